This is an optimization exercise on Yosys and OpenROAD, whose aim is small area, a short achievable clock period and few clock cycles per item, not a production implementation.
Only simulation tests tie the RTL to the original design; equivalence was not proved.
Runs are listed by start time; runs that overlapped did not see each other's results, and the first one shown may already differ from the original design.
Some runs may be left out. An edit can pass the tests and still lose a function that they never use.

File: flow/run.sh
#!/bin/bash
# synth_recipe.tcl (not shown) runs the flow's synth.tcl, then flattens the netlist and writes it again
# the make line also repeats each setting of config.mk as NAME=value (left out here)
make -C /OpenROAD-flow-scripts/flow DESIGN_CONFIG=/design/flow/config.mk WORK_HOME=/design/flow/orfs CLKGATE_MAP_FILE= SYNTH_SCRIPT=/design/flow/synth_recipe.tcl finish
File: flow/constraint.sdc
create_clock -name core_clock -period 15.0 [get_ports {clock}]
set_input_delay 3.0000 -clock core_clock [delete_from_list [all_inputs] [get_ports {clock}]]
set_output_delay 3.0000 -clock core_clock [all_outputs]
set_load 0.01 [all_outputs]
File: flow/config.mk
export PLATFORM = sky130hd
export DESIGN_NAME = drum_patch
export DESIGN_NICKNAME = drum_patch
export VERILOG_FILES = /design/flow/design.v
export SDC_FILE = /design/flow/constraint.sdc
export NUM_CORES = 4
export LEC_CHECK = 0
export CAP_MARGIN = 20
export CORE_MARGIN = 2
export CORE_UTILIZATION = 50
export PLACE_DENSITY = 0.65
export SETUP_SLACK_MARGIN = 4
export SLEW_MARGIN = 20
File: flow/design.v
package drum_pkg;
	typedef logic signed [18-1:0] node_t;	 
	typedef logic [4-1:0] node_addr_t;	 
	typedef enum logic [1:0] {
		role_prev = 2'd0,
		role_cur  = 2'd1,
		role_next = 2'd2
	} plane_role_e;
	typedef struct packed {
		logic        req;	 
		logic        we;
		plane_role_e role;
		node_addr_t  addr;
		node_t       wdata;
	} mem_req_t;
	typedef enum logic [2:0] {
		idle,
		read_prev,
		read_cur,
		read_nbr,	 
		compute,	 
		write_next,
		rotate		 
	} engine_state_e;
endpackage
`timescale 1ns/100ps
module node_plane_ram
(
	input  logic                 clock,
	input  logic                 step,
	input  logic [16-1:0][18-1:0] new_cur,
	input  logic                 we,
	input  logic [1:0]           role,
	input  drum_pkg::node_addr_t addr,
	input  drum_pkg::node_t      wdata,
	output logic [16-1:0][18-1:0] prev_q,
	output logic [16-1:0][18-1:0] cur_q,
	output logic [16-1:0][18-1:0] next_q
);
	always_ff @(posedge clock) begin
		for (int n = 0; n < 16; n++) begin
			if (we && role == 2'd0 && addr == n) begin
				prev_q[n] <= wdata;
			end else if (step) begin
				prev_q[n] <= cur_q[n];
			end
			if (we && role == 2'd1 && addr == n) begin
				cur_q[n] <= wdata;
			end else if (step) begin
				cur_q[n] <= new_cur[n];
			end
			if (we && role == 2'd2 && addr == n) begin
				next_q[n] <= wdata;
			end else if (step) begin
				next_q[n] <= prev_q[n];
			end
		end
	end
endmodule
`timescale 1ns/100ps
module node_update (
	input  drum_pkg::node_t u_prev,
	input  drum_pkg::node_t u_cur,
	input  drum_pkg::node_t u_right,
	input  drum_pkg::node_t u_left,
	input  drum_pkg::node_t u_up,
	input  drum_pkg::node_t u_down,
	input  logic [8:0]     bone,
	input  logic [8:0]     btwo,
	input  logic [8:0]     bneg,
	output drum_pkg::node_t u_next
);
	logic s1, c1;
	logic s2, c2;
	logic s3, c3;
	logic s4, c4;
	logic s5, c5;
	logic s6, c6;
	logic s7, c7;
	logic s8, c8;
	logic s9, c9;
	logic s10, c10;
	logic s11, c11;
	logic s12, c12;
	logic s13, c13;
	logic s14, c14;
	logic s15, c15;
	logic s16, c16;
	logic s17, c17;
	logic s18, c18;
	logic s19, c19;
	logic s20, c20;
	logic s21, c21;
	logic s22, c22;
	logic s23, c23;
	logic s24, c24;
	logic s25, c25;
	logic s26, c26;
	logic s27, c27;
	logic s28, c28;
	logic s29, c29;
	logic s30, c30;
	logic s31, c31;
	logic s32, c32;
	logic s33, c33;
	logic s34, c34;
	logic s35, c35;
	logic s36, c36;
	logic s37, c37;
	logic s38, c38;
	logic s39, c39;
	logic s40, c40;
	logic s41, c41;
	logic s42, c42;
	logic s43, c43;
	logic s44, c44;
	logic s45, c45;
	logic s46, c46;
	logic s47, c47;
	logic s48, c48;
	logic s49, c49;
	logic s50, c50;
	logic s51, c51;
	logic s52, c52;
	logic s53, c53;
	logic s54, c54;
	logic s55, c55;
	logic s56, c56;
	logic s57, c57;
	logic s58, c58;
	logic s59, c59;
	logic s60, c60;
	logic s61, c61;
	logic s62, c62;
	logic s63, c63;
	logic s64, c64;
	logic s65, c65;
	logic s66, c66;
	logic s67, c67;
	logic s68, c68;
	logic s69, c69;
	logic s70, c70;
	logic s71, c71;
	logic s72, c72;
	logic s73, c73;
	logic s74, c74;
	logic s75, c75;
	logic s76, c76;
	logic s77, c77;
	logic s78, c78;
	logic s79, c79;
	logic s80, c80;
	logic s81, c81;
	logic s82, c82;
	logic s83, c83;
	logic s84, c84;
	logic s85, c85;
	logic s86, c86;
	logic s87, c87;
	logic s88, c88;
	logic s89, c89;
	logic s90, c90;
	logic s91, c91;
	logic s92, c92;
	logic s93, c93;
	logic s94, c94;
	logic s95, c95;
	logic s96, c96;
	logic s97, c97;
	logic s98, c98;
	logic s99, c99;
	logic s100, c100;
	logic s101, c101;
	logic s102, c102;
	logic s103, c103;
	logic s104, c104;
	logic s105, c105;
	logic s106, c106;
	logic s107, c107;
	logic s108, c108;
	logic s109, c109;
	logic s110, c110;
	logic s111, c111;
	logic s112, c112;
	logic s113, c113;
	logic s114, c114;
	logic s115, c115;
	logic s116, c116;
	logic s117, c117;
	logic s118, c118;
	logic s119, c119;
	logic s120, c120;
	logic s121, c121;
	logic s122, c122;
	logic s123, c123;
	logic s124, c124;
	logic s125, c125;
	logic s126, c126;
	logic s127, c127;
	logic s128, c128;
	logic s129, c129;
	logic s130, c130;
	logic s131, c131;
	logic s132, c132;
	logic s133, c133;
	logic s134, c134;
	logic s135, c135;
	logic s136, c136;
	logic s137, c137;
	logic s138, c138;
	logic s139, c139;
	logic s140, c140;
	logic s141, c141;
	logic s142, c142;
	logic s143, c143;
	logic s144, c144;
	logic s145, c145;
	logic s146, c146;
	logic s147, c147;
	logic s148, c148;
	logic s149, c149;
	logic s150, c150;
	logic s151, c151;
	logic s152, c152;
	logic s153, c153;
	logic s154, c154;
	logic s155, c155;
	logic s156, c156;
	logic s157, c157;
	logic s158, c158;
	logic s159, c159;
	logic s160, c160;
	logic s161, c161;
	logic s162, c162;
	logic s163, c163;
	logic s164, c164;
	logic s165, c165;
	logic s166, c166;
	logic s167, c167;
	logic s168, c168;
	logic s169, c169;
	logic s170, c170;
	logic s171, c171;
	logic s172, c172;
	logic s173, c173;
	logic s174, c174;
	logic s175, c175;
	logic s176, c176;
	logic s177, c177;
	logic s178, c178;
	logic s179, c179;
	logic s180, c180;
	logic s181, c181;
	logic s182, c182;
	logic s183, c183;
	logic s184, c184;
	logic s185, c185;
	logic s186, c186;
	logic s187, c187;
	logic s188, c188;
	logic s189, c189;
	logic s190, c190;
	logic s191, c191;
	logic s192, c192;
	logic s193, c193;
	logic s194, c194;
	logic s195, c195;
	logic s196, c196;
	logic s197, c197;
	logic s198, c198;
	logic s199, c199;
	logic s200, c200;
	logic s201, c201;
	logic s202, c202;
	logic s203, c203;
	logic s204, c204;
	logic s205, c205;
	logic s206, c206;
	logic s207, c207;
	logic s208, c208;
	logic s209, c209;
	logic s210, c210;
	logic s211, c211;
	logic s212, c212;
	logic s213, c213;
	logic s214, c214;
	logic s215, c215;
	logic s216, c216;
	logic s217, c217;
	logic s218, c218;
	logic s219, c219;
	logic s220, c220;
	logic s221, c221;
	logic s222, c222;
	logic s223, c223;
	logic s224, c224;
	logic s225, c225;
	logic s226, c226;
	logic s227, c227;
	logic s228, c228;
	logic s229, c229;
	logic s230, c230;
	logic s231, c231;
	logic s232, c232;
	logic s233, c233;
	logic s234, c234;
	logic s235, c235;
	logic s236, c236;
	logic s237, c237;
	logic s238, c238;
	logic s239, c239;
	logic s240, c240;
	logic s241, c241;
	logic s242, c242;
	logic s243, c243;
	logic s244, c244;
	logic s245, c245;
	logic s246, c246;
	logic s247, c247;
	logic s248, c248;
	logic s249, c249;
	logic s250, c250;
	logic s251, c251;
	logic s252, c252;
	logic s253, c253;
	logic s254, c254;
	logic s255, c255;
	logic s256, c256;
	logic s257, c257;
	logic s258, c258;
	logic s259, c259;
	logic s260, c260;
	logic s261, c261;
	logic s262, c262;
	logic s263, c263;
	logic s264, c264;
	logic s265, c265;
	logic s266, c266;
	logic s267, c267;
	logic s268, c268;
	logic s269, c269;
	logic s270, c270;
	logic s271, c271;
	logic s272, c272;
	logic s273, c273;
	logic s274, c274;
	logic s275, c275;
	logic s276, c276;
	logic s277, c277;
	logic s278, c278;
	logic s279, c279;
	logic s280, c280;
	logic s281, c281;
	logic s282, c282;
	logic s283, c283;
	logic s284, c284;
	logic s285, c285;
	logic s286, c286;
	logic s287, c287;
	logic s288, c288;
	logic s289, c289;
	logic s290, c290;
	logic s291, c291;
	logic s292, c292;
	logic s293, c293;
	logic s294, c294;
	logic s295, c295;
	logic s296, c296;
	logic s297, c297;
	logic s298, c298;
	logic s299, c299;
	logic s300, c300;
	logic s301, c301;
	logic s302, c302;
	logic s303, c303;
	logic s304, c304;
	logic s305, c305;
	logic s306, c306;
	logic s307, c307;
	logic s308, c308;
	logic s309, c309;
	logic s310, c310;
	logic s311, c311;
	logic s312, c312;
	logic s313, c313;
	logic s314, c314;
	logic s315, c315;
	logic s316, c316;
	logic s317, c317;
	logic s318, c318;
	logic s319, c319;
	logic s320, c320;
	logic s321, c321;
	logic s322, c322;
	logic s323, c323;
	logic s324, c324;
	logic s325, c325;
	logic s326, c326;
	logic s327, c327;
	logic s328, c328;
	logic s329, c329;
	logic s330, c330;
	logic s331, c331;
	logic s332, c332;
	logic s333, c333;
	logic s334, c334;
	logic s335, c335;
	logic s336, c336;
	logic s337, c337;
	logic s338, c338;
	logic s339, c339;
	logic s340, c340;
	logic s341, c341;
	logic s342, c342;
	logic s343, c343;
	logic s344, c344;
	logic s345, c345;
	logic s346, c346;
	logic s347, c347;
	logic s348, c348;
	logic s349, c349;
	logic s350, c350;
	logic s351, c351;
	logic s352, c352;
	logic s353, c353;
	logic s354, c354;
	logic s355, c355;
	logic s356, c356;
	logic s357, c357;
	logic s358, c358;
	logic s359, c359;
	logic s360, c360;
	logic s361, c361;
	logic s362, c362;
	logic s363, c363;
	logic s364, c364;
	logic s365, c365;
	logic s366, c366;
	logic s367, c367;
	logic s368, c368;
	logic s369, c369;
	logic s370, c370;
	logic s371, c371;
	logic s372, c372;
	logic s373, c373;
	logic s374, c374;
	logic s375, c375;
	logic s376, c376;
	logic s377, c377;
	logic s378, c378;
	logic s379, c379;
	logic s380, c380;
	logic s381, c381;
	logic s382, c382;
	logic s383, c383;
	logic s384, c384;
	logic s385, c385;
	logic s386, c386;
	logic s387, c387;
	logic s388, c388;
	logic s389, c389;
	logic s390, c390;
	logic s391, c391;
	logic s392, c392;
	logic s393, c393;
	logic s394, c394;
	logic s395, c395;
	logic s396, c396;
	logic s397, c397;
	logic s398, c398;
	logic s399, c399;
	logic s400, c400;
	logic s401, c401;
	logic s402, c402;
	logic s403, c403;
	logic s404, c404;
	logic s405, c405;
	logic s406, c406;
	logic s407, c407;
	logic s408, c408;
	logic s409, c409;
	logic s410, c410;
	logic s411, c411;
	logic s412, c412;
	logic s413, c413;
	logic s414, c414;
	logic s415, c415;
	logic s416, c416;
	logic s417, c417;
	logic s418, c418;
	logic s419, c419;
	logic s420, c420;
	logic s421, c421;
	logic s422, c422;
	logic s423, c423;
	logic s424, c424;
	logic s425, c425;
	logic s426, c426;
	logic s427, c427;
	logic s428, c428;
	logic s429, c429;
	logic s430, c430;
	logic s431, c431;
	logic s432, c432;
	logic s433, c433;
	logic s434, c434;
	logic s435, c435;
	logic s436, c436;
	logic s437, c437;
	logic s438, c438;
	logic s439, c439;
	logic s440, c440;
	logic s441, c441;
	logic s442, c442;
	logic s443, c443;
	logic s444, c444;
	logic s445, c445;
	logic s446, c446;
	logic s447, c447;
	logic s448, c448;
	logic s449, c449;
	logic s450, c450;
	logic s451, c451;
	logic s452, c452;
	logic s453, c453;
	logic s454, c454;
	logic s455, c455;
	logic s456, c456;
	logic s457, c457;
	logic s458, c458;
	logic s459, c459;
	logic s460, c460;
	logic s461, c461;
	logic s462, c462;
	logic s463, c463;
	logic s464, c464;
	logic s465, c465;
	logic s466, c466;
	logic s467, c467;
	logic s468, c468;
	logic s469, c469;
	logic s470, c470;
	logic s471, c471;
	logic s472, c472;
	logic s473, c473;
	logic s474, c474;
	logic s475, c475;
	logic s476, c476;
	logic s477, c477;
	logic s478, c478;
	logic s479, c479;
	logic s480, c480;
	logic s481, c481;
	logic s482, c482;
	logic s483, c483;
	logic s484, c484;
	logic s485, c485;
	logic s486, c486;
	logic s487, c487;
	logic s488, c488;
	logic s489, c489;
	logic s490, c490;
	logic s491, c491;
	logic s492, c492;
	logic s493, c493;
	logic s494, c494;
	logic s495, c495;
	logic s496, c496;
	logic s497, c497;
	logic s498, c498;
	logic s499, c499;
	logic s500, c500;
	logic s501, c501;
	logic s502, c502;
	logic s503, c503;
	logic s504, c504;
	logic s505, c505;
	logic s506, c506;
	logic s507, c507;
	logic s508, c508;
	logic s509, c509;
	logic s510, c510;
	logic [20:0] la, lb, lap;
	logic [21:0] lx;	 
	logic [21:0] pp0;
	logic [21:0] pp1;
	logic [21:0] pp2;
	logic [21:0] pp3;
	logic [21:0] pp4;
	logic [21:0] pp5;
	logic [21:0] pp6;
	logic [21:0] pp7;
	logic [21:0] pp8;
	logic [38:0] sa, sb, s;
	logic ovf;
	assign s1 = u_right[2] ^ u_left[2] ^ u_up[2];
	assign c2 = (u_right[2] & u_left[2]) | (u_right[2] & u_up[2]) | (u_left[2] & u_up[2]);
	assign s3 = u_right[3] ^ u_left[3] ^ u_up[3];
	assign c4 = (u_right[3] & u_left[3]) | (u_right[3] & u_up[3]) | (u_left[3] & u_up[3]);
	assign s5 = u_right[4] ^ u_left[4] ^ u_up[4];
	assign c6 = (u_right[4] & u_left[4]) | (u_right[4] & u_up[4]) | (u_left[4] & u_up[4]);
	assign s7 = u_right[5] ^ u_left[5] ^ u_up[5];
	assign c8 = (u_right[5] & u_left[5]) | (u_right[5] & u_up[5]) | (u_left[5] & u_up[5]);
	assign s9 = u_right[6] ^ u_left[6] ^ u_up[6];
	assign c10 = (u_right[6] & u_left[6]) | (u_right[6] & u_up[6]) | (u_left[6] & u_up[6]);
	assign s11 = u_right[7] ^ u_left[7] ^ u_up[7];
	assign c12 = (u_right[7] & u_left[7]) | (u_right[7] & u_up[7]) | (u_left[7] & u_up[7]);
	assign s13 = u_right[8] ^ u_left[8] ^ u_up[8];
	assign c14 = (u_right[8] & u_left[8]) | (u_right[8] & u_up[8]) | (u_left[8] & u_up[8]);
	assign s15 = u_right[9] ^ u_left[9] ^ u_up[9];
	assign c16 = (u_right[9] & u_left[9]) | (u_right[9] & u_up[9]) | (u_left[9] & u_up[9]);
	assign s17 = u_right[10] ^ u_left[10] ^ u_up[10];
	assign c18 = (u_right[10] & u_left[10]) | (u_right[10] & u_up[10]) | (u_left[10] & u_up[10]);
	assign s19 = u_right[11] ^ u_left[11] ^ u_up[11];
	assign c20 = (u_right[11] & u_left[11]) | (u_right[11] & u_up[11]) | (u_left[11] & u_up[11]);
	assign s21 = u_right[12] ^ u_left[12] ^ u_up[12];
	assign c22 = (u_right[12] & u_left[12]) | (u_right[12] & u_up[12]) | (u_left[12] & u_up[12]);
	assign s23 = u_right[13] ^ u_left[13] ^ u_up[13];
	assign c24 = (u_right[13] & u_left[13]) | (u_right[13] & u_up[13]) | (u_left[13] & u_up[13]);
	assign s25 = u_right[14] ^ u_left[14] ^ u_up[14];
	assign c26 = (u_right[14] & u_left[14]) | (u_right[14] & u_up[14]) | (u_left[14] & u_up[14]);
	assign s27 = u_right[15] ^ u_left[15] ^ u_up[15];
	assign c28 = (u_right[15] & u_left[15]) | (u_right[15] & u_up[15]) | (u_left[15] & u_up[15]);
	assign s29 = u_right[16] ^ u_left[16] ^ u_up[16];
	assign c30 = (u_right[16] & u_left[16]) | (u_right[16] & u_up[16]) | (u_left[16] & u_up[16]);
	assign s31 = ~u_right[17] ^ ~u_left[17] ^ ~u_up[17];
	assign c32 = (~u_right[17] & ~u_left[17]) | (~u_right[17] & ~u_up[17]) | (~u_left[17] & ~u_up[17]);
	assign s33 = u_right[0] ^ u_left[0];
	assign c34 = u_right[0] & u_left[0];
	assign s35 = u_right[1] ^ u_left[1] ^ u_up[1];
	assign c36 = (u_right[1] & u_left[1]) | (u_right[1] & u_up[1]) | (u_left[1] & u_up[1]);
	assign s37 = u_down[2] ^ ~u_cur[0] ^ 1'b1;
	assign c38 = (u_down[2] & ~u_cur[0]) | (u_down[2] & 1'b1) | (~u_cur[0] & 1'b1);
	assign s39 = u_down[3] ^ ~u_cur[1] ^ c2;
	assign c40 = (u_down[3] & ~u_cur[1]) | (u_down[3] & c2) | (~u_cur[1] & c2);
	assign s41 = u_down[4] ^ ~u_cur[2] ^ c4;
	assign c42 = (u_down[4] & ~u_cur[2]) | (u_down[4] & c4) | (~u_cur[2] & c4);
	assign s43 = u_down[5] ^ ~u_cur[3] ^ c6;
	assign c44 = (u_down[5] & ~u_cur[3]) | (u_down[5] & c6) | (~u_cur[3] & c6);
	assign s45 = u_down[6] ^ ~u_cur[4] ^ c8;
	assign c46 = (u_down[6] & ~u_cur[4]) | (u_down[6] & c8) | (~u_cur[4] & c8);
	assign s47 = u_down[7] ^ ~u_cur[5] ^ c10;
	assign c48 = (u_down[7] & ~u_cur[5]) | (u_down[7] & c10) | (~u_cur[5] & c10);
	assign s49 = u_down[8] ^ ~u_cur[6] ^ c12;
	assign c50 = (u_down[8] & ~u_cur[6]) | (u_down[8] & c12) | (~u_cur[6] & c12);
	assign s51 = u_down[9] ^ ~u_cur[7] ^ c14;
	assign c52 = (u_down[9] & ~u_cur[7]) | (u_down[9] & c14) | (~u_cur[7] & c14);
	assign s53 = u_down[10] ^ ~u_cur[8] ^ c16;
	assign c54 = (u_down[10] & ~u_cur[8]) | (u_down[10] & c16) | (~u_cur[8] & c16);
	assign s55 = u_down[11] ^ ~u_cur[9] ^ c18;
	assign c56 = (u_down[11] & ~u_cur[9]) | (u_down[11] & c18) | (~u_cur[9] & c18);
	assign s57 = u_down[12] ^ ~u_cur[10] ^ c20;
	assign c58 = (u_down[12] & ~u_cur[10]) | (u_down[12] & c20) | (~u_cur[10] & c20);
	assign s59 = u_down[13] ^ ~u_cur[11] ^ c22;
	assign c60 = (u_down[13] & ~u_cur[11]) | (u_down[13] & c22) | (~u_cur[11] & c22);
	assign s61 = u_down[14] ^ ~u_cur[12] ^ c24;
	assign c62 = (u_down[14] & ~u_cur[12]) | (u_down[14] & c24) | (~u_cur[12] & c24);
	assign s63 = u_down[15] ^ ~u_cur[13] ^ c26;
	assign c64 = (u_down[15] & ~u_cur[13]) | (u_down[15] & c26) | (~u_cur[13] & c26);
	assign s65 = u_down[16] ^ ~u_cur[14] ^ c28;
	assign c66 = (u_down[16] & ~u_cur[14]) | (u_down[16] & c28) | (~u_cur[14] & c28);
	assign s67 = ~u_down[17] ^ ~u_cur[15] ^ c30;
	assign c68 = (~u_down[17] & ~u_cur[15]) | (~u_down[17] & c30) | (~u_cur[15] & c30);
	assign s69 = u_up[0] ^ u_down[0];
	assign c70 = u_up[0] & u_down[0];
	assign s71 = u_down[1] ^ c34 ^ s35;
	assign c72 = (u_down[1] & c34) | (u_down[1] & s35) | (c34 & s35);
	assign s73 = c36 ^ s37 ^ s1;
	assign c74 = (c36 & s37) | (c36 & s1) | (s37 & s1);
	assign s75 = c38 ^ s3 ^ s39;
	assign c76 = (c38 & s3) | (c38 & s39) | (s3 & s39);
	assign s77 = s5 ^ c40 ^ s41;
	assign c78 = (s5 & c40) | (s5 & s41) | (c40 & s41);
	assign s79 = s7 ^ c42 ^ s43;
	assign c80 = (s7 & c42) | (s7 & s43) | (c42 & s43);
	assign s81 = s9 ^ c44 ^ s45;
	assign c82 = (s9 & c44) | (s9 & s45) | (c44 & s45);
	assign s83 = s11 ^ c46 ^ s47;
	assign c84 = (s11 & c46) | (s11 & s47) | (c46 & s47);
	assign s85 = s13 ^ c48 ^ s49;
	assign c86 = (s13 & c48) | (s13 & s49) | (c48 & s49);
	assign s87 = s15 ^ c50 ^ s51;
	assign c88 = (s15 & c50) | (s15 & s51) | (c50 & s51);
	assign s89 = s17 ^ c52 ^ s53;
	assign c90 = (s17 & c52) | (s17 & s53) | (c52 & s53);
	assign s91 = s19 ^ c54 ^ s55;
	assign c92 = (s19 & c54) | (s19 & s55) | (c54 & s55);
	assign s93 = s21 ^ c56 ^ s57;
	assign c94 = (s21 & c56) | (s21 & s57) | (c56 & s57);
	assign s95 = s23 ^ c58 ^ s59;
	assign c96 = (s23 & c58) | (s23 & s59) | (c58 & s59);
	assign s97 = s25 ^ c60 ^ s61;
	assign c98 = (s25 & c60) | (s25 & s61) | (c60 & s61);
	assign s99 = s27 ^ c62 ^ s63;
	assign c100 = (s27 & c62) | (s27 & s63) | (c62 & s63);
	assign s101 = s29 ^ c64 ^ s65;
	assign c102 = (s29 & c64) | (s29 & s65) | (c64 & s65);
	assign s103 = s31 ^ c66 ^ s67;
	assign c104 = (s31 & c66) | (s31 & s67) | (c66 & s67);
	assign s105 = ~u_cur[16] ^ c32 ^ c68;
	assign c106 = (~u_cur[16] & c32) | (~u_cur[16] & c68) | (c32 & c68);
	assign la = {1'b1, u_cur[17], s105, s103, s101, s99, s97, s95, s93, s91, s89, s87, s85, s83, s81, s79, s77, s75, s73, s71, s69};
	assign lb = {1'b0, c106, c104, c102, c100, c98, c96, c94, c92, c90, c88, c86, c84, c82, c80, c78, c76, c74, c72, c70, s33};
	assign lap = la + lb;
	assign lx = {lap[20], lap};
	assign pp0 = ({22{bone[0]}} & lx | {22{btwo[0]}} & {lx[20:0], 1'b0}) ^ {22{bneg[0]}};
	assign pp1 = ({22{bone[1]}} & lx | {22{btwo[1]}} & {lx[20:0], 1'b0}) ^ {22{bneg[1]}};
	assign pp2 = ({22{bone[2]}} & lx | {22{btwo[2]}} & {lx[20:0], 1'b0}) ^ {22{bneg[2]}};
	assign pp3 = ({22{bone[3]}} & lx | {22{btwo[3]}} & {lx[20:0], 1'b0}) ^ {22{bneg[3]}};
	assign pp4 = ({22{bone[4]}} & lx | {22{btwo[4]}} & {lx[20:0], 1'b0}) ^ {22{bneg[4]}};
	assign pp5 = ({22{bone[5]}} & lx | {22{btwo[5]}} & {lx[20:0], 1'b0}) ^ {22{bneg[5]}};
	assign pp6 = ({22{bone[6]}} & lx | {22{btwo[6]}} & {lx[20:0], 1'b0}) ^ {22{bneg[6]}};
	assign pp7 = ({22{bone[7]}} & lx | {22{btwo[7]}} & {lx[20:0], 1'b0}) ^ {22{bneg[7]}};
	assign pp8 = ({22{bone[8]}} & lx | {22{btwo[8]}} & {lx[20:0], 1'b0}) ^ {22{bneg[8]}};
	assign s107 = bneg[8] ^ pp0[16];
	assign c108 = bneg[8] & pp0[16];
	assign s109 = ~u_prev[0] ^ 1'b1 ^ pp0[17];
	assign c110 = (~u_prev[0] & 1'b1) | (~u_prev[0] & pp0[17]) | (1'b1 & pp0[17]);
	assign s111 = pp1[15] ^ pp2[13];
	assign c112 = pp1[15] & pp2[13];
	assign s113 = u_cur[0] ^ ~u_prev[1] ^ pp0[18];
	assign c114 = (u_cur[0] & ~u_prev[1]) | (u_cur[0] & pp0[18]) | (~u_prev[1] & pp0[18]);
	assign s115 = pp1[16] ^ pp2[14] ^ pp3[12];
	assign c116 = (pp1[16] & pp2[14]) | (pp1[16] & pp3[12]) | (pp2[14] & pp3[12]);
	assign s117 = u_cur[1] ^ ~u_prev[2] ^ pp0[19];
	assign c118 = (u_cur[1] & ~u_prev[2]) | (u_cur[1] & pp0[19]) | (~u_prev[2] & pp0[19]);
	assign s119 = pp1[17] ^ pp2[15] ^ pp3[13];
	assign c120 = (pp1[17] & pp2[15]) | (pp1[17] & pp3[13]) | (pp2[15] & pp3[13]);
	assign s121 = u_cur[2] ^ ~u_prev[3] ^ pp0[20];
	assign c122 = (u_cur[2] & ~u_prev[3]) | (u_cur[2] & pp0[20]) | (~u_prev[3] & pp0[20]);
	assign s123 = pp1[18] ^ pp2[16] ^ pp3[14];
	assign c124 = (pp1[18] & pp2[16]) | (pp1[18] & pp3[14]) | (pp2[16] & pp3[14]);
	assign s125 = u_cur[3] ^ ~u_prev[4] ^ 1'b1;
	assign c126 = (u_cur[3] & ~u_prev[4]) | (u_cur[3] & 1'b1) | (~u_prev[4] & 1'b1);
	assign s127 = ~pp0[21] ^ pp1[19] ^ pp2[17];
	assign c128 = (~pp0[21] & pp1[19]) | (~pp0[21] & pp2[17]) | (pp1[19] & pp2[17]);
	assign s129 = pp3[15] ^ pp4[13];
	assign c130 = pp3[15] & pp4[13];
	assign s131 = u_cur[4] ^ ~u_prev[5] ^ 1'b1;
	assign c132 = (u_cur[4] & ~u_prev[5]) | (u_cur[4] & 1'b1) | (~u_prev[5] & 1'b1);
	assign s133 = pp1[20] ^ pp2[18] ^ pp3[16];
	assign c134 = (pp1[20] & pp2[18]) | (pp1[20] & pp3[16]) | (pp2[18] & pp3[16]);
	assign s135 = pp4[14] ^ pp5[12];
	assign c136 = pp4[14] & pp5[12];
	assign s137 = u_cur[5] ^ ~u_prev[6] ^ ~pp1[21];
	assign c138 = (u_cur[5] & ~u_prev[6]) | (u_cur[5] & ~pp1[21]) | (~u_prev[6] & ~pp1[21]);
	assign s139 = pp2[19] ^ pp3[17] ^ pp4[15];
	assign c140 = (pp2[19] & pp3[17]) | (pp2[19] & pp4[15]) | (pp3[17] & pp4[15]);
	assign s141 = u_cur[6] ^ ~u_prev[7] ^ 1'b1;
	assign c142 = (u_cur[6] & ~u_prev[7]) | (u_cur[6] & 1'b1) | (~u_prev[7] & 1'b1);
	assign s143 = pp2[20] ^ pp3[18];
	assign c144 = pp2[20] & pp3[18];
	assign s145 = u_cur[7] ^ ~u_prev[8] ^ ~pp2[21];
	assign c146 = (u_cur[7] & ~u_prev[8]) | (u_cur[7] & ~pp2[21]) | (~u_prev[8] & ~pp2[21]);
	assign s147 = u_cur[8] ^ ~u_prev[9];
	assign c148 = u_cur[8] & ~u_prev[9];
	assign s149 = bneg[5] ^ pp0[10];
	assign c150 = bneg[5] & pp0[10];
	assign s151 = pp0[11] ^ pp1[9];
	assign c152 = pp0[11] & pp1[9];
	assign s153 = bneg[6] ^ pp0[12] ^ pp1[10];
	assign c154 = (bneg[6] & pp0[12]) | (bneg[6] & pp1[10]) | (pp0[12] & pp1[10]);
	assign s155 = pp2[8] ^ pp3[6];
	assign c156 = pp2[8] & pp3[6];
	assign s157 = pp0[13] ^ pp1[11] ^ pp2[9];
	assign c158 = (pp0[13] & pp1[11]) | (pp0[13] & pp2[9]) | (pp1[11] & pp2[9]);
	assign s159 = pp3[7] ^ pp4[5];
	assign c160 = pp3[7] & pp4[5];
	assign s161 = bneg[7] ^ pp0[14] ^ pp1[12];
	assign c162 = (bneg[7] & pp0[14]) | (bneg[7] & pp1[12]) | (pp0[14] & pp1[12]);
	assign s163 = pp2[10] ^ pp3[8] ^ pp4[6];
	assign c164 = (pp2[10] & pp3[8]) | (pp2[10] & pp4[6]) | (pp3[8] & pp4[6]);
	assign s165 = pp5[4] ^ pp6[2];
	assign c166 = pp5[4] & pp6[2];
	assign s167 = pp0[15] ^ pp1[13] ^ pp2[11];
	assign c168 = (pp0[15] & pp1[13]) | (pp0[15] & pp2[11]) | (pp1[13] & pp2[11]);
	assign s169 = pp3[9] ^ pp4[7] ^ pp5[5];
	assign c170 = (pp3[9] & pp4[7]) | (pp3[9] & pp5[5]) | (pp4[7] & pp5[5]);
	assign s171 = pp6[3] ^ pp7[1];
	assign c172 = pp6[3] & pp7[1];
	assign s173 = pp1[14] ^ pp2[12] ^ pp3[10];
	assign c174 = (pp1[14] & pp2[12]) | (pp1[14] & pp3[10]) | (pp2[12] & pp3[10]);
	assign s175 = pp4[8] ^ pp5[6] ^ pp6[4];
	assign c176 = (pp4[8] & pp5[6]) | (pp4[8] & pp6[4]) | (pp5[6] & pp6[4]);
	assign s177 = pp7[2] ^ pp8[0] ^ s107;
	assign c178 = (pp7[2] & pp8[0]) | (pp7[2] & s107) | (pp8[0] & s107);
	assign s179 = pp3[11] ^ pp4[9] ^ pp5[7];
	assign c180 = (pp3[11] & pp4[9]) | (pp3[11] & pp5[7]) | (pp4[9] & pp5[7]);
	assign s181 = pp6[5] ^ pp7[3] ^ pp8[1];
	assign c182 = (pp6[5] & pp7[3]) | (pp6[5] & pp8[1]) | (pp7[3] & pp8[1]);
	assign s183 = s111 ^ c108 ^ s109;
	assign c184 = (s111 & c108) | (s111 & s109) | (c108 & s109);
	assign s185 = pp4[10] ^ pp5[8] ^ pp6[6];
	assign c186 = (pp4[10] & pp5[8]) | (pp4[10] & pp6[6]) | (pp5[8] & pp6[6]);
	assign s187 = pp7[4] ^ pp8[2] ^ c112;
	assign c188 = (pp7[4] & pp8[2]) | (pp7[4] & c112) | (pp8[2] & c112);
	assign s189 = c110 ^ s113 ^ s115;
	assign c190 = (c110 & s113) | (c110 & s115) | (s113 & s115);
	assign s191 = pp4[11] ^ pp5[9] ^ pp6[7];
	assign c192 = (pp4[11] & pp5[9]) | (pp4[11] & pp6[7]) | (pp5[9] & pp6[7]);
	assign s193 = pp7[5] ^ pp8[3] ^ c114;
	assign c194 = (pp7[5] & pp8[3]) | (pp7[5] & c114) | (pp8[3] & c114);
	assign s195 = c116 ^ s117 ^ s119;
	assign c196 = (c116 & s117) | (c116 & s119) | (s117 & s119);
	assign s197 = pp4[12] ^ pp5[10] ^ pp6[8];
	assign c198 = (pp4[12] & pp5[10]) | (pp4[12] & pp6[8]) | (pp5[10] & pp6[8]);
	assign s199 = pp7[6] ^ pp8[4] ^ c118;
	assign c200 = (pp7[6] & pp8[4]) | (pp7[6] & c118) | (pp8[4] & c118);
	assign s201 = c120 ^ s121 ^ s123;
	assign c202 = (c120 & s121) | (c120 & s123) | (s121 & s123);
	assign s203 = s125 ^ pp5[11] ^ pp6[9];
	assign c204 = (s125 & pp5[11]) | (s125 & pp6[9]) | (pp5[11] & pp6[9]);
	assign s205 = pp7[7] ^ pp8[5] ^ s129;
	assign c206 = (pp7[7] & pp8[5]) | (pp7[7] & s129) | (pp8[5] & s129);
	assign s207 = c122 ^ c124 ^ s127;
	assign c208 = (c122 & c124) | (c122 & s127) | (c124 & s127);
	assign s209 = c126 ^ s131 ^ pp6[10];
	assign c210 = (c126 & s131) | (c126 & pp6[10]) | (s131 & pp6[10]);
	assign s211 = pp7[8] ^ pp8[6] ^ s135;
	assign c212 = (pp7[8] & pp8[6]) | (pp7[8] & s135) | (pp8[6] & s135);
	assign s213 = c130 ^ c128 ^ s133;
	assign c214 = (c130 & c128) | (c130 & s133) | (c128 & s133);
	assign s215 = c132 ^ pp5[13] ^ pp6[11];
	assign c216 = (c132 & pp5[13]) | (c132 & pp6[11]) | (pp5[13] & pp6[11]);
	assign s217 = pp7[9] ^ pp8[7] ^ c136;
	assign c218 = (pp7[9] & pp8[7]) | (pp7[9] & c136) | (pp8[7] & c136);
	assign s219 = c134 ^ s137 ^ s139;
	assign c220 = (c134 & s137) | (c134 & s139) | (s137 & s139);
	assign s221 = s141 ^ pp4[16] ^ pp5[14];
	assign c222 = (s141 & pp4[16]) | (s141 & pp5[14]) | (pp4[16] & pp5[14]);
	assign s223 = pp6[12] ^ pp7[10] ^ pp8[8];
	assign c224 = (pp6[12] & pp7[10]) | (pp6[12] & pp8[8]) | (pp7[10] & pp8[8]);
	assign s225 = s143 ^ c138 ^ c140;
	assign c226 = (s143 & c138) | (s143 & c140) | (c138 & c140);
	assign s227 = c142 ^ pp3[19] ^ pp4[17];
	assign c228 = (c142 & pp3[19]) | (c142 & pp4[17]) | (pp3[19] & pp4[17]);
	assign s229 = pp5[15] ^ pp6[13] ^ pp7[11];
	assign c230 = (pp5[15] & pp6[13]) | (pp5[15] & pp7[11]) | (pp6[13] & pp7[11]);
	assign s231 = pp8[9] ^ c144 ^ s145;
	assign c232 = (pp8[9] & c144) | (pp8[9] & s145) | (c144 & s145);
	assign s233 = 1'b1 ^ s147 ^ pp3[20];
	assign c234 = (1'b1 & s147) | (1'b1 & pp3[20]) | (s147 & pp3[20]);
	assign s235 = pp4[18] ^ pp5[16] ^ pp6[14];
	assign c236 = (pp4[18] & pp5[16]) | (pp4[18] & pp6[14]) | (pp5[16] & pp6[14]);
	assign s237 = pp7[12] ^ pp8[10] ^ c146;
	assign c238 = (pp7[12] & pp8[10]) | (pp7[12] & c146) | (pp8[10] & c146);
	assign s239 = u_cur[9] ^ ~u_prev[10] ^ c148;
	assign c240 = (u_cur[9] & ~u_prev[10]) | (u_cur[9] & c148) | (~u_prev[10] & c148);
	assign s241 = ~pp3[21] ^ pp4[19] ^ pp5[17];
	assign c242 = (~pp3[21] & pp4[19]) | (~pp3[21] & pp5[17]) | (pp4[19] & pp5[17]);
	assign s243 = pp6[15] ^ pp7[13] ^ pp8[11];
	assign c244 = (pp6[15] & pp7[13]) | (pp6[15] & pp8[11]) | (pp7[13] & pp8[11]);
	assign s245 = u_cur[10] ^ ~u_prev[11] ^ 1'b1;
	assign c246 = (u_cur[10] & ~u_prev[11]) | (u_cur[10] & 1'b1) | (~u_prev[11] & 1'b1);
	assign s247 = pp4[20] ^ pp5[18] ^ pp6[16];
	assign c248 = (pp4[20] & pp5[18]) | (pp4[20] & pp6[16]) | (pp5[18] & pp6[16]);
	assign s249 = pp7[14] ^ pp8[12];
	assign c250 = pp7[14] & pp8[12];
	assign s251 = u_cur[11] ^ ~u_prev[12] ^ ~pp4[21];
	assign c252 = (u_cur[11] & ~u_prev[12]) | (u_cur[11] & ~pp4[21]) | (~u_prev[12] & ~pp4[21]);
	assign s253 = pp5[19] ^ pp6[17] ^ pp7[15];
	assign c254 = (pp5[19] & pp6[17]) | (pp5[19] & pp7[15]) | (pp6[17] & pp7[15]);
	assign s255 = u_cur[12] ^ ~u_prev[13] ^ 1'b1;
	assign c256 = (u_cur[12] & ~u_prev[13]) | (u_cur[12] & 1'b1) | (~u_prev[13] & 1'b1);
	assign s257 = pp5[20] ^ pp6[18];
	assign c258 = pp5[20] & pp6[18];
	assign s259 = u_cur[13] ^ ~u_prev[14] ^ ~pp5[21];
	assign c260 = (u_cur[13] & ~u_prev[14]) | (u_cur[13] & ~pp5[21]) | (~u_prev[14] & ~pp5[21]);
	assign s261 = u_cur[14] ^ ~u_prev[15];
	assign c262 = u_cur[14] & ~u_prev[15];
	assign s263 = bneg[3] ^ pp0[6];
	assign c264 = bneg[3] & pp0[6];
	assign s265 = pp0[7] ^ pp1[5];
	assign c266 = pp0[7] & pp1[5];
	assign s267 = bneg[4] ^ pp0[8] ^ pp1[6];
	assign c268 = (bneg[4] & pp0[8]) | (bneg[4] & pp1[6]) | (pp0[8] & pp1[6]);
	assign s269 = pp2[4] ^ pp3[2];
	assign c270 = pp2[4] & pp3[2];
	assign s271 = pp0[9] ^ pp1[7] ^ pp2[5];
	assign c272 = (pp0[9] & pp1[7]) | (pp0[9] & pp2[5]) | (pp1[7] & pp2[5]);
	assign s273 = pp3[3] ^ pp4[1];
	assign c274 = pp3[3] & pp4[1];
	assign s275 = pp1[8] ^ pp2[6] ^ pp3[4];
	assign c276 = (pp1[8] & pp2[6]) | (pp1[8] & pp3[4]) | (pp2[6] & pp3[4]);
	assign s277 = pp4[2] ^ pp5[0] ^ s149;
	assign c278 = (pp4[2] & pp5[0]) | (pp4[2] & s149) | (pp5[0] & s149);
	assign s279 = pp2[7] ^ pp3[5] ^ pp4[3];
	assign c280 = (pp2[7] & pp3[5]) | (pp2[7] & pp4[3]) | (pp3[5] & pp4[3]);
	assign s281 = pp5[1] ^ s151 ^ c150;
	assign c282 = (pp5[1] & s151) | (pp5[1] & c150) | (s151 & c150);
	assign s283 = pp4[4] ^ pp5[2] ^ pp6[0];
	assign c284 = (pp4[4] & pp5[2]) | (pp4[4] & pp6[0]) | (pp5[2] & pp6[0]);
	assign s285 = s155 ^ c152 ^ s153;
	assign c286 = (s155 & c152) | (s155 & s153) | (c152 & s153);
	assign s287 = pp5[3] ^ pp6[1] ^ s159;
	assign c288 = (pp5[3] & pp6[1]) | (pp5[3] & s159) | (pp6[1] & s159);
	assign s289 = c156 ^ c154 ^ s157;
	assign c290 = (c156 & c154) | (c156 & s157) | (c154 & s157);
	assign s291 = pp7[0] ^ s165 ^ c160;
	assign c292 = (pp7[0] & s165) | (pp7[0] & c160) | (s165 & c160);
	assign s293 = c158 ^ s161 ^ s163;
	assign c294 = (c158 & s161) | (c158 & s163) | (s161 & s163);
	assign s295 = s171 ^ c166 ^ c162;
	assign c296 = (s171 & c166) | (s171 & c162) | (c166 & c162);
	assign s297 = c164 ^ s167 ^ s169;
	assign c298 = (c164 & s167) | (c164 & s169) | (s167 & s169);
	assign s299 = c172 ^ c168 ^ c170;
	assign c300 = (c172 & c168) | (c172 & c170) | (c168 & c170);
	assign s301 = s173 ^ s175 ^ s177;
	assign c302 = (s173 & s175) | (s173 & s177) | (s175 & s177);
	assign s303 = c174 ^ c176 ^ s179;
	assign c304 = (c174 & c176) | (c174 & s179) | (c176 & s179);
	assign s305 = s181 ^ c178 ^ s183;
	assign c306 = (s181 & c178) | (s181 & s183) | (c178 & s183);
	assign s307 = c180 ^ c182 ^ s185;
	assign c308 = (c180 & c182) | (c180 & s185) | (c182 & s185);
	assign s309 = s187 ^ c184 ^ s189;
	assign c310 = (s187 & c184) | (s187 & s189) | (c184 & s189);
	assign s311 = c186 ^ s191 ^ c188;
	assign c312 = (c186 & s191) | (c186 & c188) | (s191 & c188);
	assign s313 = s193 ^ c190 ^ s195;
	assign c314 = (s193 & c190) | (s193 & s195) | (c190 & s195);
	assign s315 = c192 ^ s197 ^ c194;
	assign c316 = (c192 & s197) | (c192 & c194) | (s197 & c194);
	assign s317 = s199 ^ c196 ^ s201;
	assign c318 = (s199 & c196) | (s199 & s201) | (c196 & s201);
	assign s319 = c198 ^ s203 ^ s205;
	assign c320 = (c198 & s203) | (c198 & s205) | (s203 & s205);
	assign s321 = c200 ^ c202 ^ s207;
	assign c322 = (c200 & c202) | (c200 & s207) | (c202 & s207);
	assign s323 = c204 ^ s209 ^ c206;
	assign c324 = (c204 & s209) | (c204 & c206) | (s209 & c206);
	assign s325 = s211 ^ c208 ^ s213;
	assign c326 = (s211 & c208) | (s211 & s213) | (c208 & s213);
	assign s327 = c210 ^ s215 ^ c212;
	assign c328 = (c210 & s215) | (c210 & c212) | (s215 & c212);
	assign s329 = s217 ^ c214 ^ s219;
	assign c330 = (s217 & c214) | (s217 & s219) | (c214 & s219);
	assign s331 = c216 ^ s221 ^ s223;
	assign c332 = (c216 & s221) | (c216 & s223) | (s221 & s223);
	assign s333 = c218 ^ s225 ^ c220;
	assign c334 = (c218 & s225) | (c218 & c220) | (s225 & c220);
	assign s335 = c222 ^ c224 ^ s227;
	assign c336 = (c222 & c224) | (c222 & s227) | (c224 & s227);
	assign s337 = s229 ^ c226 ^ s231;
	assign c338 = (s229 & c226) | (s229 & s231) | (c226 & s231);
	assign s339 = c228 ^ c230 ^ s233;
	assign c340 = (c228 & c230) | (c228 & s233) | (c230 & s233);
	assign s341 = s235 ^ s237 ^ c232;
	assign c342 = (s235 & s237) | (s235 & c232) | (s237 & c232);
	assign s343 = s239 ^ c234 ^ c236;
	assign c344 = (s239 & c234) | (s239 & c236) | (c234 & c236);
	assign s345 = s241 ^ s243 ^ c238;
	assign c346 = (s241 & s243) | (s241 & c238) | (s243 & c238);
	assign s347 = s245 ^ c240 ^ s249;
	assign c348 = (s245 & c240) | (s245 & s249) | (c240 & s249);
	assign s349 = c242 ^ c244 ^ s247;
	assign c350 = (c242 & c244) | (c242 & s247) | (c244 & s247);
	assign s351 = c246 ^ pp8[13] ^ c250;
	assign c352 = (c246 & pp8[13]) | (c246 & c250) | (pp8[13] & c250);
	assign s353 = c248 ^ s251 ^ s253;
	assign c354 = (c248 & s251) | (c248 & s253) | (s251 & s253);
	assign s355 = s255 ^ pp7[16] ^ pp8[14];
	assign c356 = (s255 & pp7[16]) | (s255 & pp8[14]) | (pp7[16] & pp8[14]);
	assign s357 = s257 ^ c252 ^ c254;
	assign c358 = (s257 & c252) | (s257 & c254) | (c252 & c254);
	assign s359 = c256 ^ pp6[19] ^ pp7[17];
	assign c360 = (c256 & pp6[19]) | (c256 & pp7[17]) | (pp6[19] & pp7[17]);
	assign s361 = pp8[15] ^ c258 ^ s259;
	assign c362 = (pp8[15] & c258) | (pp8[15] & s259) | (c258 & s259);
	assign s363 = 1'b1 ^ s261 ^ pp6[20];
	assign c364 = (1'b1 & s261) | (1'b1 & pp6[20]) | (s261 & pp6[20]);
	assign s365 = pp7[18] ^ pp8[16] ^ c260;
	assign c366 = (pp7[18] & pp8[16]) | (pp7[18] & c260) | (pp8[16] & c260);
	assign s367 = u_cur[15] ^ ~u_prev[16] ^ c262;
	assign c368 = (u_cur[15] & ~u_prev[16]) | (u_cur[15] & c262) | (~u_prev[16] & c262);
	assign s369 = ~pp6[21] ^ pp7[19] ^ pp8[17];
	assign c370 = (~pp6[21] & pp7[19]) | (~pp6[21] & pp8[17]) | (pp7[19] & pp8[17]);
	assign s371 = u_cur[16] ^ u_prev[17] ^ 1'b1;
	assign c372 = (u_cur[16] & u_prev[17]) | (u_cur[16] & 1'b1) | (u_prev[17] & 1'b1);
	assign s373 = pp7[20] ^ pp8[18];
	assign c374 = pp7[20] & pp8[18];
	assign s375 = ~u_cur[17] ^ 1'b1 ^ ~pp7[21];
	assign c376 = (~u_cur[17] & 1'b1) | (~u_cur[17] & ~pp7[21]) | (1'b1 & ~pp7[21]);
	assign s377 = bneg[2] ^ pp0[4];
	assign c378 = bneg[2] & pp0[4];
	assign s379 = pp0[5] ^ pp1[3];
	assign c380 = pp0[5] & pp1[3];
	assign s381 = pp1[4] ^ pp2[2] ^ pp3[0];
	assign c382 = (pp1[4] & pp2[2]) | (pp1[4] & pp3[0]) | (pp2[2] & pp3[0]);
	assign s383 = pp2[3] ^ pp3[1] ^ s265;
	assign c384 = (pp2[3] & pp3[1]) | (pp2[3] & s265) | (pp3[1] & s265);
	assign s385 = pp4[0] ^ s269 ^ c266;
	assign c386 = (pp4[0] & s269) | (pp4[0] & c266) | (s269 & c266);
	assign s387 = s273 ^ c270 ^ c268;
	assign c388 = (s273 & c270) | (s273 & c268) | (c270 & c268);
	assign s389 = c274 ^ c272 ^ s275;
	assign c390 = (c274 & c272) | (c274 & s275) | (c272 & s275);
	assign s391 = c276 ^ s279 ^ c278;
	assign c392 = (c276 & s279) | (c276 & c278) | (s279 & c278);
	assign s393 = c280 ^ s283 ^ c282;
	assign c394 = (c280 & s283) | (c280 & c282) | (s283 & c282);
	assign s395 = c284 ^ s287 ^ c286;
	assign c396 = (c284 & s287) | (c284 & c286) | (s287 & c286);
	assign s397 = c288 ^ s291 ^ c290;
	assign c398 = (c288 & s291) | (c288 & c290) | (s291 & c290);
	assign s399 = c292 ^ s295 ^ c294;
	assign c400 = (c292 & s295) | (c292 & c294) | (s295 & c294);
	assign s401 = c296 ^ s299 ^ c298;
	assign c402 = (c296 & s299) | (c296 & c298) | (s299 & c298);
	assign s403 = c300 ^ s303 ^ c302;
	assign c404 = (c300 & s303) | (c300 & c302) | (s303 & c302);
	assign s405 = c304 ^ s307 ^ c306;
	assign c406 = (c304 & s307) | (c304 & c306) | (s307 & c306);
	assign s407 = c308 ^ s311 ^ c310;
	assign c408 = (c308 & s311) | (c308 & c310) | (s311 & c310);
	assign s409 = c312 ^ s315 ^ c314;
	assign c410 = (c312 & s315) | (c312 & c314) | (s315 & c314);
	assign s411 = c316 ^ s319 ^ c318;
	assign c412 = (c316 & s319) | (c316 & c318) | (s319 & c318);
	assign s413 = s323 ^ c320 ^ c322;
	assign c414 = (s323 & c320) | (s323 & c322) | (c320 & c322);
	assign s415 = c324 ^ s327 ^ c326;
	assign c416 = (c324 & s327) | (c324 & c326) | (s327 & c326);
	assign s417 = s331 ^ c328 ^ s333;
	assign c418 = (s331 & c328) | (s331 & s333) | (c328 & s333);
	assign s419 = c332 ^ s335 ^ c334;
	assign c420 = (c332 & s335) | (c332 & c334) | (s335 & c334);
	assign s421 = c336 ^ s339 ^ s341;
	assign c422 = (c336 & s339) | (c336 & s341) | (s339 & s341);
	assign s423 = s343 ^ c340 ^ s345;
	assign c424 = (s343 & c340) | (s343 & s345) | (c340 & s345);
	assign s425 = s347 ^ c344 ^ s349;
	assign c426 = (s347 & c344) | (s347 & s349) | (c344 & s349);
	assign s427 = c348 ^ s351 ^ c350;
	assign c428 = (c348 & s351) | (c348 & c350) | (s351 & c350);
	assign s429 = s355 ^ c352 ^ s357;
	assign c430 = (s355 & c352) | (s355 & s357) | (c352 & s357);
	assign s431 = c356 ^ s359 ^ c358;
	assign c432 = (c356 & s359) | (c356 & c358) | (s359 & c358);
	assign s433 = c360 ^ s363 ^ s365;
	assign c434 = (c360 & s363) | (c360 & s365) | (s363 & s365);
	assign s435 = s367 ^ c364 ^ s369;
	assign c436 = (s367 & c364) | (s367 & s369) | (c364 & s369);
	assign s437 = s371 ^ c368 ^ s373;
	assign c438 = (s371 & c368) | (s371 & s373) | (c368 & s373);
	assign s439 = c372 ^ pp8[19] ^ c374;
	assign c440 = (c372 & pp8[19]) | (c372 & c374) | (pp8[19] & c374);
	assign s441 = bneg[1] ^ pp0[2];
	assign c442 = bneg[1] & pp0[2];
	assign s443 = pp0[3] ^ pp1[1];
	assign c444 = pp0[3] & pp1[1];
	assign s445 = pp1[2] ^ pp2[0] ^ s377;
	assign c446 = (pp1[2] & pp2[0]) | (pp1[2] & s377) | (pp2[0] & s377);
	assign s447 = pp2[1] ^ s379 ^ c378;
	assign c448 = (pp2[1] & s379) | (pp2[1] & c378) | (s379 & c378);
	assign s449 = s263 ^ c380 ^ s381;
	assign c450 = (s263 & c380) | (s263 & s381) | (c380 & s381);
	assign s451 = c264 ^ c382 ^ s383;
	assign c452 = (c264 & c382) | (c264 & s383) | (c382 & s383);
	assign s453 = s267 ^ c384 ^ s385;
	assign c454 = (s267 & c384) | (s267 & s385) | (c384 & s385);
	assign s455 = s271 ^ c386 ^ s387;
	assign c456 = (s271 & c386) | (s271 & s387) | (c386 & s387);
	assign s457 = s277 ^ c388 ^ s389;
	assign c458 = (s277 & c388) | (s277 & s389) | (c388 & s389);
	assign s459 = s281 ^ c390 ^ s391;
	assign c460 = (s281 & c390) | (s281 & s391) | (c390 & s391);
	assign s461 = s285 ^ c392 ^ s393;
	assign c462 = (s285 & c392) | (s285 & s393) | (c392 & s393);
	assign s463 = s289 ^ c394 ^ s395;
	assign c464 = (s289 & c394) | (s289 & s395) | (c394 & s395);
	assign s465 = s293 ^ c396 ^ s397;
	assign c466 = (s293 & c396) | (s293 & s397) | (c396 & s397);
	assign s467 = s297 ^ c398 ^ s399;
	assign c468 = (s297 & c398) | (s297 & s399) | (c398 & s399);
	assign s469 = s301 ^ c400 ^ s401;
	assign c470 = (s301 & c400) | (s301 & s401) | (c400 & s401);
	assign s471 = c402 ^ s305 ^ s403;
	assign c472 = (c402 & s305) | (c402 & s403) | (s305 & s403);
	assign s473 = s309 ^ c404 ^ s405;
	assign c474 = (s309 & c404) | (s309 & s405) | (c404 & s405);
	assign s475 = s313 ^ c406 ^ s407;
	assign c476 = (s313 & c406) | (s313 & s407) | (c406 & s407);
	assign s477 = s317 ^ c408 ^ s409;
	assign c478 = (s317 & c408) | (s317 & s409) | (c408 & s409);
	assign s479 = s321 ^ c410 ^ s411;
	assign c480 = (s321 & c410) | (s321 & s411) | (c410 & s411);
	assign s481 = s325 ^ c412 ^ s413;
	assign c482 = (s325 & c412) | (s325 & s413) | (c412 & s413);
	assign s483 = s329 ^ c414 ^ s415;
	assign c484 = (s329 & c414) | (s329 & s415) | (c414 & s415);
	assign s485 = c330 ^ c416 ^ s417;
	assign c486 = (c330 & c416) | (c330 & s417) | (c416 & s417);
	assign s487 = s337 ^ s419 ^ c418;
	assign c488 = (s337 & s419) | (s337 & c418) | (s419 & c418);
	assign s489 = c338 ^ c420 ^ s421;
	assign c490 = (c338 & c420) | (c338 & s421) | (c420 & s421);
	assign s491 = c342 ^ s423 ^ c422;
	assign c492 = (c342 & s423) | (c342 & c422) | (s423 & c422);
	assign s493 = c346 ^ s425 ^ c424;
	assign c494 = (c346 & s425) | (c346 & c424) | (s425 & c424);
	assign s495 = s353 ^ s427 ^ c426;
	assign c496 = (s353 & s427) | (s353 & c426) | (s427 & c426);
	assign s497 = c354 ^ c428 ^ s429;
	assign c498 = (c354 & c428) | (c354 & s429) | (c428 & s429);
	assign s499 = s361 ^ s431 ^ c430;
	assign c500 = (s361 & s431) | (s361 & c430) | (s431 & c430);
	assign s501 = c362 ^ c432 ^ s433;
	assign c502 = (c362 & c432) | (c362 & s433) | (c432 & s433);
	assign s503 = c366 ^ s435 ^ c434;
	assign c504 = (c366 & s435) | (c366 & c434) | (s435 & c434);
	assign s505 = c370 ^ s437 ^ c436;
	assign c506 = (c370 & s437) | (c370 & c436) | (s437 & c436);
	assign s507 = s375 ^ c438 ^ s439;
	assign c508 = (s375 & c438) | (s375 & s439) | (c438 & s439);
	assign s509 = pp8[20] ^ c376 ^ c440;
	assign c510 = (pp8[20] & c376) | (pp8[20] & c440) | (c376 & c440);
	assign sa = {1'b1, ~pp8[21], s509, s507, s505, s503, s501, s499, s497, s495, s493, s491, s489, s487, s485, s483, s481, s479, s477, s475, s473, s471, s469, s467, s465, s463, s461, s459, s457, s455, s453, s451, s449, s447, s445, s443, s441, pp0[1], bneg[0]};
	assign sb = {1'b0, c510, c508, c506, c504, c502, c500, c498, c496, c494, c492, c490, c488, c486, c484, c482, c480, c478, c476, c474, c472, c470, c468, c466, c464, c462, c460, c458, c456, c454, c452, c450, c448, c446, c444, c442, pp1[0], 1'b0, pp0[0]};
	assign s = sa + sb;
	assign ovf = |s[38:35];
	assign u_next = ovf ? {s[38], {17{~s[38]}}} : {~s[34], s[33:17]};
endmodule
`timescale 1ns/100ps
module drum_patch
(
	input  logic        clock,
	input  logic        reset,
	input  logic        run,
	input  drum_pkg::node_t       rho,
	input  logic        host_we,
	input  logic        host_re,
	input  drum_pkg::plane_role_e host_role,
	input  drum_pkg::node_addr_t  host_addr,
	input  drum_pkg::node_t       host_wdata,
	output logic        host_rvalid,
	output drum_pkg::node_t       host_rdata,
	output logic        sweep_done,
	output logic        busy
);
	localparam int G = 4;
	logic [8:0] bone_q, btwo_q, bneg_q;
	logic [8:0] bone, btwo, bneg;
	logic [18:0] rho_x;
	logic [16-1:0][18-1:0] prev_q;
	logic [16-1:0][18-1:0] cur_q;
	logic [16-1:0][18-1:0] next_q;
	logic [16-1:0][18-1:0] new_cur;
	logic                 rd_q;	 
	logic [1:0]           rrole_q;
	drum_pkg::node_addr_t raddr_q;
	always_ff @(posedge clock) begin
		if (!reset) begin
			sweep_done  <= 1'b0;
			rd_q        <= 1'b0;
			host_rvalid <= 1'b0;
		end else begin
			sweep_done  <= run;
			rd_q        <= host_re;
			host_rvalid <= rd_q;
		end
	end
	assign rho_x = {rho, 1'b0};
	always_comb begin
		for (int j = 0; j < 9; j++) begin
			bone[j] = rho_x[2*j+1] ^ rho_x[2*j];
			btwo[j] = (rho_x[2*j+2] & ~rho_x[2*j+1] & ~rho_x[2*j]) |
				(~rho_x[2*j+2] & rho_x[2*j+1] & rho_x[2*j]);
			bneg[j] = rho_x[2*j+2] & ~(rho_x[2*j+1] & rho_x[2*j]);
		end
	end
	always_ff @(posedge clock) begin
		if (run) begin
			bone_q <= bone;
			btwo_q <= btwo;
			bneg_q <= bneg;
		end
	end
	node_plane_ram u_planes (
		.clock   (clock),
		.step    (sweep_done),
		.new_cur (new_cur),
		.we      (host_we),
		.role    (host_role),
		.addr    (host_addr),
		.wdata   (host_wdata),
		.prev_q  (prev_q),
		.cur_q   (cur_q),
		.next_q  (next_q)
	);
	for (genvar n = 0; n < 16; n++) begin : g_node
		localparam int R = n / G;
		localparam int C = n % G;
		node_update u_node_update (
			.u_prev  (prev_q[n]),
			.u_cur   (cur_q[n]),
			.u_right ((C < G - 1) ? cur_q[(C < G - 1) ? n + 1 : n] : '0),
			.u_left  ((C > 0)     ? cur_q[(C > 0)     ? n - 1 : n] : '0),
			.u_up    ((R > 0)     ? cur_q[(R > 0)     ? n - G : n] : '0),
			.u_down  ((R < G - 1) ? cur_q[(R < G - 1) ? n + G : n] : '0),
			.bone    (bone_q),
			.btwo    (btwo_q),
			.bneg    (bneg_q),
			.u_next  (new_cur[n])
		);
	end
	always_ff @(posedge clock) begin
		rrole_q <= host_role;
		raddr_q <= host_addr;
	end
	always_ff @(posedge clock) begin
		case (rrole_q)
			2'd0:    host_rdata <= prev_q[raddr_q];
			2'd1:    host_rdata <= cur_q[raddr_q];
			default: host_rdata <= next_q[raddr_q];
		endcase
	end
	assign busy = host_we | host_re | rd_q;
endmodule
==> flow_summary.toml, run 1 <==
[worst_setup_path]
crit_family = "adder cells"
crit_buf_inv = 6
crit_path_start_kind = "flip-flop"
worst_ep_required_time_ps = 15610
cpMaxStageDelayCell = "edfxtp_1"
slowest_delay_ps = 540
critPathCaptureType = "flip-flop"
cpMostUsedCell = "fa_1"
critPathArrivalTime_ps = 11400
crit_type = "flip-flop to flip-flop"
path_max_fanout = 18

[timing]
period_share_pct = 71.9
slew_violations = 0
worstMarginPinSlew_ps = 1330
slew_headroom_pct = 10.7
hold_slack_ps = 466
finalSetupTns_ps = 0
max_freq_mhz = 92.7
rsz0062_at_grt = "yes"
hold_viol_final = 0
min_period_ps = 10790
finalClockSkew_ps = 51.6
setup_viol = 0

[finish]
layout-drive-gt1-share_pct = 9.38
utilization_pct = 53.7
syn_to_final_growth_pct = 7.20
final_cell_mix = "3667 x inv_1, 3221 x fa_1, 2882 x a22oi_1"
nNetsFinal = 27738
layout_commonest_cell = "inv_1"

[global_route]
grt.total_usage_pct = 42.8
grt_pass1_vias = 188193
grt_pass1_wl_mm = 1390
gr-total-overflow = 0
grt_max_degree = 162
grt_antenna_before_repair = 116

[floorplanning]
fp.coreArea_um2 = 444000
die_h_um = 671
die_area_um2 = 451000
pin_count = 68
fp-row-count = 245
die_w_um = 671
start_util_pct = 50.1

[clocking]
cts_tree = "built"
cts-root-buf = "clkbuf_16"
htree_levels = 3
cts_sinks = 918
cts_buffers = 104
max-clock-path-buffers = 3
postCtsHoldBufs = 0
insertion_delay_ps = 840
clk_pin_slew_worst_paths_ps = 80

[placement]
io_buffers = 67
place.gp.congestion = 1.07
dpl.hpwl_mm = 703

[logic_synthesis]
ys_ff_latch = 918
synth_area_leaders = "fa_1 29%, edfxtp_1 12%, a22oi_1 9.7%"
netlist_area_um2 = 223000
synth_comb_area_leader = "adder cells"
synthSimpleGateAreaFrac_pct = 4.89
synth_edf_count = 891
seq_area_frac_synth_pct = 12.3
ys_types = 103
synthAdderAreaFrac_pct = 38.6
synth-compound-area-share_pct = 16.5
synth_flop_cell = "edfxtp_1"
syn-num-nets = 28318
yosysTopAreaCellShare_pct = 29.0
yosys_warnings = 2
avgSynthCellArea_um2 = 9.54
yosys.area.top_type = "fa_1"
synth-xor-area-share_pct = 14.3
synthMuxAreaShare_pct = 4.23
synthCells = 23337
synth-async-reset-ratio_pct = 0

[drt]
wl_mm = 982
drc = 0
firstDrtPassIters = 7
drt_iter0_drc = 27788
via_count = 191138
drt.antenna.violating_nets = 0
vias_per_cell = 6.62
wl_per_cell_um = 34.0

[flow_run]
maxCapViolations = 0

[min_path]
worst_hold_path_type = "flip-flop to flip-flop"

[outcome]
status = "no timing/DRC/antenna violations"
==> routing by layer <==
| metal | wire (um) | share of wire, % | GRT usage, % |
|---|---|---|---|
| met1 | 355000 | 36 | 55.3 |
| met3 | 142000 | 14 | 13.9 |
| met5 | 415 | 0.042 | 0.287 |
| met4 | 82600 | 8.4 | 29.2 |
| met2 | 403000 | 41 | 60.8 |
==> cells in the mapped netlist, types with 212 or more instances <==
library cell	count
clkbuf_1	1515
a21oi_1	525
a22oi_1	2882
a21o_1	267
ha_1	1712
edfxtp_1	891
o21ai_0	782
inv_1	3702
fa_1	3222
mux2_2	395
nor2_1	468
mux2i_1	294
buf_1	212
xor2_1	1580
nand2_1	1074
xnor2_1	2049
==> worst register-to-register path: cells and delay by family, from the launching register on <==
| kind | cells | cell delay [ps] |
|---|---|---|
| xor gates and xnor gates | 2 | 340 |
| AOI/OAI and AO/OA | 18 | 3370 |
| adders and majority gates | 9 | 4190 |
| DFF | 1 | 540 |
| buffers and inverters | 6 | 1280 |
| and+or+nand+nor | 3 | 840 |
==> cell families after synthesis <==
group / Yosys count
buffers and inverters: 5463
AOI/OAI and AO/OA: 5231
adders and majority gates: 4934
xor gates and xnor gates: 3629
and+or+nand+nor: 2383
DFF: 918
muxes: 779
==> worst paths after layout <==
path | start | endpoint | slack, ps | depth (start not counted)
max | u_planes.cur_q[42]$_DFFE_PP_ | u_planes.cur_q[39]$_DFFE_PP_ | 4210 | 38
min | rd_q$_SDFF_PN0_ | host_rvalid$_SDFF_PN0_ | 470 | 1
max reg2reg | u_planes.cur_q[42]$_DFFE_PP_ | u_planes.cur_q[39]$_DFFE_PP_ | 4210 | 38
min reg2reg | rd_q$_SDFF_PN0_ | host_rvalid$_SDFF_PN0_ | 470 | 1
==> flip-flops by register name, indices dropped and copies added (netlist names) <==
signal	cells
bneg_q	9
bone_q	9
btwo_q	9
host_rdata	18
host_rvalid	1
raddr_q	4
rd_q	1
rrole_q	2
sweep_done	1
u_planes.cur_q	288
u_planes.next_q	288
u_planes.prev_q	288
==> cell type report <==
cell class | instances | area, um2
Multi-Input combinational cell | 16958 | 177000
Sequential cell | 918 | 27300
Tap cell | 5928 | 7420
Fill cell | 40052 | 206000
Antenna cell | 94 | 235
Inverter | 3711 | 14000
Clock buffer | 116 | 2690
Clock inverter | 78 | 947
Timing Repair Buffer | 1064 | 9320
==> what timing repair did <==
| item | in CTS | in global routing |
|---|---|---|
| endpoints found under the hold margin | 0 | 0 |
| cloned | 0 | 3 |
| pin swaps | 4 | 29 |
| setup buffers | 64 | 180 |
| endpoints found under the setup margin | 251 | 288 |
| resized for setup | 49 | 150 |
==> metrics by stage <==
stage                     cell area, um2  setup WS [ps]  std cells
after detailed placement          232000           3260      28332
after global placement            232000           3320      28330
after floorplan                   223000           4820      23337
after CTS                         236000           4000      28590
after global routing              239000           3960      28788
final                             239000           4210      28867
Testbench counts, summed over its fixed seeds: cycles 136, sweeps 128.
Power of run 1 is left out: the tool's default activity adds up to more than one toggle a clock period on the data nets, which glitch-free logic cannot reach.
## Run 2: large edit since run 1, in outline
flow/design.v: 1220 -> 6792 lines; modules unchanged: 0
  drum_fa: new, 10 lines
  drum_ha: new, 9 lines
  node_update: edited, 1064 -> 1524 lines, shown in part
  node_lap_0101: new, 509 lines, not shown
  node_lap_0110: new, 509 lines
  node_lap_0111: new, 563 lines, not shown
  node_lap_1001: new, 509 lines, not shown
  node_lap_1010: new, 509 lines, not shown
  node_lap_1011: new, 563 lines, not shown
  node_lap_1101: new, 563 lines, not shown
  node_lap_1110: new, 563 lines, not shown
  node_lap_1111: new, 568 lines, not shown
  drum_patch: edited, 95 -> 366 lines
  removed: node_plane_ram
  code outside the modules changed too, not shown
==> module drum_fa as of run 2 <==
module drum_fa (
	input  logic a,
	input  logic b,
	input  logic c,
	output logic s,
	output logic co
);
	assign s  = a ^ b ^ c;
	assign co = (a & b) | (a & c) | (b & c);
endmodule
==> module drum_ha as of run 2 <==
module drum_ha (
	input  logic a,
	input  logic b,
	output logic s,
	output logic co
);
	assign s  = a ^ b;
	assign co = a & b;
endmodule
==> module node_update, changes in run 2, first 90 of 2557 lines <==
@@ -1,526 +1,871 @@
 module node_update (
-	input  drum_pkg::node_t u_prev,
+	input  logic [20:0] lap,
 	input  drum_pkg::node_t u_cur,
-	input  drum_pkg::node_t u_right,
-	input  drum_pkg::node_t u_left,
-	input  drum_pkg::node_t u_up,
-	input  drum_pkg::node_t u_down,
-	input  logic [8:0]     bone,
-	input  logic [8:0]     btwo,
-	input  logic [8:0]     bneg,
+	input  drum_pkg::node_t u_prev,
+	input  logic [8:0]  bone,
+	input  logic [8:0]  btwo,
+	input  logic [8:0]  bneg,
 	output drum_pkg::node_t u_next
 );
-	logic s1, c1;
-	logic s2, c2;
-	logic s3, c3;
-	logic s4, c4;
-	logic s5, c5;
-	logic s6, c6;
-	logic s7, c7;
-	logic s8, c8;
-	logic s9, c9;
-	logic s10, c10;
-	logic s11, c11;
-	logic s12, c12;
-	logic s13, c13;
-	logic s14, c14;
-	logic s15, c15;
-	logic s16, c16;
-	logic s17, c17;
-	logic s18, c18;
-	logic s19, c19;
-	logic s20, c20;
-	logic s21, c21;
-	logic s22, c22;
-	logic s23, c23;
-	logic s24, c24;
-	logic s25, c25;
-	logic s26, c26;
-	logic s27, c27;
-	logic s28, c28;
-	logic s29, c29;
-	logic s30, c30;
-	logic s31, c31;
-	logic s32, c32;
-	logic s33, c33;
-	logic s34, c34;
-	logic s35, c35;
-	logic s36, c36;
-	logic s37, c37;
-	logic s38, c38;
-	logic s39, c39;
-	logic s40, c40;
-	logic s41, c41;
-	logic s42, c42;
-	logic s43, c43;
-	logic s44, c44;
-	logic s45, c45;
-	logic s46, c46;
-	logic s47, c47;
-	logic s48, c48;
-	logic s49, c49;
-	logic s50, c50;
-	logic s51, c51;
-	logic s52, c52;
-	logic s53, c53;
-	logic s54, c54;
-	logic s55, c55;
-	logic s56, c56;
-	logic s57, c57;
-	logic s58, c58;
-	logic s59, c59;
-	logic s60, c60;
-	logic s61, c61;
-	logic s62, c62;
-	logic s63, c63;
-	logic s64, c64;
-	logic s65, c65;
-	logic s66, c66;
-	logic s67, c67;
-	logic s68, c68;
-	logic s69, c69;
-	logic s70, c70;
-	logic s71, c71;
-	logic s72, c72;
==> module node_lap_0110 as of run 2 <==
module node_lap_0110 (
	input  drum_pkg::node_t u_right,
	input  drum_pkg::node_t u_left,
	input  drum_pkg::node_t u_up,
	input  drum_pkg::node_t u_down,
	input  drum_pkg::node_t u_cur,
	output logic [20:0] lap
);
	logic s1;
	logic c2;
	logic s3;
	logic c4;
	logic s5;
	logic c6;
	logic s7;
	logic c8;
	logic s9;
	logic c10;
	logic s11;
	logic c12;
	logic s13;
	logic c14;
	logic s15;
	logic c16;
	logic s17;
	logic c18;
	logic s19;
	logic c20;
	logic s21;
	logic c22;
	logic s23;
	logic c24;
	logic s25;
	logic c26;
	logic s27;
	logic c28;
	logic s29;
	logic c30;
	logic s31;
	logic c32;
	logic s33;
	logic c34;
	logic s35;
	logic c36;
	logic s37;
	logic c38;
	logic s39;
	logic c40;
	logic s41;
	logic c42;
	logic s43;
	logic c44;
	logic s45;
	logic c46;
	logic s47;
	logic c48;
	logic s49;
	logic c50;
	logic s51;
	logic c52;
	logic s53;
	logic c54;
	logic s55;
	logic c56;
	logic s57;
	logic c58;
	logic s59;
	logic c60;
	logic s61;
	logic c62;
	logic s63;
	logic c64;
	logic s65;
	logic c66;
	logic s67;
	logic c68;
	logic s69;
	logic c70;
	logic s71;
	logic c72;
	logic s73;
	logic c74;
	logic s75;
	logic c76;
	logic s77;
	logic c78;
	logic s79;
	logic c80;
	logic s81;
	logic c82;
	logic s83;
	logic c84;
	logic s85;
	logic c86;
	logic s87;
	logic c88;
	logic s89;
	logic c90;
	logic s91;
	logic c92;
	logic s93;
	logic c94;
	logic s95;
	logic c96;
	logic s97;
	logic c98;
	logic s99;
	logic c100;
	logic s101;
	logic c102;
	logic s103;
	logic c104;
	logic s105;
	logic c106;
	logic ad_g0_1;
	logic ad_p0_1;
	logic ad_g0_2;
	logic ad_p0_2;
	logic ad_g0_3;
	logic ad_p0_3;
	logic ad_g0_4;
	logic ad_p0_4;
	logic ad_g0_5;
	logic ad_p0_5;
	logic ad_g0_6;
	logic ad_p0_6;
	logic ad_g0_7;
	logic ad_p0_7;
	logic ad_g0_8;
	logic ad_p0_8;
	logic ad_g0_9;
	logic ad_p0_9;
	logic ad_g0_10;
	logic ad_p0_10;
	logic ad_g0_11;
	logic ad_p0_11;
	logic ad_g0_12;
	logic ad_p0_12;
	logic ad_g0_13;
	logic ad_p0_13;
	logic ad_g0_14;
	logic ad_p0_14;
	logic ad_g0_15;
	logic ad_p0_15;
	logic ad_g0_16;
	logic ad_p0_16;
	logic ad_g0_17;
	logic ad_p0_17;
	logic ad_g0_18;
	logic ad_p0_18;
	logic ad_g0_19;
	logic ad_p0_19;
	logic ad_g0_20;
	logic ad_p0_20;
	logic ad_g1_2;
	logic ad_p1_2;
	logic ad_g1_3;
	logic ad_p1_3;
	logic ad_g1_4;
	logic ad_p1_4;
	logic ad_g1_5;
	logic ad_p1_5;
	logic ad_g1_6;
	logic ad_p1_6;
	logic ad_g1_7;
	logic ad_p1_7;
	logic ad_g1_8;
	logic ad_p1_8;
	logic ad_g1_9;
	logic ad_p1_9;
	logic ad_g1_10;
	logic ad_p1_10;
	logic ad_g1_11;
	logic ad_p1_11;
	logic ad_g1_12;
	logic ad_p1_12;
	logic ad_g1_13;
	logic ad_p1_13;
	logic ad_g1_14;
	logic ad_p1_14;
	logic ad_g1_15;
	logic ad_p1_15;
	logic ad_g1_16;
	logic ad_p1_16;
	logic ad_g1_17;
	logic ad_p1_17;
	logic ad_g1_18;
	logic ad_p1_18;
	logic ad_g1_19;
	logic ad_p1_19;
	logic ad_g1_20;
	logic ad_p1_20;
	logic ad_g2_4;
	logic ad_p2_4;
	logic ad_g2_5;
	logic ad_p2_5;
	logic ad_g2_6;
	logic ad_p2_6;
	logic ad_g2_7;
	logic ad_p2_7;
	logic ad_g2_8;
	logic ad_p2_8;
	logic ad_g2_9;
	logic ad_p2_9;
	logic ad_g2_10;
	logic ad_p2_10;
	logic ad_g2_11;
	logic ad_p2_11;
	logic ad_g2_12;
	logic ad_p2_12;
	logic ad_g2_13;
	logic ad_p2_13;
	logic ad_g2_14;
	logic ad_p2_14;
	logic ad_g2_15;
	logic ad_p2_15;
	logic ad_g2_16;
	logic ad_p2_16;
	logic ad_g2_17;
	logic ad_p2_17;
	logic ad_g2_18;
	logic ad_p2_18;
	logic ad_g2_19;
	logic ad_p2_19;
	logic ad_g2_20;
	logic ad_p2_20;
	logic ad_g3_8;
	logic ad_p3_8;
	logic ad_g3_9;
	logic ad_p3_9;
	logic ad_g3_10;
	logic ad_p3_10;
	logic ad_g3_11;
	logic ad_p3_11;
	logic ad_g3_12;
	logic ad_p3_12;
	logic ad_g3_13;
	logic ad_p3_13;
	logic ad_g3_14;
	logic ad_p3_14;
	logic ad_g3_15;
	logic ad_p3_15;
	logic ad_g3_16;
	logic ad_p3_16;
	logic ad_g3_17;
	logic ad_p3_17;
	logic ad_g3_18;
	logic ad_p3_18;
	logic ad_g3_19;
	logic ad_p3_19;
	logic ad_g3_20;
	logic ad_p3_20;
	logic ad_g4_16;
	logic ad_p4_16;
	logic ad_g4_17;
	logic ad_p4_17;
	logic ad_g4_18;
	logic ad_p4_18;
	logic ad_g4_19;
	logic ad_p4_19;
	logic ad_g4_20;
	logic ad_p4_20;
	logic ad_s0;
	logic ad_s1;
	logic ad_s2;
	logic ad_s3;
	logic ad_s4;
	logic ad_s5;
	logic ad_s6;
	logic ad_s7;
	logic ad_s8;
	logic ad_s9;
	logic ad_s10;
	logic ad_s11;
	logic ad_s12;
	logic ad_s13;
	logic ad_s14;
	logic ad_s15;
	logic ad_s16;
	logic ad_s17;
	logic ad_s18;
	logic ad_s19;
	logic ad_s20;
	drum_ha u_s1 (.a(u_left[2]), .b(u_up[2]), .s(s1), .co(c2));
	drum_ha u_s3 (.a(u_left[3]), .b(u_up[3]), .s(s3), .co(c4));
	drum_ha u_s5 (.a(u_left[4]), .b(u_up[4]), .s(s5), .co(c6));
	drum_ha u_s7 (.a(u_left[5]), .b(u_up[5]), .s(s7), .co(c8));
	drum_ha u_s9 (.a(u_left[6]), .b(u_up[6]), .s(s9), .co(c10));
	drum_ha u_s11 (.a(u_left[7]), .b(u_up[7]), .s(s11), .co(c12));
	drum_ha u_s13 (.a(u_left[8]), .b(u_up[8]), .s(s13), .co(c14));
	drum_ha u_s15 (.a(u_left[9]), .b(u_up[9]), .s(s15), .co(c16));
	drum_ha u_s17 (.a(u_left[10]), .b(u_up[10]), .s(s17), .co(c18));
	drum_ha u_s19 (.a(u_left[11]), .b(u_up[11]), .s(s19), .co(c20));
	drum_ha u_s21 (.a(u_left[12]), .b(u_up[12]), .s(s21), .co(c22));
	drum_ha u_s23 (.a(u_left[13]), .b(u_up[13]), .s(s23), .co(c24));
	drum_ha u_s25 (.a(u_left[14]), .b(u_up[14]), .s(s25), .co(c26));
	drum_ha u_s27 (.a(u_left[15]), .b(u_up[15]), .s(s27), .co(c28));
	drum_ha u_s29 (.a(u_left[16]), .b(u_up[16]), .s(s29), .co(c30));
	drum_ha u_s31 (.a(~u_left[17]), .b(~u_up[17]), .s(s31), .co(c32));
	assign s33 = ~~u_cur[0];
	assign c34 = ~u_cur[0];
	drum_fa u_s35 (.a(~u_cur[1]), .b(s3), .c(c2), .s(s35), .co(c36));
	drum_fa u_s37 (.a(~u_cur[2]), .b(s5), .c(c4), .s(s37), .co(c38));
	drum_fa u_s39 (.a(~u_cur[3]), .b(s7), .c(c6), .s(s39), .co(c40));
	drum_fa u_s41 (.a(~u_cur[4]), .b(s9), .c(c8), .s(s41), .co(c42));
	drum_fa u_s43 (.a(~u_cur[5]), .b(s11), .c(c10), .s(s43), .co(c44));
	drum_fa u_s45 (.a(~u_cur[6]), .b(s13), .c(c12), .s(s45), .co(c46));
	drum_fa u_s47 (.a(~u_cur[7]), .b(s15), .c(c14), .s(s47), .co(c48));
	drum_fa u_s49 (.a(~u_cur[8]), .b(s17), .c(c16), .s(s49), .co(c50));
	drum_fa u_s51 (.a(~u_cur[9]), .b(s19), .c(c18), .s(s51), .co(c52));
	drum_fa u_s53 (.a(~u_cur[10]), .b(s21), .c(c20), .s(s53), .co(c54));
	drum_fa u_s55 (.a(~u_cur[11]), .b(s23), .c(c22), .s(s55), .co(c56));
	drum_fa u_s57 (.a(~u_cur[12]), .b(s25), .c(c24), .s(s57), .co(c58));
	drum_fa u_s59 (.a(~u_cur[13]), .b(s27), .c(c26), .s(s59), .co(c60));
	drum_fa u_s61 (.a(~u_cur[14]), .b(s29), .c(c28), .s(s61), .co(c62));
	drum_fa u_s63 (.a(~u_cur[15]), .b(s31), .c(c30), .s(s63), .co(c64));
	assign s65 = ~(~u_cur[16] ^ c32);
	assign c66 = ~u_cur[16] | c32;
	drum_ha u_s67 (.a(u_left[0]), .b(u_up[0]), .s(s67), .co(c68));
	drum_ha u_s69 (.a(u_left[1]), .b(u_up[1]), .s(s69), .co(c70));
	drum_ha u_s71 (.a(s33), .b(s1), .s(s71), .co(c72));
	drum_ha u_s73 (.a(s35), .b(c34), .s(s73), .co(c74));
	drum_ha u_s75 (.a(s37), .b(c36), .s(s75), .co(c76));
	drum_ha u_s77 (.a(s39), .b(c38), .s(s77), .co(c78));
	drum_ha u_s79 (.a(s41), .b(c40), .s(s79), .co(c80));
	drum_ha u_s81 (.a(s43), .b(c42), .s(s81), .co(c82));
	drum_ha u_s83 (.a(s45), .b(c44), .s(s83), .co(c84));
	drum_ha u_s85 (.a(s47), .b(c46), .s(s85), .co(c86));
	drum_ha u_s87 (.a(s49), .b(c48), .s(s87), .co(c88));
	drum_ha u_s89 (.a(s51), .b(c50), .s(s89), .co(c90));
	drum_ha u_s91 (.a(s53), .b(c52), .s(s91), .co(c92));
	drum_ha u_s93 (.a(s55), .b(c54), .s(s93), .co(c94));
	drum_ha u_s95 (.a(s57), .b(c56), .s(s95), .co(c96));
	drum_ha u_s97 (.a(s59), .b(c58), .s(s97), .co(c98));
	drum_ha u_s99 (.a(s61), .b(c60), .s(s99), .co(c100));
	drum_ha u_s101 (.a(s63), .b(c62), .s(s101), .co(c102));
	drum_ha u_s103 (.a(s65), .b(c64), .s(s103), .co(c104));
	drum_ha u_s105 (.a(u_cur[17]), .b(c66), .s(s105), .co(c106));
	assign ad_g0_1 = c70 | (s69 & c68);
	assign ad_p0_1 = s69 & s67;
	assign ad_g0_2 = c72 | (s71 & c70);
	assign ad_p0_2 = s71 & s69;
	assign ad_g0_3 = c74 | (s73 & c72);
	assign ad_p0_3 = s73 & s71;
	assign ad_g0_4 = c76 | (s75 & c74);
	assign ad_p0_4 = s75 & s73;
	assign ad_g0_5 = c78 | (s77 & c76);
	assign ad_p0_5 = s77 & s75;
	assign ad_g0_6 = c80 | (s79 & c78);
	assign ad_p0_6 = s79 & s77;
	assign ad_g0_7 = c82 | (s81 & c80);
	assign ad_p0_7 = s81 & s79;
	assign ad_g0_8 = c84 | (s83 & c82);
	assign ad_p0_8 = s83 & s81;
	assign ad_g0_9 = c86 | (s85 & c84);
	assign ad_p0_9 = s85 & s83;
	assign ad_g0_10 = c88 | (s87 & c86);
	assign ad_p0_10 = s87 & s85;
	assign ad_g0_11 = c90 | (s89 & c88);
	assign ad_p0_11 = s89 & s87;
	assign ad_g0_12 = c92 | (s91 & c90);
	assign ad_p0_12 = s91 & s89;
	assign ad_g0_13 = c94 | (s93 & c92);
	assign ad_p0_13 = s93 & s91;
	assign ad_g0_14 = c96 | (s95 & c94);
	assign ad_p0_14 = s95 & s93;
	assign ad_g0_15 = c98 | (s97 & c96);
	assign ad_p0_15 = s97 & s95;
	assign ad_g0_16 = c100 | (s99 & c98);
	assign ad_p0_16 = s99 & s97;
	assign ad_g0_17 = c102 | (s101 & c100);
	assign ad_p0_17 = s101 & s99;
	assign ad_g0_18 = c104 | (s103 & c102);
	assign ad_p0_18 = s103 & s101;
	assign ad_g0_19 = c106 | (s105 & c104);
	assign ad_p0_19 = s105 & s103;
	assign ad_g0_20 = 1'b0 | (1'b1 & c106);
	assign ad_p0_20 = 1'b1 & s105;
	assign ad_g1_2 = ad_g0_2 | (ad_p0_2 & c68);
	assign ad_p1_2 = ad_p0_2 & s67;
	assign ad_g1_3 = ad_g0_3 | (ad_p0_3 & ad_g0_1);
	assign ad_p1_3 = ad_p0_3 & ad_p0_1;
	assign ad_g1_4 = ad_g0_4 | (ad_p0_4 & ad_g0_2);
	assign ad_p1_4 = ad_p0_4 & ad_p0_2;
	assign ad_g1_5 = ad_g0_5 | (ad_p0_5 & ad_g0_3);
	assign ad_p1_5 = ad_p0_5 & ad_p0_3;
	assign ad_g1_6 = ad_g0_6 | (ad_p0_6 & ad_g0_4);
	assign ad_p1_6 = ad_p0_6 & ad_p0_4;
	assign ad_g1_7 = ad_g0_7 | (ad_p0_7 & ad_g0_5);
	assign ad_p1_7 = ad_p0_7 & ad_p0_5;
	assign ad_g1_8 = ad_g0_8 | (ad_p0_8 & ad_g0_6);
	assign ad_p1_8 = ad_p0_8 & ad_p0_6;
	assign ad_g1_9 = ad_g0_9 | (ad_p0_9 & ad_g0_7);
	assign ad_p1_9 = ad_p0_9 & ad_p0_7;
	assign ad_g1_10 = ad_g0_10 | (ad_p0_10 & ad_g0_8);
	assign ad_p1_10 = ad_p0_10 & ad_p0_8;
	assign ad_g1_11 = ad_g0_11 | (ad_p0_11 & ad_g0_9);
	assign ad_p1_11 = ad_p0_11 & ad_p0_9;
	assign ad_g1_12 = ad_g0_12 | (ad_p0_12 & ad_g0_10);
	assign ad_p1_12 = ad_p0_12 & ad_p0_10;
	assign ad_g1_13 = ad_g0_13 | (ad_p0_13 & ad_g0_11);
	assign ad_p1_13 = ad_p0_13 & ad_p0_11;
	assign ad_g1_14 = ad_g0_14 | (ad_p0_14 & ad_g0_12);
	assign ad_p1_14 = ad_p0_14 & ad_p0_12;
	assign ad_g1_15 = ad_g0_15 | (ad_p0_15 & ad_g0_13);
	assign ad_p1_15 = ad_p0_15 & ad_p0_13;
	assign ad_g1_16 = ad_g0_16 | (ad_p0_16 & ad_g0_14);
	assign ad_p1_16 = ad_p0_16 & ad_p0_14;
	assign ad_g1_17 = ad_g0_17 | (ad_p0_17 & ad_g0_15);
	assign ad_p1_17 = ad_p0_17 & ad_p0_15;
	assign ad_g1_18 = ad_g0_18 | (ad_p0_18 & ad_g0_16);
	assign ad_p1_18 = ad_p0_18 & ad_p0_16;
	assign ad_g1_19 = ad_g0_19 | (ad_p0_19 & ad_g0_17);
	assign ad_p1_19 = ad_p0_19 & ad_p0_17;
	assign ad_g1_20 = ad_g0_20 | (ad_p0_20 & ad_g0_18);
	assign ad_p1_20 = ad_p0_20 & ad_p0_18;
	assign ad_g2_4 = ad_g1_4 | (ad_p1_4 & c68);
	assign ad_p2_4 = ad_p1_4 & s67;
	assign ad_g2_5 = ad_g1_5 | (ad_p1_5 & ad_g0_1);
	assign ad_p2_5 = ad_p1_5 & ad_p0_1;
	assign ad_g2_6 = ad_g1_6 | (ad_p1_6 & ad_g1_2);
	assign ad_p2_6 = ad_p1_6 & ad_p1_2;
	assign ad_g2_7 = ad_g1_7 | (ad_p1_7 & ad_g1_3);
	assign ad_p2_7 = ad_p1_7 & ad_p1_3;
	assign ad_g2_8 = ad_g1_8 | (ad_p1_8 & ad_g1_4);
	assign ad_p2_8 = ad_p1_8 & ad_p1_4;
	assign ad_g2_9 = ad_g1_9 | (ad_p1_9 & ad_g1_5);
	assign ad_p2_9 = ad_p1_9 & ad_p1_5;
	assign ad_g2_10 = ad_g1_10 | (ad_p1_10 & ad_g1_6);
	assign ad_p2_10 = ad_p1_10 & ad_p1_6;
	assign ad_g2_11 = ad_g1_11 | (ad_p1_11 & ad_g1_7);
	assign ad_p2_11 = ad_p1_11 & ad_p1_7;
	assign ad_g2_12 = ad_g1_12 | (ad_p1_12 & ad_g1_8);
	assign ad_p2_12 = ad_p1_12 & ad_p1_8;
	assign ad_g2_13 = ad_g1_13 | (ad_p1_13 & ad_g1_9);
	assign ad_p2_13 = ad_p1_13 & ad_p1_9;
	assign ad_g2_14 = ad_g1_14 | (ad_p1_14 & ad_g1_10);
	assign ad_p2_14 = ad_p1_14 & ad_p1_10;
	assign ad_g2_15 = ad_g1_15 | (ad_p1_15 & ad_g1_11);
	assign ad_p2_15 = ad_p1_15 & ad_p1_11;
	assign ad_g2_16 = ad_g1_16 | (ad_p1_16 & ad_g1_12);
	assign ad_p2_16 = ad_p1_16 & ad_p1_12;
	assign ad_g2_17 = ad_g1_17 | (ad_p1_17 & ad_g1_13);
	assign ad_p2_17 = ad_p1_17 & ad_p1_13;
	assign ad_g2_18 = ad_g1_18 | (ad_p1_18 & ad_g1_14);
	assign ad_p2_18 = ad_p1_18 & ad_p1_14;
	assign ad_g2_19 = ad_g1_19 | (ad_p1_19 & ad_g1_15);
	assign ad_p2_19 = ad_p1_19 & ad_p1_15;
	assign ad_g2_20 = ad_g1_20 | (ad_p1_20 & ad_g1_16);
	assign ad_p2_20 = ad_p1_20 & ad_p1_16;
	assign ad_g3_8 = ad_g2_8 | (ad_p2_8 & c68);
	assign ad_p3_8 = ad_p2_8 & s67;
	assign ad_g3_9 = ad_g2_9 | (ad_p2_9 & ad_g0_1);
	assign ad_p3_9 = ad_p2_9 & ad_p0_1;
	assign ad_g3_10 = ad_g2_10 | (ad_p2_10 & ad_g1_2);
	assign ad_p3_10 = ad_p2_10 & ad_p1_2;
	assign ad_g3_11 = ad_g2_11 | (ad_p2_11 & ad_g1_3);
	assign ad_p3_11 = ad_p2_11 & ad_p1_3;
	assign ad_g3_12 = ad_g2_12 | (ad_p2_12 & ad_g2_4);
	assign ad_p3_12 = ad_p2_12 & ad_p2_4;
	assign ad_g3_13 = ad_g2_13 | (ad_p2_13 & ad_g2_5);
	assign ad_p3_13 = ad_p2_13 & ad_p2_5;
	assign ad_g3_14 = ad_g2_14 | (ad_p2_14 & ad_g2_6);
	assign ad_p3_14 = ad_p2_14 & ad_p2_6;
	assign ad_g3_15 = ad_g2_15 | (ad_p2_15 & ad_g2_7);
	assign ad_p3_15 = ad_p2_15 & ad_p2_7;
	assign ad_g3_16 = ad_g2_16 | (ad_p2_16 & ad_g2_8);
	assign ad_p3_16 = ad_p2_16 & ad_p2_8;
	assign ad_g3_17 = ad_g2_17 | (ad_p2_17 & ad_g2_9);
	assign ad_p3_17 = ad_p2_17 & ad_p2_9;
	assign ad_g3_18 = ad_g2_18 | (ad_p2_18 & ad_g2_10);
	assign ad_p3_18 = ad_p2_18 & ad_p2_10;
	assign ad_g3_19 = ad_g2_19 | (ad_p2_19 & ad_g2_11);
	assign ad_p3_19 = ad_p2_19 & ad_p2_11;
	assign ad_g3_20 = ad_g2_20 | (ad_p2_20 & ad_g2_12);
	assign ad_p3_20 = ad_p2_20 & ad_p2_12;
	assign ad_g4_16 = ad_g3_16 | (ad_p3_16 & c68);
	assign ad_p4_16 = ad_p3_16 & s67;
	assign ad_g4_17 = ad_g3_17 | (ad_p3_17 & ad_g0_1);
	assign ad_p4_17 = ad_p3_17 & ad_p0_1;
	assign ad_g4_18 = ad_g3_18 | (ad_p3_18 & ad_g1_2);
	assign ad_p4_18 = ad_p3_18 & ad_p1_2;
	assign ad_g4_19 = ad_g3_19 | (ad_p3_19 & ad_g1_3);
	assign ad_p4_19 = ad_p3_19 & ad_p1_3;
	assign ad_g4_20 = ad_g3_20 | (ad_p3_20 & ad_g2_4);
	assign ad_p4_20 = ad_p3_20 & ad_p2_4;
	assign ad_s0 = s67 ^ 1'b0;
	assign ad_s1 = s69 ^ c68;
	assign ad_s2 = s71 ^ ad_g0_1;
	assign ad_s3 = s73 ^ ad_g1_2;
	assign ad_s4 = s75 ^ ad_g1_3;
	assign ad_s5 = s77 ^ ad_g2_4;
	assign ad_s6 = s79 ^ ad_g2_5;
	assign ad_s7 = s81 ^ ad_g2_6;
	assign ad_s8 = s83 ^ ad_g2_7;
	assign ad_s9 = s85 ^ ad_g3_8;
	assign ad_s10 = s87 ^ ad_g3_9;
	assign ad_s11 = s89 ^ ad_g3_10;
	assign ad_s12 = s91 ^ ad_g3_11;
	assign ad_s13 = s93 ^ ad_g3_12;
	assign ad_s14 = s95 ^ ad_g3_13;
	assign ad_s15 = s97 ^ ad_g3_14;
	assign ad_s16 = s99 ^ ad_g3_15;
	assign ad_s17 = s101 ^ ad_g4_16;
	assign ad_s18 = s103 ^ ad_g4_17;
	assign ad_s19 = s105 ^ ad_g4_18;
	assign ad_s20 = 1'b1 ^ ad_g4_19;
	assign lap = {ad_s20, ad_s19, ad_s18, ad_s17, ad_s16, ad_s15, ad_s14, ad_s13, ad_s12, ad_s11, ad_s10, ad_s9, ad_s8, ad_s7, ad_s6, ad_s5, ad_s4, ad_s3, ad_s2, ad_s1, ad_s0};
endmodule
==> module drum_patch as of run 2 <==
module drum_patch
(
	input  logic        clock,
	input  logic        reset,
	input  logic        run,
	input  drum_pkg::node_t       rho,
	input  logic        host_we,
	input  logic        host_re,
	input  drum_pkg::plane_role_e host_role,
	input  drum_pkg::node_addr_t  host_addr,
	input  drum_pkg::node_t       host_wdata,
	output logic        host_rvalid,
	output drum_pkg::node_t       host_rdata,
	output logic        sweep_done,
	output logic        busy
);
	logic [16-1:0][18-1:0] prev_q;
	logic [16-1:0][18-1:0] cur_q;
	logic [16-1:0][18-1:0] next_q;
	logic [16-1:0][18-1:0] new_cur;
	logic [16-1:0][20:0]             lap;
	logic [8:0]  bone_q, btwo_q, bneg_q;
	logic [8:0]  bone, btwo, bneg;
	logic [18:0] rho_x;
	logic                 rd_q;	 
	logic [1:0]           rrole_q;
	drum_pkg::node_addr_t raddr_q;
	logic step;
	logic [16-1:0] wp, wc, wn;	 
	logic [16-1:0] hp, hc, hn;	 
	always_ff @(posedge clock) begin
		if (!reset) begin
			sweep_done  <= 1'b0;
			rd_q        <= 1'b0;
			host_rvalid <= 1'b0;
		end else begin
			sweep_done  <= run;
			rd_q        <= host_re;
			host_rvalid <= rd_q;
		end
	end
	assign rho_x = {rho, 1'b0};
	always_comb begin
		for (int j = 0; j < 9; j++) begin
			bone[j] = rho_x[2*j+1] ^ rho_x[2*j];
			btwo[j] = (rho_x[2*j+2] & ~rho_x[2*j+1] & ~rho_x[2*j]) |
				(~rho_x[2*j+2] & rho_x[2*j+1] & rho_x[2*j]);
			bneg[j] = rho_x[2*j+2] & ~(rho_x[2*j+1] & rho_x[2*j]);
		end
	end
	always_ff @(posedge clock) begin
		if (run) begin
			bone_q <= bone;
			btwo_q <= btwo;
			bneg_q <= bneg;
		end
	end
	assign step = sweep_done;
	always_comb begin
		for (int n = 0; n < 16; n++) begin
			wp[n] = host_we && host_role == 2'd0 && host_addr == n;
			wc[n] = host_we && host_role == 2'd1 && host_addr == n;
			wn[n] = host_we && host_role == 2'd2 && host_addr == n;
			hp[n] = !wp[n] && !step;
			hc[n] = !wc[n] && !step;
			hn[n] = !wn[n] && !step;
		end
	end
	always_ff @(posedge clock) begin
		for (int n = 0; n < 16; n++) begin
			prev_q[n] <= ({18{wp[n]}} & host_wdata) |
				({18{step && !wp[n]}} & cur_q[n]) |
				({18{hp[n]}} & prev_q[n]);
			cur_q[n] <= ({18{wc[n]}} & host_wdata) |
				({18{step && !wc[n]}} & new_cur[n]) |
				({18{hc[n]}} & cur_q[n]);
			next_q[n] <= ({18{wn[n]}} & host_wdata) |
				({18{step && !wn[n]}} & prev_q[n]) |
				({18{hn[n]}} & next_q[n]);
		end
	end
	node_lap_1001 u_lap_0 (
		.u_right (cur_q[1]),
		.u_left  ('0),
		.u_up    ('0),
		.u_down  (cur_q[4]),
		.u_cur   (cur_q[0]),
		.lap     (lap[0])
	);
	node_update u_node_0 (
		.lap    (lap[0]),
		.u_cur  (cur_q[0]),
		.u_prev (prev_q[0]),
		.bone   (bone_q),
		.btwo   (btwo_q),
		.bneg   (bneg_q),
		.u_next (new_cur[0])
	);
	node_lap_1101 u_lap_1 (
		.u_right (cur_q[2]),
		.u_left  (cur_q[0]),
		.u_up    ('0),
		.u_down  (cur_q[5]),
		.u_cur   (cur_q[1]),
		.lap     (lap[1])
	);
	node_update u_node_1 (
		.lap    (lap[1]),
		.u_cur  (cur_q[1]),
		.u_prev (prev_q[1]),
		.bone   (bone_q),
		.btwo   (btwo_q),
		.bneg   (bneg_q),
		.u_next (new_cur[1])
	);
	node_lap_1101 u_lap_2 (
		.u_right (cur_q[3]),
		.u_left  (cur_q[1]),
		.u_up    ('0),
		.u_down  (cur_q[6]),
		.u_cur   (cur_q[2]),
		.lap     (lap[2])
	);
	node_update u_node_2 (
		.lap    (lap[2]),
		.u_cur  (cur_q[2]),
		.u_prev (prev_q[2]),
		.bone   (bone_q),
		.btwo   (btwo_q),
		.bneg   (bneg_q),
		.u_next (new_cur[2])
	);
	node_lap_0101 u_lap_3 (
		.u_right ('0),
		.u_left  (cur_q[2]),
		.u_up    ('0),
		.u_down  (cur_q[7]),
		.u_cur   (cur_q[3]),
		.lap     (lap[3])
	);
	node_update u_node_3 (
		.lap    (lap[3]),
		.u_cur  (cur_q[3]),
		.u_prev (prev_q[3]),
		.bone   (bone_q),
		.btwo   (btwo_q),
		.bneg   (bneg_q),
		.u_next (new_cur[3])
	);
	node_lap_1011 u_lap_4 (
		.u_right (cur_q[5]),
		.u_left  ('0),
		.u_up    (cur_q[0]),
		.u_down  (cur_q[8]),
		.u_cur   (cur_q[4]),
		.lap     (lap[4])
	);
	node_update u_node_4 (
		.lap    (lap[4]),
		.u_cur  (cur_q[4]),
		.u_prev (prev_q[4]),
		.bone   (bone_q),
		.btwo   (btwo_q),
		.bneg   (bneg_q),
		.u_next (new_cur[4])
	);
	node_lap_1111 u_lap_5 (
		.u_right (cur_q[6]),
		.u_left  (cur_q[4]),
		.u_up    (cur_q[1]),
		.u_down  (cur_q[9]),
		.u_cur   (cur_q[5]),
		.lap     (lap[5])
	);
	node_update u_node_5 (
		.lap    (lap[5]),
		.u_cur  (cur_q[5]),
		.u_prev (prev_q[5]),
		.bone   (bone_q),
		.btwo   (btwo_q),
		.bneg   (bneg_q),
		.u_next (new_cur[5])
	);
	node_lap_1111 u_lap_6 (
		.u_right (cur_q[7]),
		.u_left  (cur_q[5]),
		.u_up    (cur_q[2]),
		.u_down  (cur_q[10]),
		.u_cur   (cur_q[6]),
		.lap     (lap[6])
	);
	node_update u_node_6 (
		.lap    (lap[6]),
		.u_cur  (cur_q[6]),
		.u_prev (prev_q[6]),
		.bone   (bone_q),
		.btwo   (btwo_q),
		.bneg   (bneg_q),
		.u_next (new_cur[6])
	);
	node_lap_0111 u_lap_7 (
		.u_right ('0),
		.u_left  (cur_q[6]),
		.u_up    (cur_q[3]),
		.u_down  (cur_q[11]),
		.u_cur   (cur_q[7]),
		.lap     (lap[7])
	);
	node_update u_node_7 (
		.lap    (lap[7]),
		.u_cur  (cur_q[7]),
		.u_prev (prev_q[7]),
		.bone   (bone_q),
		.btwo   (btwo_q),
		.bneg   (bneg_q),
		.u_next (new_cur[7])
	);
	node_lap_1011 u_lap_8 (
		.u_right (cur_q[9]),
		.u_left  ('0),
		.u_up    (cur_q[4]),
		.u_down  (cur_q[12]),
		.u_cur   (cur_q[8]),
		.lap     (lap[8])
	);
	node_update u_node_8 (
		.lap    (lap[8]),
		.u_cur  (cur_q[8]),
		.u_prev (prev_q[8]),
		.bone   (bone_q),
		.btwo   (btwo_q),
		.bneg   (bneg_q),
		.u_next (new_cur[8])
	);
	node_lap_1111 u_lap_9 (
		.u_right (cur_q[10]),
		.u_left  (cur_q[8]),
		.u_up    (cur_q[5]),
		.u_down  (cur_q[13]),
		.u_cur   (cur_q[9]),
		.lap     (lap[9])
	);
	node_update u_node_9 (
		.lap    (lap[9]),
		.u_cur  (cur_q[9]),
		.u_prev (prev_q[9]),
		.bone   (bone_q),
		.btwo   (btwo_q),
		.bneg   (bneg_q),
		.u_next (new_cur[9])
	);
	node_lap_1111 u_lap_10 (
		.u_right (cur_q[11]),
		.u_left  (cur_q[9]),
		.u_up    (cur_q[6]),
		.u_down  (cur_q[14]),
		.u_cur   (cur_q[10]),
		.lap     (lap[10])
	);
	node_update u_node_10 (
		.lap    (lap[10]),
		.u_cur  (cur_q[10]),
		.u_prev (prev_q[10]),
		.bone   (bone_q),
		.btwo   (btwo_q),
		.bneg   (bneg_q),
		.u_next (new_cur[10])
	);
	node_lap_0111 u_lap_11 (
		.u_right ('0),
		.u_left  (cur_q[10]),
		.u_up    (cur_q[7]),
		.u_down  (cur_q[15]),
		.u_cur   (cur_q[11]),
		.lap     (lap[11])
	);
	node_update u_node_11 (
		.lap    (lap[11]),
		.u_cur  (cur_q[11]),
		.u_prev (prev_q[11]),
		.bone   (bone_q),
		.btwo   (btwo_q),
		.bneg   (bneg_q),
		.u_next (new_cur[11])
	);
	node_lap_1010 u_lap_12 (
		.u_right (cur_q[13]),
		.u_left  ('0),
		.u_up    (cur_q[8]),
		.u_down  ('0),
		.u_cur   (cur_q[12]),
		.lap     (lap[12])
	);
	node_update u_node_12 (
		.lap    (lap[12]),
		.u_cur  (cur_q[12]),
		.u_prev (prev_q[12]),
		.bone   (bone_q),
		.btwo   (btwo_q),
		.bneg   (bneg_q),
		.u_next (new_cur[12])
	);
	node_lap_1110 u_lap_13 (
		.u_right (cur_q[14]),
		.u_left  (cur_q[12]),
		.u_up    (cur_q[9]),
		.u_down  ('0),
		.u_cur   (cur_q[13]),
		.lap     (lap[13])
	);
	node_update u_node_13 (
		.lap    (lap[13]),
		.u_cur  (cur_q[13]),
		.u_prev (prev_q[13]),
		.bone   (bone_q),
		.btwo   (btwo_q),
		.bneg   (bneg_q),
		.u_next (new_cur[13])
	);
	node_lap_1110 u_lap_14 (
		.u_right (cur_q[15]),
		.u_left  (cur_q[13]),
		.u_up    (cur_q[10]),
		.u_down  ('0),
		.u_cur   (cur_q[14]),
		.lap     (lap[14])
	);
	node_update u_node_14 (
		.lap    (lap[14]),
		.u_cur  (cur_q[14]),
		.u_prev (prev_q[14]),
		.bone   (bone_q),
		.btwo   (btwo_q),
		.bneg   (bneg_q),
		.u_next (new_cur[14])
	);
	node_lap_0110 u_lap_15 (
		.u_right ('0),
		.u_left  (cur_q[14]),
		.u_up    (cur_q[11]),
		.u_down  ('0),
		.u_cur   (cur_q[15]),
		.lap     (lap[15])
	);
	node_update u_node_15 (
		.lap    (lap[15]),
		.u_cur  (cur_q[15]),
		.u_prev (prev_q[15]),
		.bone   (bone_q),
		.btwo   (btwo_q),
		.bneg   (bneg_q),
		.u_next (new_cur[15])
	);
	always_ff @(posedge clock) begin
		rrole_q <= host_role;
		raddr_q <= host_addr;
	end
	always_ff @(posedge clock) begin
		case (rrole_q)
			2'd0:    host_rdata <= prev_q[raddr_q];
			2'd1:    host_rdata <= cur_q[raddr_q];
			default: host_rdata <= next_q[raddr_q];
		endcase
	end
	assign busy = host_we | host_re | rd_q;
endmodule
--- a/flow/config.mk
+++ b/flow/config.mk
@@ -11,3 +11,5 @@
 export PLACE_DENSITY = 0.65
 export SETUP_SLACK_MARGIN = 4
 export SLEW_MARGIN = 20
+export SYNTH_HIERARCHICAL = 1
+export SYNTH_MINIMUM_KEEP_SIZE = 0
==> run 2 against run 1 <==
Effect of this change: sequential share of layout area down 3.6 points; clock skew up 100 ps; hold slack better by 6.5 ps; non-clock buffer count down 193; fmax up 0.95%; die area up 3.6%; critical path depth down 10; setup slack better by 100 ps; design area up 0.19%; first-iteration DRC count up 0.45%; count of clock-buffer cells in the layout up 50; synthesized cell count up 7.4%.
==> flow_summary.toml, run 2 <==
[global_route]
gr-total-overflow = 0
grt_antenna_before_repair = 79
grt_max_degree = 144
grt_pass1_wl_mm = 1420
grt.total_usage_pct = 40.6
grt_pass1_vias = 204231

[timing]
slew_violations = 0
worstMarginPinSlew_ps = 1300
hold_viol_final = 0
min_period_ps = 10690
max_freq_mhz = 93.5
rsz0062_at_grt = "no"
finalClockSkew_ps = 152
finalSetupTns_ps = 0
period_share_pct = 71.3
setup_viol = 0
slew_headroom_pct = 12.7

[worst_setup_path]
cpMostUsedCell = "fa_1"
slowest_delay_ps = 960
worst_ep_required_time_ps = 15820
critPathCaptureType = "flip-flop"
cpMaxStageDelayCell = "dfxtp_1"
critPathArrivalTime_ps = 11510
crit_family = "adder cells"
crit_path_start_kind = "flip-flop"
path_max_fanout = 18
crit_buf_inv = 0
crit_type = "flip-flop to flip-flop"

[clocking]
cts_sinks = 918
cts_resized = 0
post_cts_buffers = 0
insertion_delay_ps = 990
postCtsHoldBufs = 0
cts_buffers = 124
cts-root-buf = "clkbuf_16"
htree_levels = 3
clk_pin_slew_worst_paths_ps = 70
max-clock-path-buffers = 4
cts_tree = "built"

[placement]
dpl.hpwl_mm = 674
place.gp.congestion = 1.02
io_buffers = 67

[drt]
vias_per_cell = 6.92
wl_per_cell_um = 33.0
drt.antenna.violating_nets = 0
firstDrtPassIters = 10
drt_iter0_drc = 27913
drc = 0
via_count = 206084
wl_mm = 982

[finish]
final_cell_mix = "3283 x xnor2_1, 3204 x fa_1, 2913 x a22oi_1"
utilization_pct = 52.0
layout_commonest_cell = "xnor2_1"
largestRegisters = "cur_q (288), next_q (288), prev_q (288)"
nNetsFinal = 28371
layout-drive-gt1-share_pct = 7.58
syn_to_final_growth_pct = 3.67

[floorplanning]
fp-row-count = 249
die_area_um2 = 467000
pin_count = 68
start_util_pct = 50.2
fp.coreArea_um2 = 460000
die_h_um = 683
die_w_um = 683

[logic_synthesis]
avgSynthCellArea_um2 = 9.20
yosys_warnings = 7
synthCells = 25074
syn-num-nets = 30037
netlist_area_um2 = 231000

[flow_run]
maxCapViolations = 0

[outcome]
status = "no timing/DRC/antenna violations"

[min_path]
worst_hold_path_type = "flip-flop to flip-flop"
==> run 2: layout make-up <==
class                      count  area [um2]
multi-input combinational  20227      196000
timing repair buffer         871        7450
sequential                   918       18700
inverter                    1266        4760
clock inverter                60         726
antenna                      137         343
tap                         6149        7690
clock buffer                 166        3530
fill                       42780      221000
==> run 2: worst paths after layout <==
| check | to | start | slack [ps] | cells after the start |
|---|---|---|---|---|
| min reg2reg | host_rvalid$_SDFF_PN0_ | rd_q$_SDFF_PN0_ | 470 | 1 |
| max reg2reg | cur_q[200]$_DFF_P_ | cur_q[132]$_DFF_P_ | 4310 | 28 |
| max | cur_q[200]$_DFF_P_ | cur_q[132]$_DFF_P_ | 4310 | 28 |
| min | host_rvalid$_SDFF_PN0_ | rd_q$_SDFF_PN0_ | 470 | 1 |
==> run 2: per-stage QoR <==
step                      cell area [um2]  worst slack (ps)  cells  hold slack [ps]
after floorplan                    231000              5820  25074              421
after global placement             234000              4530  29429              428
after detailed placement           234000              4470  29429              452
after CTS                          239000              4410  29655              467
after global routing               239000              4000  29738              481
final                              239000              4310  29794              473
==> run 2: routing by layer <==
| metal | vias up | GRT usage [%] | routed length, um |
|---|---|---|---|
| met2 | 15712 | 59.2 | 412000 |
| li1 | 83975 | - | - |
| met3 | 3547 | 13.6 | 131000 |
| met4 | 50 | 27.0 | 75200 |
| met1 | 102800 | 51.2 | 363000 |
| met5 | - | 0 | 333 |
Testbench counts for the RTL of run 2, summed over its fixed seeds: cycles 136, sweeps 128.
Power of run 2 is left out for the same reason.
==> run 3: changes to the inputs <==
--- a/flow/config.mk
+++ b/flow/config.mk
@@ -9,7 +9,7 @@
 export CORE_MARGIN = 2
 export CORE_UTILIZATION = 50
 export PLACE_DENSITY = 0.65
-export SETUP_SLACK_MARGIN = 4
+export SETUP_SLACK_MARGIN = 5
 export SLEW_MARGIN = 20
 export SYNTH_HIERARCHICAL = 1
 export SYNTH_MINIMUM_KEEP_SIZE = 0
==> run 3 against run 2 <==
Effect of this change: fmax rose by 8.4%; register-to-register slack improved by 830 ps; first-iteration DRC count rose by 0.98%; area after synthesis did not move; hold slack improved by 0.95 ps.
==> flow_summary.toml, run 3 <==
[outcome]
status = "no timing/DRC/antenna violations"

[clocking]
htree_levels = 3
clk_pin_slew_worst_paths_ps = 60
cts_tree = "built"
cts_sinks = 918
insertion_delay_ps = 990
cts_buffers = 124
max-clock-path-buffers = 4
postCtsHoldBufs = 0
cts-root-buf = "clkbuf_16"

[global_route]
grt_pass1_vias = 204157
met1_usage_pct = 51.2
gr-total-overflow = 0
grtUsageMet3_pct = 13.6
grt.total_usage_pct = 40.6
top_usage_layer = "met2"
grt_pass1_wl_mm = 1420
met2_usage_pct = 59.2
grt_antenna_before_repair = 81
grt_max_degree = 144

[timing]
max_freq_mhz = 101
min_period_ps = 9860
setup_viol = 0
rsz0062_at_grt = "yes"
slew_violations = 0
finalSetupTns_ps = 0
hold_viol_final = 0
period_share_pct = 65.7
slew_headroom_pct = 13.3
finalClockSkew_ps = 144
worstMarginPinSlew_ps = 1290

[logic_synthesis]
netlist_area_um2 = 231000
yosys_warnings = 7
synthCells = 25074
avgSynthCellArea_um2 = 9.20
syn-num-nets = 30037

[drt]
vias_per_cell = 6.90
drc = 0
drt_iter0_drc = 28186
wl_per_cell_um = 33.0
via_count = 205915
firstDrtPassIters = 7
wl_mm = 984
drt.antenna.violating_nets = 0

[placement]
place.gp.congestion = 1.02
io_buffers = 67
dpl.hpwl_mm = 674

[worst_setup_path]
crit_family = "adder cells"
rr_worst_depth = 29
r2r_slack_ps = 5140
crit_type = "flip-flop to flip-flop"
crit_path_start_kind = "flip-flop"
r2r_start = "cur_q[55]$_DFF_P_"
path_max_fanout = 18
crit_buf_inv = 2
critPathArrivalTime_ps = 10590
slowest_delay_ps = 1150
cpMaxStageDelayCell = "dfxtp_1"
worstReg2RegEnd = "cur_q[62]$_DFF_P_"
worst_ep_required_time_ps = 15730
critPathCaptureType = "flip-flop"
cpMostUsedCell = "fa_1"

[min_path]
holdPathEnd = "host_rvalid$_SDFF_PN0_"
whs_path_depth = 1
min_from = "rd_q$_SDFF_PN0_"
worst_hold_path_type = "flip-flop to flip-flop"

[finish]
layout_commonest_cell = "xnor2_1"
syn_to_final_growth_pct = 4.17
layout-drive-gt1-share_pct = 8.30
final_cell_mix = "3281 x xnor2_1, 3202 x fa_1, 2913 x a22oi_1"
utilization_pct = 52.3
fillers = 42719
multi_input_area_um2 = 196000
nNetsFinal = 28436
regArea_um2 = 18700
largestRegisters = "cur_q (288), next_q (288), prev_q (288)"

[flow_run]
maxCapViolations = 0

[floorplanning]
fp-row-count = 249
fp.coreArea_um2 = 460000
die_h_um = 683
die_w_um = 683
start_util_pct = 50.2
die_area_um2 = 467000
pin_count = 68
==> run 3: worst register-to-register path: cells and delay by family (launching register included) <==
kind            cells  cell delay [ps]
xor+xnor            2              380
compound gates     15             3480
fa+ha+maj           8             3740
mux                 1              190
buf+inv             2              500
flops               1             1150
simple gates        1              290
==> run 3: how the worst max path moves through the flow <==
stage | from | end | slack, ps | cells after the start
6_report | cur_q[55]$_DFF_P_ | cur_q[62]$_DFF_P_ | 5140 | 29
5_1_grt | cur_q[128]$_DFF_P_ | cur_q[124]$_DFF_P_ | 4960 | 31
4_1_cts | cur_q[239]$_DFF_P_ | cur_q[253]$_DFF_P_ | 5000 | 30
3_5_place_dp | cur_q[59]$_DFF_P_ | cur_q[47]$_DFF_P_ | 4470 | 29
3_3_place_gp | cur_q[146]$_DFF_P_ | cur_q[216]$_DFF_P_ | 4530 | 29
2_1_floorplan | cur_q[110]$_DFF_P_ | cur_q[96]$_DFF_P_ | 5820 | 34
==> run 3: area by class of cell <==
class / count / share of cell area, %
diodes: 120 / 0.125
clock buffers: 166 / 1.47
clock inverters: 60 / 0.302
inverters: 1266 / 1.98
multi-input cells: 20234 / 81.7
flip-flops and latches: 918 / 7.80
well taps: 6149 / 3.20
repair buffers: 929 / 3.38
==> run 3: repair_timing <==
action | 4_1_cts | 5_1_grt
resized for setup | 42 | 153
cloned | 0 | 8
endpoints found under the hold margin | 0 | 0
pin swaps | 2 | 30
setup buffers | 2 | 56
endpoints found under the setup margin | 264 | 288
==> run 3: through the flow <==
stage | setup slack, ps | instances | instance area, um2 | hold slack (ps)
4_1_cts | 5000 | 29657 | 239000 | 467
3_5_place_dp | 4470 | 29429 | 234000 | 452
5_1_grt | 4960 | 29797 | 240000 | 481
2_1_floorplan | 5820 | 25074 | 231000 | 421
3_3_place_gp | 4530 | 29429 | 234000 | 428
6_report | 5140 | 29842 | 240000 | 474
==> run 3: metal layers <==
layer,share of wire (%),up-vias
li1,-,84074
met1,37,102743
met2,42,15512
met3,13,3536
met4,7.8,50
met5,0.032,-
Power of run 3 is left out for the same reason.

## separate check: timing with driven ports
The flow's constraints put no driver on any port. The routed layouts listed below were extracted and timed again, unchanged, in two steps.
Step 1 assumes that a clkbuf_16 drives the clock port and a buf_2 every other input.
Step 2 adds t to the input delays and takes it off the output delays; t is the mean of the earliest and latest rising clock arrival at the registers after step 1. Input paths then give back, and output paths get back, about the clock's delay inside the block.
Slacks: no drivers / after step 1 / after step 2; pairs: no drivers / after step 1.
| run | t (ns) | setup slack, ns | worst setup path at the end | worst register clock-pin slew, ns | cell pins on the clock port's net |
|---|---|---|---|---|---|
| run 1 | 0.943 | 4.208 / 4.208 / 4.208 | register to register | 0.08 / 0.08 | 1 |
| run 2 | 1.014 | 4.309 / 4.309 / 4.309 | register to register | 0.08 / 0.08 | 1 |
| run 3 | 1.016 | 5.138 / 5.138 / 5.138 | register to register | 0.08 / 0.08 | 1 |
After both steps setup and hold are still met in every run listed.
